From an optimization exercise on the open Yosys and OpenROAD flow, aimed at small area, a short achievable clock period and few clock cycles per item; shortcuts taken in it are not production practice. Only simulation tests tie the RTL to the original design; equivalence was not proved. Order is by start time. A run may have started before the one above it ended, and the first run may already hold edits. Not every run is shown, and edits may drop behaviour that the tests do not exercise. Power figures rest on the tool's default switching activity, not on a simulated workload.

[design/flow/design.v]
`default_nettype none
package qpc_pkg;
   localparam int COUNT_W    = 32;              
   localparam int DET_W      = 21;              
   localparam int STEP_W     = 7;               
   localparam int OFS_W      = 8;               
   localparam int REQ_TYPE_W = 2;
   localparam int MUL_W      = DET_W + STEP_W + 1;
   localparam int QUO_W      = COUNT_W + 1;     
   localparam int CSR_AW     = 5;
   localparam int CSR_DW     = 32;
   localparam int REG_IDX_W  = CSR_AW - 2;
   localparam logic [REQ_TYPE_W-1:0] REQ_PIN = 2'd0;
   localparam logic [REQ_TYPE_W-1:0] REQ_SET = 2'd1;
   localparam logic [REQ_TYPE_W-1:0] REQ_CLR = 2'd2;
   localparam logic [REG_IDX_W-1:0] REG_MIN_DET  = 3'd0;
   localparam logic [REG_IDX_W-1:0] REG_MAX_DET  = 3'd1;
   localparam logic [REG_IDX_W-1:0] REG_WRAP_EN  = 3'd2;
   localparam logic [REG_IDX_W-1:0] REG_STEPS    = 3'd3;
   localparam logic [REG_IDX_W-1:0] REG_OFFSET   = 3'd4;
   localparam logic [REG_IDX_W-1:0] REG_COUNT_EN = 3'd5;
   typedef struct packed {
      logic                       start;
      logic signed [COUNT_W-1:0]  dividend;
      logic [STEP_W-1:0]          divisor;
   } div_cmd_type;
   typedef struct packed {
      logic                       busy;
      logic                       done;
      logic signed [QUO_W-1:0]    quotient;
   } div_res_type;
endpackage
`default_nettype wire
`default_nettype none
import qpc_pkg::*;
module qpc_div (
   input  wire logic   clock,
   input  wire logic   reset,
   input  qpc_pkg::div_cmd_type cmd,
   output qpc_pkg::div_res_type res
);
   localparam int CNT_W = $clog2(COUNT_W);
   logic               busy_ff, busy_in;
   logic               done_ff, done_in;
   logic [CNT_W-1:0]   cnt_ff, cnt_in;
   logic [COUNT_W-1:0] dvd_ff, dvd_in;    
   logic [STEP_W-1:0]  rem_ff, rem_in;
   logic [STEP_W-1:0]  dsr_ff, dsr_in;
   logic               neg_ff, neg_in;
   logic [STEP_W:0]    trial;
   logic [STEP_W:0]    diff;
   logic               fits;
   logic [QUO_W-1:0]   mag;
   assign trial = {rem_ff, dvd_ff[COUNT_W-1]};
   assign diff  = trial - {1'b0, dsr_ff};
   assign fits  = (trial >= {1'b0, dsr_ff});
   assign mag   = {1'b0, dvd_ff};
   always_comb begin
      busy_in = busy_ff;
      done_in = 1'b0;
      cnt_in  = cnt_ff;
      dvd_in  = dvd_ff;
      rem_in  = rem_ff;
      dsr_in  = dsr_ff;
      neg_in  = neg_ff;
      if (cmd.start) begin
         busy_in = 1'b1;
         cnt_in  = '0;
         neg_in  = cmd.dividend[COUNT_W-1];
         dvd_in  = cmd.dividend[COUNT_W-1] ? COUNT_W'(-cmd.dividend) : COUNT_W'(cmd.dividend);
         rem_in  = '0;
         dsr_in  = cmd.divisor;
      end else if (busy_ff) begin
         rem_in = fits ? diff[STEP_W-1:0] : trial[STEP_W-1:0];
         dvd_in = {dvd_ff[COUNT_W-2:0], fits};
         cnt_in = cnt_ff + CNT_W'(1);
         if (cnt_ff == CNT_W'(COUNT_W - 1)) begin
            busy_in = 1'b0;
            done_in = 1'b1;
         end
      end
   end
   always_ff @(posedge clock) begin
      if (reset) begin
         busy_ff <= 1'b0;
         done_ff <= 1'b0;
         cnt_ff  <= '0;
      end else begin
         busy_ff <= busy_in;
         done_ff <= done_in;
         cnt_ff  <= cnt_in;
      end
      dvd_ff <= dvd_in;
      rem_ff <= rem_in;
      dsr_ff <= dsr_in;
      neg_ff <= neg_in;
   end
   assign res.busy     = busy_ff;
   assign res.done     = done_ff;
   assign res.quotient = neg_ff ? -$signed(mag) : $signed(mag);
endmodule
`default_nettype wire
`default_nettype none
import qpc_pkg::*;
module quadrature_position_counter_unit (
   input  wire logic              clock,
   input  wire logic              reset,
   input  wire logic                  req_valid,
   output logic                       req_ready,
   input  wire logic [qpc_pkg::REQ_TYPE_W-1:0] req_type,
   input  wire logic                  req_pin_a,
   input  wire logic                  req_pin_b,
   input  wire logic [qpc_pkg::DET_W-1:0]      req_new_value,
   output logic                       rsp_valid,
   input  wire logic                  rsp_ready,
   output logic [qpc_pkg::DET_W-1:0]           rsp_position,
   output logic [qpc_pkg::COUNT_W-1:0]         rsp_raw_count,
   input  wire logic              csr_psel,
   input  wire logic              csr_penable,
   input  wire logic              csr_pwrite,
   input  wire logic [qpc_pkg::CSR_AW-1:0] csr_paddr,
   input  wire logic [qpc_pkg::CSR_DW-1:0] csr_pwdata,
   output logic      [qpc_pkg::CSR_DW-1:0] csr_prdata,
   output logic                   csr_pready
);
   typedef enum logic [3:0] {
      ST_IDLE,
      ST_MUL_MIN,
      ST_MUL_MAX,
      ST_MUL_NV,
      ST_LOAD,
      ST_DIV,
      ST_WAIT,
      ST_FIX,
      ST_OUT
   } state_type;
   logic signed [DET_W-1:0] min_ff;
   logic signed [DET_W-1:0] max_ff;
   logic                    wrap_ff;
   logic [STEP_W-1:0]       steps_ff;
   logic signed [OFS_W-1:0] ofs_ff;
   logic                    cnt_en_ff;
   logic [REG_IDX_W-1:0]    csr_idx;
   logic                    csr_wr;
   logic [STEP_W-1:0]       steps_eff;
   assign csr_idx    = csr_paddr[CSR_AW-1:2];
   assign csr_wr     = csr_psel & csr_penable & csr_pwrite;
   assign csr_pready = 1'b1;
   assign steps_eff  = (steps_ff == '0) ? STEP_W'(1) : steps_ff;
   always_ff @(posedge clock) begin
      if (reset) begin
         min_ff    <= {1'b1, {(DET_W-1){1'b0}}};
         max_ff    <= {1'b0, {(DET_W-1){1'b1}}};
         wrap_ff   <= 1'b0;
         steps_ff  <= STEP_W'(1);
         ofs_ff    <= '0;
         cnt_en_ff <= 1'b1;
      end else if (csr_wr) begin
         case (csr_idx)
            REG_MIN_DET:  min_ff    <= csr_pwdata[DET_W-1:0];
            REG_MAX_DET:  max_ff    <= csr_pwdata[DET_W-1:0];
            REG_WRAP_EN:  wrap_ff   <= csr_pwdata[0];
            REG_STEPS:    steps_ff  <= csr_pwdata[STEP_W-1:0];
            REG_OFFSET:   ofs_ff    <= csr_pwdata[OFS_W-1:0];
            REG_COUNT_EN: cnt_en_ff <= csr_pwdata[0];
            default: ;
         endcase
      end
   end
   always_comb begin
      case (csr_idx)
         REG_MIN_DET:  csr_prdata = CSR_DW'(min_ff);
         REG_MAX_DET:  csr_prdata = CSR_DW'(max_ff);
         REG_WRAP_EN:  csr_prdata = CSR_DW'(wrap_ff);
         REG_STEPS:    csr_prdata = CSR_DW'(steps_ff);
         REG_OFFSET:   csr_prdata = CSR_DW'(ofs_ff);
         REG_COUNT_EN: csr_prdata = CSR_DW'(cnt_en_ff);
         default:      csr_prdata = '0;
      endcase
   end
   state_type                 state_ff, state_in;
   logic [3:0]                hist_ff, hist_in;
   logic signed [COUNT_W-1:0] raw_ff, raw_in;
   logic signed [COUNT_W-1:0] work_ff, work_in;    
   logic signed [COUNT_W-1:0] rep_ff, rep_in;      
   logic [REQ_TYPE_W-1:0]     type_ff, type_in;
   logic signed [DET_W-1:0]   nv_ff, nv_in;
   logic signed [MUL_W-1:0]   minr_ff, minr_in;
   logic signed [MUL_W-1:0]   maxr_ff, maxr_in;
   logic signed [MUL_W-1:0]   prod_ff, prod_in;
   logic signed [QUO_W-1:0]   q_ff, q_in;
   logic                      chk_ff, chk_in;      
   logic                      over_ff, over_in;
   logic                      under_ff, under_in;
   logic                      rsp_valid_ff, rsp_valid_in;
   logic signed [DET_W-1:0]   rsp_pos_ff, rsp_pos_in;
   logic signed [COUNT_W-1:0] rsp_raw_ff, rsp_raw_in;
   logic signed [DET_W-1:0]   mul_a;
   logic signed [MUL_W-1:0]   mul_p;
   assign mul_p = MUL_W'(mul_a * $signed({1'b0, steps_eff}));
   logic signed [COUNT_W-1:0] minr_w, maxr_w, steps_w;
   logic signed [COUNT_W-1:0] ld_v, ld_a, ld_b;
   logic signed [QUO_W-1:0]   min_q, max_q;
   logic signed [DET_W-1:0]   pos_w;
   logic                      out_load;
   logic [3:0]                hist_nx;
   logic signed [1:0]         step_nx;
   assign hist_nx = {hist_ff[1:0], req_pin_b, req_pin_a};
   always_comb begin
      case (hist_nx)
         4'd1, 4'd7, 4'd8, 4'd14:  step_nx = -2'sd1;
         4'd2, 4'd4, 4'd11, 4'd13: step_nx = 2'sd1;
         default:                  step_nx = 2'sd0;
      endcase
   end
   qpc_pkg::div_cmd_type div_cmd;
   qpc_pkg::div_res_type div_res;
   assign minr_w  = COUNT_W'(minr_ff);
   assign maxr_w  = COUNT_W'(maxr_ff);
   assign steps_w = $signed({{(COUNT_W-STEP_W){1'b0}}, steps_eff});
   assign min_q   = QUO_W'(min_ff);
   assign max_q   = QUO_W'(max_ff);
   assign ld_v = (type_ff == REQ_SET) ? (COUNT_W'(prod_ff) + COUNT_W'(ofs_ff))
                                      : COUNT_W'(ofs_ff);
   assign ld_a = (ld_v > maxr_w) ? (wrap_ff ? minr_w : maxr_w) : ld_v;
   assign ld_b = (ld_a < minr_w) ? (wrap_ff ? maxr_w : minr_w) : ld_a;
   always_comb begin
      if (q_ff > max_q) begin
         pos_w = max_ff;
      end else if (q_ff < min_q) begin
         pos_w = min_ff;
      end else begin
         pos_w = q_ff[DET_W-1:0];
      end
   end
   assign out_load = (state_ff == ST_OUT) && (!rsp_valid_ff || rsp_ready);
   assign div_cmd.start    = (state_ff == ST_DIV);
   assign div_cmd.dividend = work_ff;
   assign div_cmd.divisor  = steps_eff;
   qpc_div u_div (
      .clock (clock),
      .reset (reset),
      .cmd   (div_cmd),
      .res   (div_res)
   );
   assign req_ready     = (state_ff == ST_IDLE);
   assign rsp_valid     = rsp_valid_ff;
   assign rsp_position  = rsp_pos_ff;
   assign rsp_raw_count = rsp_raw_ff;
   always_comb begin
      state_in     = state_ff;
      hist_in      = hist_ff;
      raw_in       = raw_ff;
      work_in      = work_ff;
      rep_in       = rep_ff;
      type_in      = type_ff;
      nv_in        = nv_ff;
      minr_in      = minr_ff;
      maxr_in      = maxr_ff;
      prod_in      = prod_ff;
      q_in         = q_ff;
      chk_in       = chk_ff;
      over_in      = over_ff;
      under_in     = under_ff;
      rsp_pos_in   = rsp_pos_ff;
      rsp_raw_in   = rsp_raw_ff;
      rsp_valid_in = rsp_valid_ff && !rsp_ready;
      mul_a        = '0;
      case (state_ff)
         ST_IDLE: begin
            if (req_valid) begin
               type_in = req_type;
               nv_in   = req_new_value;
               rep_in  = raw_ff;
               if ((req_type == REQ_PIN) && cnt_en_ff) begin
                  hist_in = hist_nx;
                  work_in = raw_ff + COUNT_W'(step_nx);
                  chk_in  = 1'b1;
               end else begin
                  work_in = raw_ff;
                  chk_in  = 1'b0;
               end
               state_in = ST_MUL_MIN;
            end
         end
         ST_MUL_MIN: begin
            mul_a    = min_ff;
            minr_in  = mul_p;
            state_in = ST_MUL_MAX;
         end
         ST_MUL_MAX: begin
            mul_a   = max_ff;
            maxr_in = mul_p;
            if (type_ff == REQ_SET) begin
               state_in = ST_MUL_NV;
            end else if (type_ff == REQ_CLR) begin
               state_in = ST_LOAD;
            end else begin
               state_in = ST_DIV;
            end
         end
         ST_MUL_NV: begin
            mul_a    = nv_ff;
            prod_in  = mul_p;
            state_in = ST_LOAD;
         end
         ST_LOAD: begin
            raw_in   = ld_b;
            work_in  = ld_b;
            chk_in   = 1'b0;
            state_in = ST_DIV;
         end
         ST_DIV: begin
            state_in = ST_WAIT;
         end
         ST_WAIT: begin
            if (div_res.done) begin
               q_in = div_res.quotient;
               if (chk_ff) begin
                  over_in  = (div_res.quotient > max_q);
                  under_in = (div_res.quotient < min_q);
                  if ((div_res.quotient > max_q) || (div_res.quotient < min_q)) begin
                     state_in = ST_FIX;
                  end else begin
                     raw_in   = work_ff;
                     state_in = ST_OUT;
                  end
               end else begin
                  state_in = ST_OUT;
               end
            end
         end
         ST_FIX: begin
            if (over_ff) begin
               if (wrap_ff) begin
                  raw_in   = minr_w + work_ff - maxr_w - steps_w;
                  work_in  = minr_w + work_ff - maxr_w - steps_w;
                  chk_in   = 1'b0;
                  state_in = ST_DIV;
               end else begin
                  raw_in   = maxr_w;
                  q_in     = max_q;
                  state_in = ST_OUT;
               end
            end else begin
               if (wrap_ff) begin
                  raw_in   = maxr_w + work_ff - minr_w + steps_w;
                  work_in  = maxr_w + work_ff - minr_w + steps_w;
                  chk_in   = 1'b0;
                  state_in = ST_DIV;
               end else begin
                  raw_in   = minr_w;
                  q_in     = min_q;
                  state_in = ST_OUT;
               end
            end
         end
         ST_OUT: begin
            if (out_load) begin
               rsp_valid_in = 1'b1;
               rsp_pos_in   = pos_w;
               rsp_raw_in   = (type_ff == REQ_CLR) ? rep_ff : raw_ff;
               state_in     = ST_IDLE;
            end
         end
         default: begin
            state_in = ST_IDLE;
         end
      endcase
   end
   always_ff @(posedge clock) begin
      if (reset) begin
         state_ff     <= ST_IDLE;
         hist_ff      <= '0;
         raw_ff       <= '0;
         rsp_valid_ff <= 1'b0;
      end else begin
         state_ff     <= state_in;
         hist_ff      <= hist_in;
         raw_ff       <= raw_in;
         rsp_valid_ff <= rsp_valid_in;
      end
      work_ff    <= work_in;
      rep_ff     <= rep_in;
      type_ff    <= type_in;
      nv_ff      <= nv_in;
      minr_ff    <= minr_in;
      maxr_ff    <= maxr_in;
      prod_ff    <= prod_in;
      q_ff       <= q_in;
      chk_ff     <= chk_in;
      over_ff    <= over_in;
      under_ff   <= under_in;
      rsp_pos_ff <= rsp_pos_in;
      rsp_raw_ff <= rsp_raw_in;
   end
endmodule
`default_nettype wire
[design/flow/run.sh]
#!/bin/bash
# synth_recipe.tcl (not shown) runs the flow's synth.tcl, then flattens the netlist and writes it again
# the make line also repeats each setting of config.mk as NAME=value (left out here)
make -C /OpenROAD-flow-scripts/flow DESIGN_CONFIG=/design/flow/config.mk WORK_HOME=/design/flow/orfs CLKGATE_MAP_FILE= SYNTH_SCRIPT=/design/flow/synth_recipe.tcl finish
[design/flow/config.mk]
export PLATFORM = sky130hd
export DESIGN_NAME = quadrature_position_counter_unit
export DESIGN_NICKNAME = quadrature_position_counter_unit
export VERILOG_FILES = /design/flow/design.v
export SDC_FILE = /design/flow/constraint.sdc
export NUM_CORES = 4
export LEC_CHECK = 0
export CAP_MARGIN = 20
export CORE_MARGIN = 2
export CORE_UTILIZATION = 40
export SLEW_MARGIN = 20
[design/flow/constraint.sdc]
create_clock -name core_clock -period 9.0 [get_ports {clock}]
set_input_delay 1.8000 -clock core_clock [delete_from_list [all_inputs] [get_ports {clock}]]
set_output_delay 1.8000 -clock core_clock [all_outputs]
set_load 0.01 [all_outputs]
==> results of run 1 <==
==> logic make-up after synthesis <==
family | share of synthesized area [%]
xor+xnor | 3.96
buf+inv | 6.40
fa+ha+maj | 23.3
other cells | 0.00948
mux | 5.28
compound gates | 18.5
flops | 28.6
simple gates | 13.9
==> synthesized netlist by cell type (12+ instances only) <==
| cell type | n | area (um2) |
|---|---|---|
| and2_1 | 25 | 156 |
| a31oi_1 | 24 | 150 |
| o21a_1 | 31 | 233 |
| edfxtp_1 | 302 | 9070 |
| o41ai_1 | 13 | 114 |
| nand4_1 | 54 | 338 |
| a222oi_1 | 16 | 160 |
| a211oi_1 | 50 | 375 |
| nor2_1 | 428 | 1610 |
| a311oi_1 | 13 | 114 |
| nand3_1 | 61 | 305 |
| or2_2 | 18 | 113 |
| o31ai_1 | 24 | 180 |
| nand2_1 | 359 | 1350 |
| clkbuf_1 | 148 | 556 |
| a21oi_1 | 354 | 1770 |
| mux2i_1 | 148 | 1480 |
| inv_1 | 466 | 1750 |
| nor2b_1 | 43 | 269 |
| mux2_2 | 50 | 563 |
| buf_4 | 13 | 97.6 |
| or3_1 | 18 | 113 |
| a21o_1 | 106 | 796 |
| and3_1 | 16 | 100 |
| o31a_1 | 12 | 105 |
| nor3_1 | 65 | 325 |
| o21ai_0 | 218 | 1090 |
| xor2_1 | 49 | 429 |
| o21bai_1 | 19 | 143 |
| a211o_1 | 44 | 385 |
| nand2b_1 | 70 | 438 |
| a22oi_1 | 16 | 120 |
| buf_1 | 20 | 75.1 |
| o211a_1 | 16 | 160 |
| xnor2_1 | 130 | 1140 |
| ha_1 | 434 | 5430 |
| dfxtp_1 | 112 | 2240 |
| o211ai_1 | 48 | 360 |
| nor4_1 | 16 | 100 |
| fa_1 | 190 | 3800 |
==> layout make-up <==
cell class	instances	area [um2]	area share, %
repair buffers	259	2330	5.24
flip-flops and latches	414	11300	25.4
clock buffers	71	1500	3.36
clock inverters	23	245	0.550
multi-input cells	3329	25800	57.9
well taps	1287	1610	3.61
inverters	471	1770	3.97
==> worst max path at each step <==
| stage | startpoint | to | cells past startpoint |
|---|---|---|---|
| global route | ofs_ff[7] | work_ff[15] | 31 |
| CTS | ofs_ff[6] | work_ff[20] | 32 |
| detailed placement | ofs_ff[6] | work_ff[1] | 32 |
| global placement | ofs_ff[6] | work_ff[15] | 33 |
| floorplan | ofs_ff[7] | work_ff[0] | 33 |
| finish | prod_ff[0] | raw_ff[19] | 34 |
==> worst max-delay path: cells and delay by family (launching register included) <==
family                   cells  cell delay (ps)
AND/OR/NAND/NOR             15             3210
AO/OA/AOI/OAI                9             2330
adder cells (fa/ha/maj)      4             1060
multiplexers                 2              750
buffers and inverters        4              670
flip-flops                   1              370
==> stage by stage <==
| stage | utilization, % | instance area [um2] | cells | worst slack [ps] |
|---|---|---|---|---|
| 2_1_floorplan | - | 39600 | 4400 | 1210 |
| 3_3_place_gp | 43.5 | 42800 | 5754 | 548 |
| 3_5_place_dp | 43.5 | 42800 | 5756 | 496 |
| 4_1_cts | 45.3 | 44500 | 5850 | 465 |
| 5_1_grt | 45.3 | 44600 | 5854 | 29.3 |
| 6_report | 45.3 | 44600 | 5854 | 527 |
==> power by group <==
part | leakage (nW) | switching, mW | internal, mW
clock | 0.848 | 0.874 | 1.25
combinational | 14.8 | 6.67 | 4.25
sequential | 3.73 | 0.432 | 2.59
==> registers in the layout, summed over array words and instances (netlist names), 2 cells and up <==
name and cells:
rsp_raw_ff 32, u_div.dsr_ff 7, u_div.cnt_ff 5, rsp_pos_ff 21, state_ff 4, work_ff 32, q_ff 33, hist_ff 2
minr_ff 29, u_div.rem_ff 7, max_ff 21, u_div.dvd_ff 32, maxr_ff 29, min_ff 21, steps_ff 7, prod_ff 29
rep_ff 32, nv_ff 21, raw_ff 32, ofs_ff 8, type_ff 2
==> metal layers <==
layer	routed length (um)	share of wire [%]
met5	0	0
met4	3800	3.0
met3	9140	7.2
met2	55400	44
met1	58700	46
==> timing repair <==
item                                    CTS  global route
hold endpoints to repair                  0             0
resized for setup                         0             2
endpoints found under the setup margin    0            25
==> impl_metrics.env, run 1 <==
export IMPL_status="timing/DRC/antenna clean"
export IMPL_tns_ps=0
export IMPL_final_antenna_net_count=0
export IMPL_total_power_mw=16.1
export IMPL_reg2reg_from="prod_ff[0]"
export IMPL_relSlewSlack_pct=29.6
export IMPL_final_setup_viol_count=0
export IMPL_synth_cell_area_um2=39600
export IMPL_r2r_cells=34
export IMPL_mostFrequentLayoutCell="inv_1"
export IMPL_slew_violations=0
export IMPL_drc_errors=0
export IMPL_grt_antenna_before_repair=1
export IMPL_ys_ff_latch=414
export IMPL_via_per_inst=5.68
export IMPL_vias=33300
export IMPL_min_path_cells=2
export IMPL_critPathMaxStageDelay_ps=560
export IMPL_diodes=0
export IMPL_critPathMaxFanout=9
export IMPL_syn_to_final_growth_pct=12.6
export IMPL_nets=5218
export IMPL_globalRouteMet1Util_pct=35.7
export IMPL_worst_pin_slew_ps=1050
export IMPL_start_kind="flip-flop"
export IMPL_start_util_pct=40.3
export IMPL_required_ps=9540
export IMPL_worstReg2RegEnd="raw_ff[19]"
export IMPL_crit_path_end_kind="flip-flop"
export IMPL_grt_pass1_wl_mm=193
export IMPL_synthFlopType="edfxtp_1"
export IMPL_min_to="u_div.rem_ff[6]"
export IMPL_met2_usage_pct=37.7
export IMPL_maxCapViolCount=0
export IMPL_crit_slowest_cell="or4_1"
export IMPL_arrival_ps=9010
export IMPL_die_height_um=318
export IMPL_drt_pass1_iter_count=8
export IMPL_syn_nets=5093
export IMPL_pin_count=157
export IMPL_dr_first_iter_drc_count=3231
export IMPL_fp_dieW_um=318
export IMPL_worst_skew_pair_late_latency_ps=640
export IMPL_port_buffers=142
export IMPL_layout_common_cells="inv_1, ha_1, nor2_1"
export IMPL_root_buffer="clkbuf_16"
export IMPL_fmax_mhz=118
export IMPL_drive_gt1_share_pct=6.72
export IMPL_ys_warn_count=2
export IMPL_hp_start="u_div.rem_ff[6]"
export IMPL_fill_cells=9507
export IMPL_hold_buffers=0
export IMPL_crit_type="reg -> reg"
export IMPL_die_area_um2=101000
export IMPL_grt_usage_pct=24.6
export IMPL_yosysUniqueCellTypes=93
export IMPL_cts_buffers=50
export IMPL_grt_busiest_layer="met2"
export IMPL_hold_ws_ps=484
export IMPL_p_leak_nw=19.3
export IMPL_clock_sinks=414
export IMPL_ir_drop_v=0.000223
export IMPL_synthArstFlopShare_pct=0
export IMPL_routabilityCongestion=0.939
export IMPL_fin_crit_ps=8470
export IMPL_overflow=0
export IMPL_synth_edff_count=302
export IMPL_final_period_utilization_pct=94.1
export IMPL_grt_max_degree=110
export IMPL_ys_seq_area_share_pct=28.6
export IMPL_rows=115
export IMPL_detail_route_wl_per_cell_um=21.7
export IMPL_postCtsSetupBuffers=0
export IMPL_grt_setup_unrepaired="false"
export IMPL_cts_buffer_depth=3
export IMPL_hold_violations=0
export IMPL_power_density_nw_per_um2=361
export IMPL_use_met3_pct=3.66
export IMPL_synthCells=4400
export IMPL_hp_class="reg -> reg"
export IMPL_dp_hpwl_mm=101
export IMPL_cts_tree="done"
export IMPL_core_um2=98300
export IMPL_regToRegSetupSlack_ps=530
export IMPL_wirelength_mm=127
export IMPL_clock_skew_ps=41.4
export IMPL_syn_avg_cell_area_um2=8.99
export IMPL_htree_levels=2
export IMPL_clk_pin_slew_ps=60
export IMPL_first_global_vias=31500
Testbench counts, summed over its fixed seeds: cycles 369,912, items 9,600.
==> run 2, diff against run 1 <==
==> design/flow/design.v (replaced) <==
`default_nettype none
package qpc_pkg;
   localparam int COUNT_W    = 32;              
   localparam int DET_W      = 21;              
   localparam int STEP_W     = 7;               
   localparam int OFS_W      = 8;               
   localparam int REQ_TYPE_W = 2;
   localparam int MUL_W      = DET_W + STEP_W + 1;
   localparam int QUO_W      = COUNT_W + 1;     
   localparam int CSR_AW     = 5;
   localparam int CSR_DW     = 32;
   localparam int REG_IDX_W  = CSR_AW - 2;
   localparam logic [REQ_TYPE_W-1:0] REQ_PIN = 2'd0;
   localparam logic [REQ_TYPE_W-1:0] REQ_SET = 2'd1;
   localparam logic [REQ_TYPE_W-1:0] REQ_CLR = 2'd2;
   localparam logic [REG_IDX_W-1:0] REG_MIN_DET  = 3'd0;
   localparam logic [REG_IDX_W-1:0] REG_MAX_DET  = 3'd1;
   localparam logic [REG_IDX_W-1:0] REG_WRAP_EN  = 3'd2;
   localparam logic [REG_IDX_W-1:0] REG_STEPS    = 3'd3;
   localparam logic [REG_IDX_W-1:0] REG_OFFSET   = 3'd4;
   localparam logic [REG_IDX_W-1:0] REG_COUNT_EN = 3'd5;
   typedef struct packed {
      logic                       start;
      logic signed [COUNT_W-1:0]  dividend;
      logic [STEP_W-1:0]          divisor;
   } div_cmd_type;
   typedef struct packed {
      logic                       busy;
      logic                       done;
      logic signed [QUO_W-1:0]    quotient;
   } div_res_type;
endpackage
`default_nettype wire
`default_nettype none
module quadrature_position_counter_unit (
   input  wire logic        clock,
   input  wire logic        reset,
   input  wire logic        req_valid,
   output logic             req_ready,
   input  wire logic [1:0]  req_type,
   input  wire logic        req_pin_a,
   input  wire logic        req_pin_b,
   input  wire logic [20:0] req_new_value,
   output logic             rsp_valid,
   input  wire logic        rsp_ready,
   output logic [20:0]      rsp_position,
   output logic [31:0]      rsp_raw_count,
   input  wire logic        csr_psel,
   input  wire logic        csr_penable,
   input  wire logic        csr_pwrite,
   input  wire logic [4:0]  csr_paddr,
   input  wire logic [31:0] csr_pwdata,
   output logic [31:0]      csr_prdata,
   output logic             csr_pready
);
   logic signed [20:0] min_ff, max_ff;
   logic               wrap_ff;
   logic [6:0]         steps_ff;
   logic signed [7:0]  ofs_ff;
   logic               en_ff;
   logic [31:0]        prdata_ff;
   logic [2:0] csr_idx;
   logic       csr_wr;
   assign csr_idx    = csr_paddr[4:2];
   assign csr_wr     = csr_psel & csr_penable & csr_pwrite;
   assign csr_pready = 1'b1;
   always_ff @(posedge clock) begin
      if (reset) begin
         min_ff   <= 21'h100000;
         max_ff   <= 21'h0FFFFF;
         wrap_ff  <= 1'b0;
         steps_ff <= 7'd1;
         ofs_ff   <= 8'd0;
         en_ff    <= 1'b1;
      end else if (csr_wr) begin
         case (csr_idx)
            3'd0: min_ff   <= csr_pwdata[20:0];
            3'd1: max_ff   <= csr_pwdata[20:0];
            3'd2: wrap_ff  <= csr_pwdata[0];
            3'd3: steps_ff <= csr_pwdata[6:0];
            3'd4: ofs_ff   <= csr_pwdata[7:0];
            3'd5: en_ff    <= csr_pwdata[0];
            default: ;
         endcase
      end
   end
   always_ff @(posedge clock) begin
      case (csr_idx)
         3'd0:    prdata_ff <= {{11{min_ff[20]}}, min_ff};
         3'd1:    prdata_ff <= {{11{max_ff[20]}}, max_ff};
         3'd2:    prdata_ff <= {31'd0, wrap_ff};
         3'd3:    prdata_ff <= {25'd0, steps_ff};
         3'd4:    prdata_ff <= {{24{ofs_ff[7]}}, ofs_ff};
         3'd5:    prdata_ff <= {31'd0, en_ff};
         default: prdata_ff <= 32'd0;
      endcase
   end
   assign csr_prdata = prdata_ff;
   logic       wr_min, wr_max, wr_steps, wr_ofs;
   assign wr_min   = csr_wr && (csr_idx == 3'd0);
   assign wr_max   = csr_wr && (csr_idx == 3'd1);
   assign wr_steps = csr_wr && (csr_idx == 3'd3);
   assign wr_ofs   = csr_wr && (csr_idx == 3'd4);
   logic [6:0] s, sm1;
   logic       s_is1;
   assign s     = {steps_ff[6:1], steps_ff[0] | (steps_ff[6:1] == 6'd0)};
   assign sm1   = s - 7'd1;
   assign s_is1 = (steps_ff[6:1] == 6'd0);
   logic signed [21:0] min_x, max_x;
   assign min_x = {min_ff[20], min_ff};
   assign max_x = {max_ff[20], max_ff};
   logic signed [31:0] minr_ff, maxr_ff, dr_ff;
   logic signed [22:0] w_ff;
   logic               mgt_ff;      
   logic [2:0]         mstep_ff;
   logic               mbusy;
   assign mbusy = (mstep_ff != 3'd0);
   logic [6:0] oq_ff;         
   logic       osg_ff;        
   logic [6:0] or_ff;         
   logic [2:0] ocnt_ff;
   logic       obusy_ff;
   logic [7:0] osrc;
   assign osrc = wr_ofs ? csr_pwdata[7:0] : ofs_ff;
   logic [7:0] otrial, odiff;
   logic       oge;
   logic [6:0] orem;
   assign otrial = {or_ff, oq_ff[6]};
   assign odiff  = otrial - {1'b0, s};
   assign oge    = ~odiff[7];
   assign orem   = oge ? odiff[6:0] : otrial[6:0];
   always_ff @(posedge clock) begin
      if (reset || wr_ofs || wr_steps) begin
         oq_ff    <= reset ? 7'd0 : (osrc[6:0] ^ {7{osrc[7]}});
         osg_ff   <= reset ? 1'b0 : osrc[7];
         or_ff    <= 7'd0;
         ocnt_ff  <= 3'd0;
         obusy_ff <= 1'b1;
      end else if (obusy_ff) begin
         ocnt_ff <= ocnt_ff + 3'd1;
         if (ocnt_ff == 3'd6) begin
            obusy_ff <= 1'b0;
            oq_ff    <= {oq_ff[5:0], oge} ^ {7{osg_ff}};
            or_ff    <= osg_ff ? (sm1 - orem) : orem;
         end else begin
            oq_ff <= {oq_ff[5:0], oge};
            or_ff <= orem;
         end
      end
   end
   logic signed [7:0] qo;
   logic [6:0]        ro;
   assign qo = {osg_ff, oq_ff};
   assign ro = or_ff;
   logic        h_v, k_v, h_redo;
   logic [1:0]  h_kind, k_kind, in_kind;
   logic        h_du, h_dd, k_du, k_dd, in_du, in_dd;
   logic [22:0] h_nv;
   logic [20:0] k_nv;
   logic        rdy_ff;
   logic        pop, push;
   logic [3:0]  hist_ff, hist_n;
   assign req_ready = rdy_ff;
   assign push      = req_valid & rdy_ff;
   assign hist_n    = {hist_ff[1:0], req_pin_b, req_pin_a};
   always_comb begin
      in_kind = req_type;
      if (req_type == 2'd0 && !en_ff) in_kind = 2'd3;
      in_du = 1'b0;
      in_dd = 1'b0;
      if (req_type == 2'd0 && en_ff) begin
         case (hist_n)
            4'd1, 4'd7, 4'd8, 4'd14:  in_dd = 1'b1;
            4'd2, 4'd4, 4'd11, 4'd13: in_du = 1'b1;
            default: ;
         endcase
      end
   end
   logic [31:0] t_ff;           
   logic [31:0] qf_ff;          
   logic [6:0]  rf_ff;          
   logic        qvalid_ff;      
   logic        pclr_ff;        
   logic [1:0]  csel_ff;        
   logic        wpend_ff;       
   logic        wsub_ff;        
   logic        b_v;            
   logic        rsp_v_ff;
   logic [31:0] rsp_raw_ff;
   logic [20:0] rsp_pos_ff;
   logic [31:0] clrv, bt;
   always_comb begin
      case (csel_ff)
         2'd1:    clrv = minr_ff;
         2'd2:    clrv = maxr_ff;
         default: clrv = {{24{ofs_ff[7]}}, ofs_ff};
      endcase
   end
   assign bt = pclr_ff ? clrv : t_ff;
   logic [32:0] dmax, dmin;
   logic        dmax_neg, dmax_z, dmax_1, dmin_neg, dmin_z, dmin_m1;
   logic        qneg, qzero;
   assign dmax     = {qf_ff[31], qf_ff} - {{11{max_x[21]}}, max_x};
   assign dmin     = {qf_ff[31], qf_ff} - {{11{min_x[21]}}, min_x};
   assign dmax_neg = dmax[32];
   assign dmax_z   = (dmax == 33'd0);
   assign dmax_1   = (dmax == 33'd1);
   assign dmin_neg = dmin[32];
   assign dmin_z   = (dmin == 33'd0);
   assign dmin_m1  = (dmin == {33{1'b1}});
   assign qneg     = qf_ff[31];
   assign qzero    = (qf_ff == 32'd0);
   logic rz, r1, cu;
   assign rz = (rf_ff == 7'd0);
   assign r1 = (rf_ff == 7'd1);
   assign cu = (rf_ff == sm1);
   logic        pc, p_over, p_under;
   logic [20:0] p_pos;
   assign pc      = qneg & ~rz;
   assign p_over  = ~dmax_neg & (pc | ~dmax_z);
   assign p_under = dmin_neg & ~(pc & dmin_m1);
   always_comb begin
      if (p_over)       p_pos = max_ff;
      else if (p_under) p_pos = min_ff;
      else              p_pos = qf_ff[20:0] + {20'd0, pc};
   end
   logic is_chk, is_set, is_clr, is_load, du, dd;
   assign is_chk  = (h_kind == 2'd0);
   assign is_set  = (h_kind == 2'd1);
   assign is_clr  = (h_kind == 2'd2);
   assign is_load = is_set | is_clr;
   assign du      = h_du & ~h_redo;
   assign dd      = h_dd & ~h_redo;
   logic [31:0] xadd, yadd, xt, yq;
   logic [32:0] xsum;
   logic        xovf, wovf;
   logic [6:0]  rfn;
   logic        fu, fd;        
   assign fu   = du & cu;
   assign fd   = dd & rz;
   assign xadd = wpend_ff ? (dr_ff ^ {32{wsub_ff}}) : {{31{dd}}, du | dd};
   assign yadd = wpend_ff ? ({{9{w_ff[22]}}, w_ff} ^ {32{wsub_ff}}) : {{31{fd}}, fu | fd};
   assign xsum = {bt[31], bt} + {xadd[31], xadd} + {32'd0, wpend_ff & wsub_ff};
   assign xt   = xsum[31:0];
   assign wovf = xsum[32] ^ xsum[31];
   assign yq   = qf_ff + yadd + {31'd0, wpend_ff & wsub_ff};
   assign xovf = (du & (bt == 32'h7FFFFFFF)) | (dd & (bt == 32'h80000000));
   always_comb begin
      rfn = rf_ff;
      if (du)      rfn = cu ? 7'd0 : rf_ff + 7'd1;
      else if (dd) rfn = rz ? sm1 : rf_ff - 7'd1;
   end
   logic kp, km;
   always_comb begin
      kp = 1'b0;
      km = 1'b0;
      if (du) begin
         kp = cu | qneg;
      end else if (dd) begin
         if (rz) km = ~((qneg | qzero) & ~s_is1);
         else    kp = qneg & ~r1;
      end else begin
         kp = qneg & ~rz;
      end
   end
   logic over, under;
   assign over  = ~dmax_neg & (kp | (~dmax_z & (~km | ~dmax_1)));
   assign under = km ? (dmin_neg | dmin_z) : (dmin_neg & ~(kp & dmin_m1));
   logic signed [29:0] prod;
   logic signed [31:0] mul_p;
   assign prod  = $signed(h_nv) * $signed({1'b0, s});
   assign mul_p = {{2{prod[29]}}, prod} + (mbusy ? 32'd0 : {{24{ofs_ff[7]}}, ofs_ff});
   logic [20:0] nvx;
   logic [21:0] qv;
   logic [22:0] lmax, lmin;
   logic        l_over, l_under;
   logic [1:0]  lsel;      
   assign nvx     = is_set ? h_nv[20:0] : 21'd0;
   assign qv      = {nvx[20], nvx} + {{14{qo[7]}}, qo};
   assign lmax    = {qv[21], qv} - {max_x[21], max_x};
   assign lmin    = {qv[21], qv} - {min_x[21], min_x};
   assign l_over  = ~lmax[22] & ((lmax != 23'd0) | (ro != 7'd0));
   assign l_under = lmin[22];
   always_comb begin
      if (l_over)       lsel = (wrap_ff | mgt_ff) ? 2'd1 : 2'd2;
      else if (l_under) lsel = wrap_ff ? 2'd2 : 2'd1;
      else              lsel = 2'd0;
   end
   logic        rbusy_ff, rsg_ff;
   logic [4:0]  rcnt_ff;
   logic [7:0]  rtrial, rdiff;
   logic        rge;
   logic [6:0]  rrem;
   assign rtrial = {rf_ff, qf_ff[31]};
   assign rdiff  = rtrial - {1'b0, s};
   assign rge    = ~rdiff[7];
   assign rrem   = rge ? rdiff[6:0] : rtrial[6:0];
   logic b_load, a_ok, go, redo, wgo, mstart;
   assign b_load = b_v & qvalid_ff & (~rsp_v_ff | rsp_ready);
   assign a_ok   = ~b_v | b_load;
   assign wgo    = wpend_ff & a_ok;
   assign go     = h_v & ~wpend_ff & ~mbusy & ~obusy_ff & a_ok & (qvalid_ff | is_load);
   assign redo   = go & xovf;
   assign pop    = go & ~xovf;
   assign mstart = reset | wr_min | wr_max | wr_steps;
   always_ff @(posedge clock) begin
      if (mstart) begin
         mstep_ff <= 3'd1;
      end else if (mstep_ff == 3'd4) begin
         mstep_ff <= 3'd0;
      end else if (mbusy) begin
         mstep_ff <= mstep_ff + 3'd1;
      end
      if (mstep_ff == 3'd1) begin
         w_ff   <= {max_x[21], max_x} - {min_x[21], min_x} + 23'sd1;
         mgt_ff <= (min_ff > max_ff);
      end
      case (mstep_ff)
         3'd2: minr_ff <= mul_p;
         3'd3: maxr_ff <= mul_p;
         3'd4: dr_ff   <= mul_p;
         default: ;
      endcase
   end
   always_ff @(posedge clock) begin
      if (reset) begin
         h_v     <= 1'b0;
         k_v     <= 1'b0;
         h_redo  <= 1'b0;
         rdy_ff  <= 1'b0;
         hist_ff <= 4'd0;
      end else begin
         if (push && req_type == 2'd0 && en_ff) hist_ff <= hist_n;
         if (pop) begin
            h_redo <= 1'b0;
            if (k_v) begin
               h_v <= 1'b1;
               k_v <= push;
            end else begin
               h_v <= push;
               k_v <= 1'b0;
            end
         end else begin
            if (redo) h_redo <= 1'b1;
            if (!h_v) begin
               h_v <= push;
            end else if (push) begin
               k_v <= 1'b1;
            end
         end
         rdy_ff <= ~((h_v & ~pop & (k_v | push)) | (pop & k_v & push)) &
                   ~mstart & ~(mbusy & (mstep_ff != 3'd4));
      end
      if (pop && k_v) begin
         h_kind <= k_kind;
         h_du   <= k_du;
         h_dd   <= k_dd;
         h_nv   <= {{2{k_nv[20]}}, k_nv};
      end else if ((pop || !h_v) && push) begin
         h_kind <= in_kind;
         h_du   <= in_du;
         h_dd   <= in_dd;
         h_nv   <= {{2{req_new_value[20]}}, req_new_value};
      end else begin
         case (mstep_ff)
            3'd1: h_nv <= {min_x[21], min_x};
            3'd2: h_nv <= {max_x[21], max_x};
            3'd3: h_nv <= w_ff;
            default: ;
         endcase
      end
      if (push && h_v && !(pop && !k_v)) begin
         k_kind <= in_kind;
         k_du   <= in_du;
         k_dd   <= in_dd;
         k_nv   <= req_new_value;
      end
   end
   always_ff @(posedge clock) begin
      if (reset) begin
         t_ff      <= 32'd0;
         qf_ff     <= 32'd0;
         rf_ff     <= 7'd0;
         qvalid_ff <= 1'b1;
         pclr_ff   <= 1'b0;
         wpend_ff  <= 1'b0;
         rbusy_ff  <= 1'b0;
         b_v       <= 1'b0;
      end else begin
         if (b_load) b_v <= 1'b0;
         if (csr_wr) begin
            if (pclr_ff) begin
               t_ff    <= clrv;
               pclr_ff <= 1'b0;
            end
            if (wr_steps) begin
               qvalid_ff <= 1'b0;
               rbusy_ff  <= 1'b0;
            end
         end else if (wgo) begin
            t_ff      <= xt;
            qf_ff     <= yq;
            qvalid_ff <= ~wovf;
            wpend_ff  <= 1'b0;
            b_v       <= 1'b1;
         end else if (go) begin
            rbusy_ff <= 1'b0;
            if (is_load) begin
               qvalid_ff <= 1'b1;
               case (lsel)
                  2'd1: begin qf_ff <= {{10{min_x[21]}}, min_x}; rf_ff <= 7'd0; end
                  2'd2: begin qf_ff <= {{10{max_x[21]}}, max_x}; rf_ff <= 7'd0; end
                  default: begin qf_ff <= {{10{qv[21]}}, qv}; rf_ff <= ro; end
               endcase
               if (is_set) begin
                  pclr_ff <= 1'b0;
                  case (lsel)
                     2'd1:    t_ff <= minr_ff;
                     2'd2:    t_ff <= maxr_ff;
                     default: t_ff <= mul_p;
                  endcase
               end else begin
                  t_ff    <= bt;
                  pclr_ff <= 1'b1;
                  csel_ff <= lsel;
               end
               b_v <= 1'b1;
            end else begin
               pclr_ff <= 1'b0;
               if (xovf) begin
                  t_ff      <= xt;
                  qvalid_ff <= 1'b0;
               end else if (is_chk && over && !wrap_ff) begin
                  t_ff  <= maxr_ff;
                  qf_ff <= {{10{max_x[21]}}, max_x};
                  rf_ff <= 7'd0;
                  b_v   <= 1'b1;
               end else if (is_chk && !over && under && !wrap_ff) begin
                  t_ff  <= minr_ff;
                  qf_ff <= {{10{min_x[21]}}, min_x};
                  rf_ff <= 7'd0;
                  b_v   <= 1'b1;
               end else begin
                  t_ff  <= xt;
                  qf_ff <= yq;
                  rf_ff <= rfn;
                  if (is_chk && (over || under)) begin
                     wpend_ff <= 1'b1;
                     wsub_ff  <= over;
                  end else begin
                     b_v <= 1'b1;
                  end
               end
            end
         end else if (!qvalid_ff) begin
            if (!rbusy_ff) begin
               rbusy_ff <= 1'b1;
               rsg_ff   <= t_ff[31];
               qf_ff    <= t_ff ^ {32{t_ff[31]}};
               rf_ff    <= 7'd0;
               rcnt_ff  <= 5'd0;
            end else begin
               rcnt_ff <= rcnt_ff + 5'd1;
               if (rcnt_ff == 5'd31) begin
                  qf_ff     <= {qf_ff[30:0], rge} ^ {32{rsg_ff}};
                  rf_ff     <= rsg_ff ? (sm1 - rrem) : rrem;
                  rbusy_ff  <= 1'b0;
                  qvalid_ff <= 1'b1;
               end else begin
                  qf_ff <= {qf_ff[30:0], rge};
                  rf_ff <= rrem;
               end
            end
         end
      end
   end
   always_ff @(posedge clock) begin
      if (reset) begin
         rsp_v_ff <= 1'b0;
      end else begin
         if (b_load)         rsp_v_ff <= 1'b1;
         else if (rsp_ready) rsp_v_ff <= 1'b0;
      end
      if (b_load) begin
         rsp_raw_ff <= t_ff;
         rsp_pos_ff <= p_pos;
      end
   end
   assign rsp_valid     = rsp_v_ff;
   assign rsp_position  = rsp_pos_ff;
   assign rsp_raw_count = rsp_raw_ff;
endmodule
`default_nettype wire
--- a/design/flow/config.mk
+++ b/design/flow/config.mk
@@ -8,4 +8,5 @@
 export CAP_MARGIN = 20
 export CORE_MARGIN = 2
 export CORE_UTILIZATION = 40
+export SETUP_SLACK_MARGIN = 5
 export SLEW_MARGIN = 20
==> run 2 against run 1 <==
Compared with the run above:
- via count rose by 37%
- sequential power down 5%
- critical path type unchanged
- sequential share of layout area fell by 6.3 points
- still clean
- final cell count rose by 23%
- die area grew 11%
- clock-buffer cell count decreased by 9
- sequential cell count increased by 5
- setup slack improved by 900 ps
- maximum frequency up 12%
- global-route usage is 8.6 points higher
==> impl_metrics.env, run 2 <==
export IMPL_min_path_cells=2
export IMPL_port_buffers=142
export IMPL_hp_start="hist_ff[1]"
export IMPL_final_setup_viol_count=0
export IMPL_ir_drop_v=0.000181
export IMPL_mostFrequentLayoutCell="a21oi_1"
export IMPL_hp_class="reg -> reg"
export IMPL_drive_gt1_share_pct=23.5
export IMPL_critPathMaxFanout=7
export IMPL_required_ps=9510
export IMPL_reg2reg_from="h_kind[0]"
export IMPL_clock_skew_ps=25.4
export IMPL_grt_antenna_before_repair=8
export IMPL_wirelength_mm=197
export IMPL_synth_area_leaders="edfxtp_1, ha_1, dfxtp_1, fa_1, a21oi_1"
export IMPL_p_leak_nw=23.7
export IMPL_crit_slowest_cell="or4_4"
export IMPL_synth_edff_count=242
export IMPL_synth_common_cells="a21oi_1, nor2_1, ha_1"
export IMPL_via_per_inst=6.37
export IMPL_synthArstFlopShare_pct=0
export IMPL_dr_first_iter_drc_count=5672
export IMPL_die_area_um2=112000
export IMPL_hold_ws_ps=490
export IMPL_ys_ff_latch=419
export IMPL_core_um2=109000
export IMPL_cts_buffers=52
export IMPL_fp_dieW_um=335
export IMPL_path_common_cell="ha_4"
export IMPL_worst_skew_pair_late_latency_ps=680
export IMPL_pin_count=157
export IMPL_maxCapViolCount=0
export IMPL_crit_start="h_kind[0]"
export IMPL_synthCells=5328
export IMPL_arrival_ps=8090
export IMPL_power_density_nw_per_um2=208
export IMPL_worst_pin_slew_ps=1300
export IMPL_r2r_cells=31
export IMPL_synth_cell_area_um2=43900
export IMPL_htree_levels=2
export IMPL_layout_common_cells="a21oi_1, nor2_1, nand2_1"
export IMPL_final_cells=7177
export IMPL_syn_avg_cell_area_um2=8.25
export IMPL_start_util_pct=40.4
export IMPL_tns_ps=0
export IMPL_dp_hpwl_mm=134
export IMPL_synth_area_leader_cell="edfxtp_1"
export IMPL_crit_type="reg -> reg"
export IMPL_hold_violations=0
export IMPL_grt_pass1_wl_mm=279
export IMPL_place_inst=6692
export IMPL_grt_usage_pct=33.2
export IMPL_relSlewSlack_pct=13.2
export IMPL_grt_max_degree=61
export IMPL_vias=45700
export IMPL_drc_errors=0
export IMPL_cts_tree="done"
export IMPL_root_buffer="clkbuf_16"
export IMPL_synthFlopType="edfxtp_1"
export IMPL_start_kind="flip-flop"
export IMPL_yosysUniqueCellTypes=99
export IMPL_status="timing/DRC/antenna clean"
export IMPL_rows=121
export IMPL_crit_path_end_kind="flip-flop"
export IMPL_yosysMostFrequentCell="a21oi_1"
export IMPL_routabilityCongestion=1.00
export IMPL_clk_pin_slew_ps=60
export IMPL_final_antenna_net_count=0
export IMPL_overflow=0
export IMPL_grt_setup_unrepaired="true"
export IMPL_ys_warn_count=1
export IMPL_final_period_utilization_pct=84.2
export IMPL_syn_nets=5920
export IMPL_ys_seq_area_share_pct=24.6
export IMPL_yosys_area_top_type_share_pct=16.5
export IMPL_critPathMaxStageDelay_ps=540
export IMPL_die_height_um=335
export IMPL_syn_to_final_growth_pct=30.6
export IMPL_nets=6309
export IMPL_detail_route_wl_per_cell_um=27.5
export IMPL_clock_sinks=419
export IMPL_fmax_mhz=132
export IMPL_cts_buffer_depth=3
export IMPL_first_global_vias=42100
export IMPL_fin_crit_ps=7580
export IMPL_slew_violations=0
export IMPL_drt_pass1_iter_count=6
## run 2: cell count changes in the layout (fill, tap and decap cells not counted), moves of 97 or more
| cell | delta |
|---|---|
| inv_1 | -164 |
| buf_6 | +97 |
| ha_1 | -121 |
| and2_1 | +157 |
| buf_4 | +215 |
| o21ai_1 | +103 |
## run 2: metal layers
| layer | track usage [%] | share of wire [%] | vias to the layer above |
|---|---|---|---|
| met4 | 16.5 | 5.7 | 6 |
| li1 | - | - | 20200 |
| met3 | 11.1 | 13 | 596 |
| met5 | 0 | 0.026 | - |
| met2 | 47.2 | 41 | 2858 |
| met1 | 44.7 | 40 | 22000 |
## run 2: cell families after synthesis
kind of cell               Yosys count  synth area share, %
and+or+nand+nor                   1586                 17.6
buffers and inverters              658                 5.83
AOI/OAI and AO/OA                 1686                 25.3
other                                1              0.00854
DFF                                419                 24.6
xor gates and xnor gates           353                 7.04
adders and majority gates          523                 17.2
muxes                              102                 2.44
## run 2: final timing paths
path,endpoint,slack [ps]
hold / removal,hist_ff[1],490
setup / recovery,qf_ff[0],1420
hold reg to reg,hist_ff[1],490
setup reg to reg,qf_ff[0],1420
## run 2: stage by stage
step                setup WS [ps]  utilization (%)  total power, mW  instance area, um2
CTS                          1550             50.1             10.9               54500
detailed placement            461             44.0             7.20               47900
global placement              527             44.0             7.14               47900
floorplan                    1600                -             5.84               45400
finish                       1420             52.7             11.9               57400
global route                 1110             52.7             12.4               57400
## run 2: cell type report
type                            instances  area, um2
Antenna cell                            3       7.51
Multi-Input combinational cell       4263      35000
Tap cell                             1414       1770
Clock inverter                         35        482
Inverter                              355       1480
Sequential cell                       419      10900
Timing Repair Buffer                  625       6250
Fill cell                            9812      51500
Timing Repair inverter                  1       11.3
Clock buffer                           62       1410
## run 2: power by group
group	internal [mW]	switching (mW)	total, mW
combinational	3.05	3.61	6.66
sequential	2.42	0.463	2.88
clock	1.42	0.979	2.40
total	6.89	5.05	11.9
## run 2: repair_timing
item	CTS	global route
endpoints found under the setup margin	300	299
setup buffers	226	128
pin swaps	195	217
hold buffers	0	0
gates cloned	22	9
resized for setup	569	371
## run 2: worst max-delay path, delay by kind of cell, from the launching register on
family,cells,cell delay [ps]
AO/OA/AOI/OAI,15,3090
XOR/XNOR,1,280
AND/OR/NAND/NOR,6,1330
multiplexers,1,390
adder cells (fa/ha/maj),5,1430
buffers and inverters,3,450
flip-flops,1,440
Testbench counts for the RTL of run 2, summed over its fixed seeds: cycles 9,878, items 9,600.
==> run 3, diff against run 2 <==
--- a/design/flow/design.v
+++ b/design/flow/design.v
@@ -55,10 +55,12 @@
 );
    logic signed [20:0] min_ff, max_ff;
    logic               wrap_ff;
-   logic [6:0]         steps_ff;
+   logic [6:0]         s_ff;         
+   logic               sz_ff;        
+   logic [6:0]         sm1_ff;       
    logic signed [7:0]  ofs_ff;
    logic               en_ff;
-   logic [31:0]        prdata_ff;
+   logic [21:0]        prdata_ff;    
    logic [2:0] csr_idx;
    logic       csr_wr;
    assign csr_idx    = csr_paddr[4:2];
@@ -69,7 +71,9 @@
          min_ff   <= 21'h100000;
          max_ff   <= 21'h0FFFFF;
          wrap_ff  <= 1'b0;
-         steps_ff <= 7'd1;
+         s_ff     <= 7'd1;
+         sz_ff    <= 1'b0;
+         sm1_ff   <= 7'd0;
          ofs_ff   <= 8'd0;
          en_ff    <= 1'b1;
       end else if (csr_wr) begin
@@ -77,7 +81,11 @@
             3'd0: min_ff   <= csr_pwdata[20:0];
             3'd1: max_ff   <= csr_pwdata[20:0];
             3'd2: wrap_ff  <= csr_pwdata[0];
-            3'd3: steps_ff <= csr_pwdata[6:0];
+            3'd3: begin
+               s_ff  <= (csr_pwdata[6:0] == 7'd0) ? 7'd1 : csr_pwdata[6:0];
+               sz_ff <= (csr_pwdata[6:0] == 7'd0);
+               sm1_ff <= (csr_pwdata[6:0] == 7'd0) ? 7'd0 : csr_pwdata[6:0] - 7'd1;
+            end
             3'd4: ofs_ff   <= csr_pwdata[7:0];
             3'd5: en_ff    <= csr_pwdata[0];
             default: ;
@@ -86,16 +94,16 @@
    end
    always_ff @(posedge clock) begin
       case (csr_idx)
-         3'd0:    prdata_ff <= {{11{min_ff[20]}}, min_ff};
-         3'd1:    prdata_ff <= {{11{max_ff[20]}}, max_ff};
-         3'd2:    prdata_ff <= {31'd0, wrap_ff};
-         3'd3:    prdata_ff <= {25'd0, steps_ff};
-         3'd4:    prdata_ff <= {{24{ofs_ff[7]}}, ofs_ff};
-         3'd5:    prdata_ff <= {31'd0, en_ff};
-         default: prdata_ff <= 32'd0;
+         3'd0:    prdata_ff <= {min_ff[20], min_ff};
+         3'd1:    prdata_ff <= {max_ff[20], max_ff};
+         3'd2:    prdata_ff <= {21'd0, wrap_ff};
+         3'd3:    prdata_ff <= {15'd0, s_ff & {7{~sz_ff}}};
+         3'd4:    prdata_ff <= {{14{ofs_ff[7]}}, ofs_ff};
+         3'd5:    prdata_ff <= {21'd0, en_ff};
+         default: prdata_ff <= 22'd0;
       endcase
    end
-   assign csr_prdata = prdata_ff;
+   assign csr_prdata = {{10{prdata_ff[21]}}, prdata_ff};
    logic       wr_min, wr_max, wr_steps, wr_ofs;
    assign wr_min   = csr_wr && (csr_idx == 3'd0);
    assign wr_max   = csr_wr && (csr_idx == 3'd1);
@@ -103,18 +111,22 @@
    assign wr_ofs   = csr_wr && (csr_idx == 3'd4);
    logic [6:0] s, sm1;
    logic       s_is1;
-   assign s     = {steps_ff[6:1], steps_ff[0] | (steps_ff[6:1] == 6'd0)};
-   assign sm1   = s - 7'd1;
-   assign s_is1 = (steps_ff[6:1] == 6'd0);
+   assign s     = s_ff;
+   assign sm1   = sm1_ff;
+   assign s_is1 = (sm1_ff == 7'd0);
    logic signed [21:0] min_x, max_x;
+   logic signed [22:0] wdist;        
+   logic signed [22:0] w_ff;
+   logic               mgt;          
    assign min_x = {min_ff[20], min_ff};
    assign max_x = {max_ff[20], max_ff};
+   assign wdist = {max_x[21], max_x} - {min_x[21], min_x} + 23'sd1;
+   assign mgt   = w_ff[22] | (w_ff == 23'd0);
    logic signed [31:0] minr_ff, maxr_ff, dr_ff;
-   logic signed [22:0] w_ff;
-   logic               mgt_ff;      
    logic [2:0]         mstep_ff;
    logic               mbusy;
-   assign mbusy = (mstep_ff != 3'd0);
+   logic               mbusy_ff;
+   assign mbusy = mbusy_ff;
    logic [6:0] oq_ff;         
    logic       osg_ff;        
    logic [6:0] or_ff;         
@@ -197,19 +209,21 @@
       endcase
    end
    assign bt = pclr_ff ? clrv : t_ff;
-   logic [32:0] dmax, dmin;
-   logic        dmax_neg, dmax_z, dmax_1, dmin_neg, dmin_z, dmin_m1;
+   logic signed [21:0] q22, maxp1, minm1;
+   logic        qfit, dmax_neg, dmax_z, dmax_1, dmin_neg, dmin_z, dmin_m1;
    logic        qneg, qzero;
-   assign dmax     = {qf_ff[31], qf_ff} - {{11{max_x[21]}}, max_x};
-   assign dmin     = {qf_ff[31], qf_ff} - {{11{min_x[21]}}, min_x};
-   assign dmax_neg = dmax[32];
-   assign dmax_z   = (dmax == 33'd0);
-   assign dmax_1   = (dmax == 33'd1);
-   assign dmin_neg = dmin[32];
-   assign dmin_z   = (dmin == 33'd0);
-   assign dmin_m1  = (dmin == {33{1'b1}});
    assign qneg     = qf_ff[31];
+   assign qfit     = (qf_ff[31:21] == {11{qneg}});
    assign qzero    = (qf_ff == 32'd0);
+   assign q22      = qf_ff[21:0];
+   assign maxp1    = max_x + 22'sd1;
+   assign minm1    = min_x - 22'sd1;
+   assign dmax_neg = qfit ? (q22 < max_x) : qneg;
+   assign dmax_z   = qfit & (q22 == max_x);
+   assign dmax_1   = qfit & (q22 == maxp1);
+   assign dmin_neg = qfit ? (q22 < min_x) : qneg;
+   assign dmin_z   = qfit & (q22 == min_x);
+   assign dmin_m1  = qfit & (q22 == minm1);
    logic rz, r1, cu;
    assign rz = (rf_ff == 7'd0);
    assign r1 = (rf_ff == 7'd1);
@@ -224,13 +238,12 @@
       else if (p_under) p_pos = min_ff;
       else              p_pos = qf_ff[20:0] + {20'd0, pc};
    end
-   logic is_chk, is_set, is_clr, is_load, du, dd;
+   logic is_chk, is_set, is_load, du, dd;
    assign is_chk  = (h_kind == 2'd0);
    assign is_set  = (h_kind == 2'd1);
-   assign is_clr  = (h_kind == 2'd2);
-   assign is_load = is_set | is_clr;
-   assign du      = h_du & ~h_redo;
-   assign dd      = h_dd & ~h_redo;
+   assign is_load = (h_kind == 2'd1) | (h_kind == 2'd2);
+   assign du      = h_du & h_v & ~h_redo;
+   assign dd      = h_dd & h_v & ~h_redo;
    logic [31:0] xadd, yadd, xt, yq;
    logic [32:0] xsum;
    logic        xovf, wovf;
@@ -266,35 +279,61 @@
    logic over, under;
    assign over  = ~dmax_neg & (kp | (~dmax_z & (~km | ~dmax_1)));
    assign under = km ? (dmin_neg | dmin_z) : (dmin_neg & ~(kp & dmin_m1));
-   logic signed [29:0] prod;
+   logic [8:0]  bsx;
+   logic [29:0] bpp [0:3];
+   logic [3:0]  bneg;
+   logic [29:0] bofs, bcor, prod;
    logic signed [31:0] mul_p;
-   assign prod  = $signed(h_nv) * $signed({1'b0, s});
-   assign mul_p = {{2{prod[29]}}, prod} + (mbusy ? 32'd0 : {{24{ofs_ff[7]}}, ofs_ff});
+   assign bsx = {2'b00, s, 1'b0};
+   always_comb begin
+      for (int i = 0; i < 4; i++) begin
+         case (bsx[2*i +: 3])
+            3'b001, 3'b010: begin bpp[i] = {{7{h_nv[22]}}, h_nv};        bneg[i] = 1'b0; end
+            3'b011:         begin bpp[i] = {{6{h_nv[22]}}, h_nv, 1'b0};  bneg[i] = 1'b0; end
+            3'b100:         begin bpp[i] = ~{{6{h_nv[22]}}, h_nv, 1'b0}; bneg[i] = 1'b1; end
+            3'b101, 3'b110: begin bpp[i] = ~{{7{h_nv[22]}}, h_nv};       bneg[i] = 1'b1; end
+            default:        begin bpp[i] = 30'd0;                        bneg[i] = 1'b0; end
+         endcase
+      end
+   end
+   assign bofs  = mbusy ? 30'd0 : {{22{ofs_ff[7]}}, ofs_ff};
+   assign bcor  = {23'd0, bneg[3], 1'b0, bneg[2], 1'b0, bneg[1], 1'b0, bneg[0]};
+   assign prod  = bpp[0] + {bpp[1][27:0], 2'b0} + {bpp[2][25:0], 4'b0} + {bpp[3][23:0], 6'b0}
+                + bofs + bcor;
+   assign mul_p = {{2{prod[29]}}, prod};
    logic [20:0] nvx;
    logic [21:0] qv;
-   logic [22:0] lmax, lmin;
+   logic [22:0] lovs, luns;
+   logic        rnz;
    logic        l_over, l_under;
    logic [1:0]  lsel;      
-   assign nvx     = is_set ? h_nv[20:0] : 21'd0;
+   assign nvx     = h_nv[20:0];
    assign qv      = {nvx[20], nvx} + {{14{qo[7]}}, qo};
-   assign lmax    = {qv[21], qv} - {max_x[21], max_x};
-   assign lmin    = {qv[21], qv} - {min_x[21], min_x};
-   assign l_over  = ~lmax[22] & ((lmax != 23'd0) | (ro != 7'd0));
-   assign l_under = lmin[22];
+   assign rnz     = (ro != 7'd0);
+   assign lovs    = ~{max_x[21], max_x} + {{2{nvx[20]}}, nvx} + {{15{qo[7]}}, qo} + {22'd0, rnz};
+   assign luns    = ~{min_x[21], min_x} + {{2{nvx[20]}}, nvx} + {{15{qo[7]}}, qo} + 23'd1;
+   assign l_over  = ~lovs[22];
+   assign l_under = luns[22];
    always_comb begin
-      if (l_over)       lsel = (wrap_ff | mgt_ff) ? 2'd1 : 2'd2;
+      if (l_over)       lsel = (wrap_ff | mgt) ? 2'd1 : 2'd2;
       else if (l_under) lsel = wrap_ff ? 2'd2 : 2'd1;
       else              lsel = 2'd0;
    end
-   logic        rbusy_ff, rsg_ff;
+   logic        rbusy_ff, rsg_ff, rlast;
    logic [4:0]  rcnt_ff;
    logic [7:0]  rtrial, rdiff;
    logic        rge;
    logic [6:0]  rrem;
+   logic [31:0] rs_q;
+   logic [6:0]  rs_r;
    assign rtrial = {rf_ff, qf_ff[31]};
    assign rdiff  = rtrial - {1'b0, s};
    assign rge    = ~rdiff[7];
    assign rrem   = rge ? rdiff[6:0] : rtrial[6:0];
+   assign rlast  = (rcnt_ff == 5'd31);
+   assign rs_q   = rbusy_ff ? ({qf_ff[30:0], rge} ^ {32{rlast & rsg_ff}})
+                            : (t_ff ^ {32{t_ff[31]}});
+   assign rs_r   = ~rbusy_ff ? 7'd0 : (rlast & rsg_ff) ? (sm1 - rrem) : rrem;
    logic b_load, a_ok, go, redo, wgo, mstart;
    assign b_load = b_v & qvalid_ff & (~rsp_v_ff | rsp_ready);
    assign a_ok   = ~b_v | b_load;
@@ -303,18 +342,56 @@
    assign redo   = go & xovf;
    assign pop    = go & ~xovf;
    assign mstart = reset | wr_min | wr_max | wr_steps;
+   localparam logic [1:0] T_HOLD = 2'd0, T_X = 2'd1, T_CL = 2'd2, T_MUL = 2'd3;
+   localparam logic [2:0] Q_HOLD = 3'd0, Q_Y = 3'd1, Q_CL = 3'd2, Q_LD = 3'd3, Q_RS = 3'd4;
+   logic [1:0]  tsel;
+   logic [2:0]  qsel;
+   logic        cmax;         
+   logic        clamp_pin, wrap_pin;
+   logic [31:0] t_cl;
+   logic [21:0] q_cl;
+   assign clamp_pin = is_chk & (over | under) & ~wrap_ff;
+   assign wrap_pin  = is_chk & (over | under) & wrap_ff;
+   assign cmax      = is_load ? (lsel == 2'd2) : over;
+   assign t_cl      = cmax ? maxr_ff : minr_ff;
+   assign q_cl      = cmax ? max_x : min_x;
+   always_comb begin
+      tsel = T_HOLD;
+      qsel = Q_HOLD;
+      if (csr_wr) begin
+         if (pclr_ff) tsel = T_X;
+      end else if (wgo) begin
+         tsel = T_X;
+         qsel = Q_Y;
+      end else if (go) begin
+         if (is_load) begin
+            qsel = (lsel == 2'd0) ? Q_LD : Q_CL;
+            if (is_set) tsel = (lsel == 2'd0) ? T_MUL : T_CL;
+            else        tsel = T_X;
+         end else if (xovf) begin
+            tsel = T_X;
+         end else if (clamp_pin) begin
+            tsel = T_CL;
+            qsel = Q_CL;
+         end else begin
+            tsel = T_X;
+            qsel = Q_Y;
+         end
+      end else if (!qvalid_ff) begin
+         qsel = Q_RS;
+      end
+   end
    always_ff @(posedge clock) begin
       if (mstart) begin
          mstep_ff <= 3'd1;
+         mbusy_ff <= 1'b1;
       end else if (mstep_ff == 3'd4) begin
          mstep_ff <= 3'd0;
+         mbusy_ff <= 1'b0;
       end else if (mbusy) begin
          mstep_ff <= mstep_ff + 3'd1;
       end
-      if (mstep_ff == 3'd1) begin
-         w_ff   <= {max_x[21], max_x} - {min_x[21], min_x} + 23'sd1;
-         mgt_ff <= (min_ff > max_ff);
-      end
+      if (mstep_ff == 3'd1) w_ff <= wdist;
       case (mstep_ff)
          3'd2: minr_ff <= mul_p;
          3'd3: maxr_ff <= mul_p;
@@ -360,7 +437,7 @@
          h_kind <= in_kind;
          h_du   <= in_du;
          h_dd   <= in_dd;
-         h_nv   <= {{2{req_new_value[20]}}, req_new_value};
+         h_nv   <= (req_type == 2'd1) ? {{2{req_new_value[20]}}, req_new_value} : 23'd0;
       end else begin
          case (mstep_ff)
             3'd1: h_nv <= {min_x[21], min_x};
@@ -373,14 +450,32 @@
          k_kind <= in_kind;
          k_du   <= in_du;
          k_dd   <= in_dd;
-         k_nv   <= req_new_value;
+         k_nv   <= (req_type == 2'd1) ? req_new_value : 21'd0;
+      end
+   end
+   always_ff @(posedge clock) begin
+      if (reset) begin
+         t_ff  <= 32'd0;
+         qf_ff <= 32'd0;
+         rf_ff <= 7'd0;
+      end else begin
+         case (tsel)
+            T_X:     t_ff <= xt;
+            T_CL:    t_ff <= t_cl;
+            T_MUL:   t_ff <= mul_p;
+            default: ;
+         endcase
+         case (qsel)
+            Q_Y:     begin qf_ff <= yq; if (!wgo) rf_ff <= rfn; end
+            Q_CL:    begin qf_ff <= {{10{q_cl[21]}}, q_cl}; rf_ff <= 7'd0; end
+            Q_LD:    begin qf_ff <= {{10{qv[21]}}, qv}; rf_ff <= ro; end
+            Q_RS:    begin qf_ff <= rs_q; rf_ff <= rs_r; end
+            default: ;
+         endcase
       end
    end
    always_ff @(posedge clock) begin
       if (reset) begin
-         t_ff      <= 32'd0;
-         qf_ff     <= 32'd0;
-         rf_ff     <= 7'd0;
          qvalid_ff <= 1'b1;
          pclr_ff   <= 1'b0;
          wpend_ff  <= 1'b0;
@@ -389,17 +484,12 @@
       end else begin
          if (b_load) b_v <= 1'b0;
          if (csr_wr) begin
-            if (pclr_ff) begin
-               t_ff    <= clrv;
-               pclr_ff <= 1'b0;
-            end
+            pclr_ff <= 1'b0;
             if (wr_steps) begin
                qvalid_ff <= 1'b0;
                rbusy_ff  <= 1'b0;
             end
          end else if (wgo) begin
-            t_ff      <= xt;
-            qf_ff     <= yq;
             qvalid_ff <= ~wovf;
             wpend_ff  <= 1'b0;
             b_v       <= 1'b1;
@@ -407,72 +497,31 @@
             rbusy_ff <= 1'b0;
             if (is_load) begin
                qvalid_ff <= 1'b1;
-               case (lsel)
-                  2'd1: begin qf_ff <= {{10{min_x[21]}}, min_x}; rf_ff <= 7'd0; end
-                  2'd2: begin qf_ff <= {{10{max_x[21]}}, max_x}; rf_ff <= 7'd0; end
-                  default: begin qf_ff <= {{10{qv[21]}}, qv}; rf_ff <= ro; end
-               endcase
-               if (is_set) begin
-                  pclr_ff <= 1'b0;
-                  case (lsel)
-                     2'd1:    t_ff <= minr_ff;
-                     2'd2:    t_ff <= maxr_ff;
-                     default: t_ff <= mul_p;
-                  endcase
-               end else begin
-                  t_ff    <= bt;
-                  pclr_ff <= 1'b1;
-                  csel_ff <= lsel;
-               end
-               b_v <= 1'b1;
+               pclr_ff   <= ~is_set;
+               b_v       <= 1'b1;
             end else begin
                pclr_ff <= 1'b0;
                if (xovf) begin
-                  t_ff      <= xt;
                   qvalid_ff <= 1'b0;
-               end else if (is_chk && over && !wrap_ff) begin
-                  t_ff  <= maxr_ff;
-                  qf_ff <= {{10{max_x[21]}}, max_x};
-                  rf_ff <= 7'd0;
-                  b_v   <= 1'b1;
-               end else if (is_chk && !over && under && !wrap_ff) begin
-                  t_ff  <= minr_ff;
-                  qf_ff <= {{10{min_x[21]}}, min_x};
-                  rf_ff <= 7'd0;
-                  b_v   <= 1'b1;
+               end else if (wrap_pin) begin
+                  wpend_ff <= 1'b1;
                end else begin
-                  t_ff  <= xt;
-                  qf_ff <= yq;
-                  rf_ff <= rfn;
-                  if (is_chk && (over || under)) begin
-                     wpend_ff <= 1'b1;
-                     wsub_ff  <= over;
-                  end else begin
-                     b_v <= 1'b1;
-                  end
+                  b_v <= 1'b1;
                end
             end
          end else if (!qvalid_ff) begin
-            if (!rbusy_ff) begin
-               rbusy_ff <= 1'b1;
-               rsg_ff   <= t_ff[31];
-               qf_ff    <= t_ff ^ {32{t_ff[31]}};
-               rf_ff    <= 7'd0;
-               rcnt_ff  <= 5'd0;
-            end else begin
-               rcnt_ff <= rcnt_ff + 5'd1;
-               if (rcnt_ff == 5'd31) begin
-                  qf_ff     <= {qf_ff[30:0], rge} ^ {32{rsg_ff}};
-                  rf_ff     <= rsg_ff ? (sm1 - rrem) : rrem;
-                  rbusy_ff  <= 1'b0;
-                  qvalid_ff <= 1'b1;
-               end else begin
-                  qf_ff <= {qf_ff[30:0], rge};
-                  rf_ff <= rrem;
-               end
-            end
+            rbusy_ff <= ~rlast | ~rbusy_ff;
+            if (rbusy_ff && rlast) qvalid_ff <= 1'b1;
          end
       end
+      if (go && !is_load) wsub_ff <= over;
+      if (go && is_load && !is_set) csel_ff <= lsel;
+      if (!rbusy_ff) begin
+         rsg_ff  <= t_ff[31];
+         rcnt_ff <= 5'd0;
+      end else if (qsel == Q_RS) begin
+         rcnt_ff <= rcnt_ff + 5'd1;
+      end
    end
    always_ff @(posedge clock) begin
       if (reset) begin
==> run 3 against run 2 <==
Compared with the run above:
- routed wire length down 18%
- synthesized area fell by 13%
- first-iteration DRC count decreased by 14%
- critical endpoint is now t_ff[28]
- largest power group unchanged
- highest routed layer unchanged
==> impl_metrics.env, run 3 <==
export IMPL_grt_setup_unrepaired="true"
export IMPL_drc_errors=0
export IMPL_final_setup_viol_count=0
export IMPL_syn_to_final_growth_pct=28.4
export IMPL_synth_edff_count=230
export IMPL_grt_antenna_before_repair=6
export IMPL_clock_skew_ps=34.2
export IMPL_mostFrequentLayoutCell="nand2_1"
export IMPL_synth_cell_area_um2=38200
export IMPL_worst_pin_slew_ps=1120
export IMPL_crit_type="reg -> reg"
export IMPL_clk_pin_slew_ps=60
export IMPL_p_leak_nw=20.4
export IMPL_power_density_nw_per_um2=203
export IMPL_cts_buffers=52
export IMPL_yosysUniqueCellTypes=99
export IMPL_clock_sinks=421
export IMPL_dp_hpwl_mm=108
export IMPL_ys_warn_count=2
export IMPL_hold_ws_ps=464
export IMPL_p_comb_share_pct=50.5
export IMPL_final_cells=6129
export IMPL_final_antenna_net_count=0
export IMPL_via_per_inst=6.18
export IMPL_required_ps=9570
export IMPL_reg_top3="qf_ff x32, rsp_raw_ff x32, t_ff x32"
export IMPL_synth_area_leader_cell="edfxtp_1"
export IMPL_wirelength_mm=162
export IMPL_seq_power_share_pct=26.8
export IMPL_ys_ff_latch=421
export IMPL_yosysMostFrequentCell="a21oi_1"
export IMPL_final_period_utilization_pct=60.0
export IMPL_syn_nets=4991
export IMPL_layout_common_cells="nand2_1, a21oi_1, inv_1"
export IMPL_tns_ps=0
export IMPL_nets=5308
export IMPL_hp_class="reg -> reg"
export IMPL_swShare_pct=41.7
export IMPL_pin_count=157
export IMPL_regToRegSetupSlack_ps=3600
export IMPL_switchingPower_mw=4.16
export IMPL_htree_levels=2
export IMPL_place_inst=5670
export IMPL_fmax_mhz=185
export IMPL_fin_crit_ps=5400
export IMPL_intPower_mw=5.81
export IMPL_hold_violations=0
export IMPL_die_height_um=313
export IMPL_hold_buffers=0
export IMPL_cts_buffer_depth=3
export IMPL_start_kind="flip-flop"
export IMPL_dr_first_iter_drc_count=4897
export IMPL_cts_tree="done"
export IMPL_synth_area_leaders="edfxtp_1, dfxtp_1, ha_1, fa_1, xnor2_1"
export IMPL_power_frac_clock_pct=22.7
export IMPL_detail_route_wl_per_cell_um=26.5
export IMPL_total_power_mw=9.97
export IMPL_root_buffer="clkbuf_16"
export IMPL_final_core_util_pct=51.7
export IMPL_synthFlopType="edfxtp_1"
export IMPL_ir_drop_v=0.000164
export IMPL_synthCells=4501
export IMPL_synth_common_cells="a21oi_1, inv_1, nand2_1"
export IMPL_slew_violations=0
export IMPL_synthArstFlopShare_pct=0
export IMPL_crit_path_end_kind="flip-flop"
export IMPL_rows=113
export IMPL_worst_skew_pair_late_latency_ps=660
export IMPL_ys_seq_area_share_pct=28.1
export IMPL_core_um2=94900
export IMPL_arrival_ps=5970
export IMPL_first_global_vias=35600
export IMPL_maxCapViolCount=0
export IMPL_status="timing/DRC/antenna clean"
export IMPL_relSlewSlack_pct=24.6
export IMPL_drive_gt1_share_pct=21.6
export IMPL_vias=37900
export IMPL_grt_usage_pct=31.7
export IMPL_syn_avg_cell_area_um2=8.48
export IMPL_drt_pass1_iter_count=6
export IMPL_grt_max_degree=67
export IMPL_die_area_um2=98000
export IMPL_yosys_area_top_type_share_pct=18.1
export IMPL_grt_pass1_wl_mm=233
export IMPL_overflow=0
export IMPL_port_buffers=142
export IMPL_fp_dieW_um=313
export IMPL_routabilityCongestion=0.969
export IMPL_critPathMaxFanout=5
export IMPL_start_util_pct=40.3
run 3: cell types whose count changed after synthesis, moves of 46 or more:
| cell | previous run | this run |
|---|---|---|
| and2_1 | 195 | 38 |
| xor2_1 | 109 | 184 |
| o21ai_0 | 310 | 233 |
| a21oi_1 | 489 | 372 |
| nor2_1 | 439 | 308 |
| ha_1 | 390 | 295 |
| o21a_1 | 68 | 22 |
run 3: cells by family (layout without fill, tap and decap cells):
| group | count (synthesis) | in the layout | synth area share [%] |
|---|---|---|---|
| AO/OA/AOI/OAI | 1260 | 1260 | 21.6 |
| AND/OR/NAND/NOR | 1235 | 1252 | 15.7 |
| buffers and inverters | 677 | 1019 | 6.93 |
| adder cells (fa/ha/maj) | 421 | 421 | 16.3 |
| flip-flops | 421 | 421 | 28.1 |
| XOR/XNOR | 415 | 416 | 9.52 |
| multiplexers | 71 | 71 | 1.89 |
| other | 1 | 4 | 0.00982 |
run 3: power groups by stage:
stage	clock network, mW	logic (mW)	registers (mW)
after floorplan	0	2.51	2.53
after global placement	0	3.25	2.88
after detailed placement	0	3.29	2.89
after CTS	2.28	4.54	2.64
after global routing	2.35	5.35	2.67
final	2.26	5.03	2.67
run 3: per-stage QoR:
step / worst slack (ps) / cell area, um2
final: 3600 / 49000
after global routing: 3410 / 49000
after CTS: 3740 / 47600
after detailed placement: 1950 / 41100
after global placement: 2070 / 41100
after floorplan: 4200 / 38900
run 3: final timing paths:
path	cells after the start	startpoint	endpoint
max reg2reg	26	s_ff[1]	t_ff[28]
min reg2reg	2	rcnt_ff[4]	rcnt_ff[4]
max	26	s_ff[1]	t_ff[28]
min	2	rcnt_ff[4]	rcnt_ff[4]
run 3: repair_timing:
item | in CTS | in global routing
resized for setup | 464 | 198
pin swaps | 178 | 133
setup buffers | 265 | 64
gates cloned | 27 | 3
setup endpoints to repair | 294 | 233
run 3: layer usage:
metal	vias to the layer above	track usage (%)	part of all wire, %
met1	18200	43.1	40
met5	-	0	0.012
met3	537	8.05	12
met2	2301	47.0	42
met4	4	14.9	6.0
li1	16800	-	-
run 3: layout make-up:
class                   count  area, um2
diodes                      3       7.51
clock buffers              63       1420
clock inverters            34        379
fillers                  8603      45800
inverters                 356       1390
multi-input cells        3421      27700
flip-flops and latches    421      10900
well taps                1265       1580
repair buffers            564       5700
repair inverters            2       16.3
run 3: worst max-delay path, cell delays in order (launching register included):
cell,delay (ps)
dfxtp_4,380
buf_6,120
buf_6,120
nand2_8,90
nor2_4,60
buf_12,120
buf_16,130
a221oi_4,280
fa_2,250
inv_2,40
fa_1,540
inv_2,40
fa_2,590
inv_2,60
ha_4,210
a21o_1,190
a21oi_2,170
o21a_1,190
nor3_2,70
or3_4,420
nand2_4,80
o211ai_1,120
a311o_1,390
o211ai_1,120
buf_4,220
nand3_2,80
a311oi_1,250
Testbench counts for the RTL of run 3, summed over its fixed seeds: cycles 9,878, items 9,600.
==> run 4, diff against run 3 <==
--- a/design/flow/design.v
+++ b/design/flow/design.v
@@ -58,6 +58,17 @@
    logic [6:0]         s_ff;         
    logic               sz_ff;        
    logic [6:0]         sm1_ff;       
+   logic [3:0]         bone_ff, btwo_ff, bneg_ff;    
+   logic [8:0]         bw;
+   logic [3:0]         bw_one, bw_two, bw_neg;
+   assign bw = {2'b00, ((csr_pwdata[6:0] == 7'd0) ? 7'd1 : csr_pwdata[6:0]), 1'b0};
+   always_comb begin
+      for (int i = 0; i < 4; i++) begin
+         bw_one[i] = bw[2*i] ^ bw[2*i+1];
+         bw_two[i] = (bw[2*i +: 3] == 3'b011) | (bw[2*i +: 3] == 3'b100);
+         bw_neg[i] = bw[2*i+2] & ~(bw[2*i+1] & bw[2*i]);
+      end
+   end
    logic signed [7:0]  ofs_ff;
    logic               en_ff;
    logic [21:0]        prdata_ff;    
@@ -74,6 +85,9 @@
          s_ff     <= 7'd1;
          sz_ff    <= 1'b0;
          sm1_ff   <= 7'd0;
+         bone_ff  <= 4'b0001;
+         btwo_ff  <= 4'b0000;
+         bneg_ff  <= 4'b0000;
          ofs_ff   <= 8'd0;
          en_ff    <= 1'b1;
       end else if (csr_wr) begin
@@ -85,6 +99,9 @@
                s_ff  <= (csr_pwdata[6:0] == 7'd0) ? 7'd1 : csr_pwdata[6:0];
                sz_ff <= (csr_pwdata[6:0] == 7'd0);
                sm1_ff <= (csr_pwdata[6:0] == 7'd0) ? 7'd0 : csr_pwdata[6:0] - 7'd1;
+               bone_ff <= bw_one;
+               btwo_ff <= bw_two;
+               bneg_ff <= bw_neg;
             end
             3'd4: ofs_ff   <= csr_pwdata[7:0];
             3'd5: en_ff    <= csr_pwdata[0];
@@ -122,7 +139,12 @@
    assign max_x = {max_ff[20], max_ff};
    assign wdist = {max_x[21], max_x} - {min_x[21], min_x} + 23'sd1;
    assign mgt   = w_ff[22] | (w_ff == 23'd0);
-   logic signed [31:0] minr_ff, maxr_ff, dr_ff;
+   logic signed [27:0] minr_ff, maxr_ff;    
+   logic signed [28:0] dr_ff;               
+   logic [31:0]        minr, maxr, dr;
+   assign minr = {{4{minr_ff[27]}}, minr_ff};
+   assign maxr = {{4{maxr_ff[27]}}, maxr_ff};
+   assign dr   = {{3{dr_ff[28]}}, dr_ff};
    logic [2:0]         mstep_ff;
    logic               mbusy;
    logic               mbusy_ff;
@@ -150,10 +172,10 @@
          obusy_ff <= 1'b1;
       end else if (obusy_ff) begin
          ocnt_ff <= ocnt_ff + 3'd1;
-         if (ocnt_ff == 3'd6) begin
+         if (ocnt_ff == 3'd7) begin
             obusy_ff <= 1'b0;
-            oq_ff    <= {oq_ff[5:0], oge} ^ {7{osg_ff}};
-            or_ff    <= osg_ff ? (sm1 - orem) : orem;
+            oq_ff    <= oq_ff ^ {7{osg_ff}};
+            or_ff    <= osg_ff ? (sm1 - or_ff) : or_ff;
          end else begin
             oq_ff <= {oq_ff[5:0], oge};
             or_ff <= orem;
@@ -168,7 +190,10 @@
    logic [1:0]  h_kind, k_kind, in_kind;
    logic        h_du, h_dd, k_du, k_dd, in_du, in_dd;
    logic [22:0] h_nv;
-   logic [20:0] k_nv;
+   logic [21:0] k_nv;
+   logic [21:0] in_qv;      
+   assign in_qv = ((req_type == 2'd1) ? {req_new_value[20], req_new_value} : 22'd0)
+                + {{14{osg_ff}}, osg_ff, oq_ff};
    logic        rdy_ff;
    logic        pop, push;
    logic [3:0]  hist_ff, hist_n;
@@ -203,27 +228,30 @@
    logic [31:0] clrv, bt;
    always_comb begin
       case (csel_ff)
-         2'd1:    clrv = minr_ff;
-         2'd2:    clrv = maxr_ff;
+         2'd1:    clrv = minr;
+         2'd2:    clrv = maxr;
          default: clrv = {{24{ofs_ff[7]}}, ofs_ff};
       endcase
    end
    assign bt = pclr_ff ? clrv : t_ff;
-   logic signed [21:0] q22, maxp1, minm1;
+   logic signed [21:0] q22;
+   logic [21:0] e1x, e1m, e2x, e2m;
    logic        qfit, dmax_neg, dmax_z, dmax_1, dmin_neg, dmin_z, dmin_m1;
    logic        qneg, qzero;
    assign qneg     = qf_ff[31];
    assign qfit     = (qf_ff[31:21] == {11{qneg}});
    assign qzero    = (qf_ff == 32'd0);
    assign q22      = qf_ff[21:0];
-   assign maxp1    = max_x + 22'sd1;
-   assign minm1    = min_x - 22'sd1;
+   assign e1x      = q22 ^ ~max_x;
+   assign e1m      = (q22 & ~max_x) | (e1x & 22'h3FFFFF);
+   assign e2x      = q22 ^ ~min_x ^ 22'h3FFFFE;
+   assign e2m      = (q22 & ~min_x) | ((q22 ^ ~min_x) & ~22'h3FFFFE);
    assign dmax_neg = qfit ? (q22 < max_x) : qneg;
    assign dmax_z   = qfit & (q22 == max_x);
-   assign dmax_1   = qfit & (q22 == maxp1);
+   assign dmax_1   = qfit & (e1x[21:1] == e1m[20:0]) & ~e1x[0];
    assign dmin_neg = qfit ? (q22 < min_x) : qneg;
    assign dmin_z   = qfit & (q22 == min_x);
-   assign dmin_m1  = qfit & (q22 == minm1);
+   assign dmin_m1  = qfit & (e2x[21:1] == e2m[20:0]) & ~e2x[0];
    logic rz, r1, cu;
    assign rz = (rf_ff == 7'd0);
    assign r1 = (rf_ff == 7'd1);
@@ -246,16 +274,16 @@
    assign dd      = h_dd & h_v & ~h_redo;
    logic [31:0] xadd, yadd, xt, yq;
    logic [32:0] xsum;
-   logic        xovf, wovf;
+   logic        xovf;
+   logic        wchk_ff, wsgt_ff, wsgx_ff;    
    logic [6:0]  rfn;
    logic        fu, fd;        
    assign fu   = du & cu;
    assign fd   = dd & rz;
-   assign xadd = wpend_ff ? (dr_ff ^ {32{wsub_ff}}) : {{31{dd}}, du | dd};
+   assign xadd = wpend_ff ? (dr ^ {32{wsub_ff}}) : {{31{dd}}, du | dd};
    assign yadd = wpend_ff ? ({{9{w_ff[22]}}, w_ff} ^ {32{wsub_ff}}) : {{31{fd}}, fu | fd};
    assign xsum = {bt[31], bt} + {xadd[31], xadd} + {32'd0, wpend_ff & wsub_ff};
    assign xt   = xsum[31:0];
-   assign wovf = xsum[32] ^ xsum[31];
    assign yq   = qf_ff + yadd + {31'd0, wpend_ff & wsub_ff};
    assign xovf = (du & (bt == 32'h7FFFFFFF)) | (dd & (bt == 32'h80000000));
    always_comb begin
@@ -279,39 +307,31 @@
    logic over, under;
    assign over  = ~dmax_neg & (kp | (~dmax_z & (~km | ~dmax_1)));
    assign under = km ? (dmin_neg | dmin_z) : (dmin_neg & ~(kp & dmin_m1));
-   logic [8:0]  bsx;
    logic [29:0] bpp [0:3];
-   logic [3:0]  bneg;
-   logic [29:0] bofs, bcor, prod;
+   logic [29:0] bro, bcor, prod;
    logic signed [31:0] mul_p;
-   assign bsx = {2'b00, s, 1'b0};
+   logic [6:0]  ro_g;        
    always_comb begin
       for (int i = 0; i < 4; i++) begin
-         case (bsx[2*i +: 3])
-            3'b001, 3'b010: begin bpp[i] = {{7{h_nv[22]}}, h_nv};        bneg[i] = 1'b0; end
-            3'b011:         begin bpp[i] = {{6{h_nv[22]}}, h_nv, 1'b0};  bneg[i] = 1'b0; end
-            3'b100:         begin bpp[i] = ~{{6{h_nv[22]}}, h_nv, 1'b0}; bneg[i] = 1'b1; end
-            3'b101, 3'b110: begin bpp[i] = ~{{7{h_nv[22]}}, h_nv};       bneg[i] = 1'b1; end
-            default:        begin bpp[i] = 30'd0;                        bneg[i] = 1'b0; end
-         endcase
+         bpp[i] = (bone_ff[i] ? {{7{h_nv[22]}}, h_nv} : 30'd0)
+                | (btwo_ff[i] ? {{6{h_nv[22]}}, h_nv, 1'b0} : 30'd0);
+         bpp[i] = bpp[i] ^ {30{bneg_ff[i]}};
       end
    end
-   assign bofs  = mbusy ? 30'd0 : {{22{ofs_ff[7]}}, ofs_ff};
-   assign bcor  = {23'd0, bneg[3], 1'b0, bneg[2], 1'b0, bneg[1], 1'b0, bneg[0]};
+   assign bro   = {23'd0, ro_g};
+   assign bcor  = {23'd0, bneg_ff[3], 1'b0, bneg_ff[2], 1'b0, bneg_ff[1], 1'b0, bneg_ff[0]};
    assign prod  = bpp[0] + {bpp[1][27:0], 2'b0} + {bpp[2][25:0], 4'b0} + {bpp[3][23:0], 6'b0}
-                + bofs + bcor;
+                + bro + bcor;
    assign mul_p = {{2{prod[29]}}, prod};
-   logic [20:0] nvx;
    logic [21:0] qv;
    logic [22:0] lovs, luns;
    logic        rnz;
    logic        l_over, l_under;
    logic [1:0]  lsel;      
-   assign nvx     = h_nv[20:0];
-   assign qv      = {nvx[20], nvx} + {{14{qo[7]}}, qo};
+   assign qv      = h_nv[21:0];
    assign rnz     = (ro != 7'd0);
-   assign lovs    = ~{max_x[21], max_x} + {{2{nvx[20]}}, nvx} + {{15{qo[7]}}, qo} + {22'd0, rnz};
-   assign luns    = ~{min_x[21], min_x} + {{2{nvx[20]}}, nvx} + {{15{qo[7]}}, qo} + 23'd1;
+   assign lovs    = ~{max_x[21], max_x} + {qv[21], qv} + {22'd0, rnz};
+   assign luns    = ~{min_x[21], min_x} + {qv[21], qv} + 23'd1;
    assign l_over  = ~lovs[22];
    assign l_under = luns[22];
    always_comb begin
@@ -320,7 +340,7 @@
       else              lsel = 2'd0;
    end
    logic        rbusy_ff, rsg_ff, rlast;
-   logic [4:0]  rcnt_ff;
+   logic [5:0]  rcnt_ff;
    logic [7:0]  rtrial, rdiff;
    logic        rge;
    logic [6:0]  rrem;
@@ -330,12 +350,12 @@
    assign rdiff  = rtrial - {1'b0, s};
    assign rge    = ~rdiff[7];
    assign rrem   = rge ? rdiff[6:0] : rtrial[6:0];
-   assign rlast  = (rcnt_ff == 5'd31);
-   assign rs_q   = rbusy_ff ? ({qf_ff[30:0], rge} ^ {32{rlast & rsg_ff}})
+   assign rlast  = rcnt_ff[5];    
+   assign rs_q   = rbusy_ff ? (rlast ? (qf_ff ^ {32{rsg_ff}}) : {qf_ff[30:0], rge})
                             : (t_ff ^ {32{t_ff[31]}});
-   assign rs_r   = ~rbusy_ff ? 7'd0 : (rlast & rsg_ff) ? (sm1 - rrem) : rrem;
+   assign rs_r   = ~rbusy_ff ? 7'd0 : ~rlast ? rrem : rsg_ff ? (sm1 - rf_ff) : rf_ff;
    logic b_load, a_ok, go, redo, wgo, mstart;
-   assign b_load = b_v & qvalid_ff & (~rsp_v_ff | rsp_ready);
+   assign b_load = b_v & qvalid_ff & ~wchk_ff & (~rsp_v_ff | rsp_ready);
    assign a_ok   = ~b_v | b_load;
    assign wgo    = wpend_ff & a_ok;
    assign go     = h_v & ~wpend_ff & ~mbusy & ~obusy_ff & a_ok & (qvalid_ff | is_load);
@@ -353,7 +373,7 @@
    assign clamp_pin = is_chk & (over | under) & ~wrap_ff;
    assign wrap_pin  = is_chk & (over | under) & wrap_ff;
    assign cmax      = is_load ? (lsel == 2'd2) : over;
-   assign t_cl      = cmax ? maxr_ff : minr_ff;
+   assign t_cl      = cmax ? maxr : minr;
    assign q_cl      = cmax ? max_x : min_x;
    always_comb begin
       tsel = T_HOLD;
@@ -392,10 +412,11 @@
          mstep_ff <= mstep_ff + 3'd1;
       end
       if (mstep_ff == 3'd1) w_ff <= wdist;
+      ro_g <= (mstart || (mbusy && mstep_ff != 3'd4) || obusy_ff) ? 7'd0 : or_ff;
       case (mstep_ff)
-         3'd2: minr_ff <= mul_p;
-         3'd3: maxr_ff <= mul_p;
-         3'd4: dr_ff   <= mul_p;
+         3'd2: minr_ff <= mul_p[27:0];
+         3'd3: maxr_ff <= mul_p[27:0];
+         3'd4: dr_ff   <= mul_p[28:0];
          default: ;
       endcase
    end
@@ -426,18 +447,19 @@
             end
          end
          rdy_ff <= ~((h_v & ~pop & (k_v | push)) | (pop & k_v & push)) &
-                   ~mstart & ~(mbusy & (mstep_ff != 3'd4));
+                   ~mstart & ~(mbusy & (mstep_ff != 3'd4)) &
+                   ~wr_ofs & ~wr_steps & ~(obusy_ff & (ocnt_ff != 3'd7));
       end
       if (pop && k_v) begin
          h_kind <= k_kind;
          h_du   <= k_du;
          h_dd   <= k_dd;
-         h_nv   <= {{2{k_nv[20]}}, k_nv};
+         h_nv   <= {k_nv[21], k_nv};
       end else if ((pop || !h_v) && push) begin
          h_kind <= in_kind;
          h_du   <= in_du;
          h_dd   <= in_dd;
-         h_nv   <= (req_type == 2'd1) ? {{2{req_new_value[20]}}, req_new_value} : 23'd0;
+         h_nv   <= {in_qv[21], in_qv};
       end else begin
          case (mstep_ff)
             3'd1: h_nv <= {min_x[21], min_x};
@@ -446,11 +468,11 @@
             default: ;
          endcase
       end
-      if (push && h_v && !(pop && !k_v)) begin
+      if (!k_v) begin
          k_kind <= in_kind;
          k_du   <= in_du;
          k_dd   <= in_dd;
-         k_nv   <= (req_type == 2'd1) ? req_new_value : 21'd0;
+         k_nv   <= in_qv;
       end
    end
    always_ff @(posedge clock) begin
@@ -489,8 +511,9 @@
                qvalid_ff <= 1'b0;
                rbusy_ff  <= 1'b0;
             end
+         end else if (wchk_ff) begin
+            qvalid_ff <= ~((wsgt_ff == wsgx_ff) && (t_ff[31] != wsgt_ff));
          end else if (wgo) begin
-            qvalid_ff <= ~wovf;
             wpend_ff  <= 1'b0;
             b_v       <= 1'b1;
          end else if (go) begin
@@ -515,12 +538,15 @@
          end
       end
       if (go && !is_load) wsub_ff <= over;
+      wchk_ff <= wgo & ~reset & (t_ff[31] != t_ff[30]);
+      wsgt_ff <= t_ff[31];
+      wsgx_ff <= xadd[31];
       if (go && is_load && !is_set) csel_ff <= lsel;
       if (!rbusy_ff) begin
          rsg_ff  <= t_ff[31];
-         rcnt_ff <= 5'd0;
+         rcnt_ff <= 6'd0;
       end else if (qsel == Q_RS) begin
-         rcnt_ff <= rcnt_ff + 5'd1;
+         rcnt_ff <= rcnt_ff + 6'd1;
       end
    end
    always_ff @(posedge clock) begin
--- a/design/flow/config.mk
+++ b/design/flow/config.mk
@@ -7,6 +7,7 @@
 export LEC_CHECK = 0
 export CAP_MARGIN = 20
 export CORE_MARGIN = 2
-export CORE_UTILIZATION = 40
+export CORE_UTILIZATION = 50
 export SETUP_SLACK_MARGIN = 5
 export SLEW_MARGIN = 20
+export TNS_END_PERCENT = 0
==> run 4 against run 3 <==
Compared with the run above:
- critical endpoint is now qf_ff[9]
- total power down 20%
- global-route usage up 2.8 points
- largest power group unchanged
- synthesized cell count is 7.3% lower
- worst hold slack improved by 9.2 ps
- final cell count is 14% lower
- clock skew hardly changed
- still clean
- routed wire length shrank 18%
- clock power shrank 3%
- first-iteration DRC count fell by 26%
- non-clock buffer count down 278
- largest cell class unchanged
- sequential power about the same
- register-to-register slack better by 140 ps
==> impl_metrics.env, run 4 <==
export IMPL_grt_usage_pct=34.5
export IMPL_power_density_nw_per_um2=190
export IMPL_crit_path_end_kind="flip-flop"
export IMPL_dr_first_iter_drc_count=3618
export IMPL_reg_top3="qf_ff x32, rsp_raw_ff x32, t_ff x32"
export IMPL_core_um2=72800
export IMPL_relSlewSlack_pct=22.2
export IMPL_dp_hpwl_mm=96.9
export IMPL_pin_count=157
export IMPL_start_kind="flip-flop"
export IMPL_wirelength_mm=133
export IMPL_p_leak_nw=16.6
export IMPL_detail_route_wl_per_cell_um=25.3
export IMPL_worst_slack_ps=3740
export IMPL_first_global_vias=30500
export IMPL_synthCells=4174
export IMPL_hp_class="reg -> reg"
export IMPL_port_buffers=142
export IMPL_vias=33100
export IMPL_cts_buffers=51
export IMPL_rows=99
export IMPL_total_power_mw=7.99
export IMPL_final_core_util_pct=57.8
export IMPL_syn_avg_cell_area_um2=8.81
export IMPL_grt_pass1_wl_mm=196
export IMPL_synth_cell_area_um2=36800
export IMPL_worst_pin_slew_ps=1150
export IMPL_fin_crit_ps=5260
export IMPL_arrival_ps=5750
export IMPL_crit_type="reg -> reg"
export IMPL_syn_to_final_growth_pct=14.6
export IMPL_drt_pass1_iter_count=6
export IMPL_final_antenna_net_count=0
export IMPL_yosysUniqueCellTypes=95
export IMPL_layout_common_cells="nand2_1, a21oi_1, ha_1"
export IMPL_worst_skew_pair_late_latency_ps=620
export IMPL_clock_sinks=437
export IMPL_ys_warn_count=2
export IMPL_yosys_area_top_type_share_pct=18.5
export IMPL_via_per_inst=6.31
export IMPL_cts_buffer_depth=3
export IMPL_synth_area_leaders="edfxtp_1, ha_1, dfxtp_1, xnor2_1, a21oi_1"
export IMPL_grt_antenna_before_repair=3
export IMPL_ys_ff_latch=437
export IMPL_syn_nets=4658
export IMPL_start_util_pct=50.5
export IMPL_status="timing/DRC/antenna clean"
export IMPL_synth_area_leader_cell="edfxtp_1"
export IMPL_drive_gt1_share_pct=9.93
export IMPL_yosysMostFrequentCell="nand2_1"
export IMPL_cts_tree="done"
export IMPL_synth_edff_count=226
export IMPL_final_period_utilization_pct=58.4
export IMPL_tns_ps=0
export IMPL_htree_levels=2
export IMPL_hold_violations=0
export IMPL_die_area_um2=75700
export IMPL_nets=4723
export IMPL_routabilityCongestion=0.980
export IMPL_drc_errors=0
export IMPL_ir_drop_v=0.000234
export IMPL_ys_seq_area_share_pct=29.9
export IMPL_die_height_um=275
export IMPL_hold_buffers=0
export IMPL_final_cells=5242
export IMPL_critPathMaxFanout=13
export IMPL_mostFrequentLayoutCell="nand2_1"
export IMPL_grt_max_degree=97
export IMPL_place_ws_ps=2560
export IMPL_place_inst=5059
export IMPL_synth_common_cells="nand2_1, ha_1, a21oi_1"
export IMPL_grt_setup_unrepaired="true"
export IMPL_required_ps=9490
export IMPL_fmax_mhz=190
export IMPL_maxCapViolCount=0
export IMPL_final_setup_viol_count=0
export IMPL_synthFlopType="edfxtp_1"
export IMPL_root_buffer="clkbuf_16"
export IMPL_clock_skew_ps=34.1
export IMPL_synthArstFlopShare_pct=0
export IMPL_overflow=0
export IMPL_slew_violations=0
export IMPL_fp_dieW_um=275
export IMPL_clk_pin_slew_ps=60
==> run 4: area by class of cell <==
class	instances	area, um2
fill	6724	30700
multi-input combinational	3216	24400
sequential	437	11100
timing repair buffer	286	2760
clock buffer	61	1370
tap	959	1200
inverter	247	932
clock inverter	35	369
antenna	1	2.50
==> run 4: stage by stage <==
stage	hold WS (ps)	area, um2
floorplan	388	37000
global placement	442	39000
detailed placement	451	39000
CTS	471	41700
global route	491	42100
finish	473	42100
==> run 4: path summary, 6_finish.rpt <==
| kind | depth (start not counted) | slack (ps) | startpoint | to |
|---|---|---|---|---|
| max reg2reg | 14 | 3740 | min_ff[20] | qf_ff[9] |
| min | 2 | 470 | bneg_ff[1] | bneg_ff[1] |
| min reg2reg | 2 | 470 | bneg_ff[1] | bneg_ff[1] |
| max | 14 | 3740 | min_ff[20] | qf_ff[9] |
==> run 4: where the power goes <==
group / total [mW] / switching (mW) / internal, mW
combinational: 3.11 / 1.89 / 1.22
sequential: 2.69 / 0.249 / 2.44
clock: 2.19 / 0.906 / 1.28
total: 7.99 / 3.04 / 4.95
==> run 4: cell families (layout without fill, tap and decap cells) <==
| group | after synthesis | after routing | share of synthesized area (%) |
|---|---|---|---|
| AOI/OAI and AO/OA | 1192 | 1193 | 21.8 |
| and+or+nand+nor | 1080 | 1081 | 14.0 |
| buffers and inverters | 523 | 629 | 5.56 |
| DFF | 437 | 437 | 29.9 |
| adders and majority gates | 415 | 415 | 15.7 |
| xor gates and xnor gates | 404 | 404 | 9.62 |
| muxes | 122 | 122 | 3.38 |
| other | 1 | 2 | 0.0102 |
==> run 4: worst max-delay path, stage by stage, from the launching register on <==
cell,delay (ps)
dfxtp_1,690
inv_1,430
ha_1,350
fa_1,470
nor4bb_1,450
nand4_1,150
nor4_1,400
nor2b_1,180
a21oi_1,70
a21bo_1,380
a2111oi_4,170
o21ai_2,890
mux2i_1,280
o221a_2,200
nor2_1,30
==> run 4: what timing repair did <==
action                     in CTS  in global routing
pin swaps                      28                 28
gates resized for setup        95                 32
setup endpoints to repair     287                294
setup buffers                  64                 19
cloned                          2                  0
==> run 4: metal layers <==
layer,GRT usage (%),up-vias,wire [um]
met3,6.53,215,13200
met4,11.7,4,5010
met1,50.5,16000,59400
li1,-,15400,-
met5,0,-,27
met2,50.9,1491,55100
Testbench counts for the RTL of run 4, summed over its fixed seeds: cycles 9,942, items 9,600.
==> run 5, diff against run 4 <==
--- a/design/flow/design.v
+++ b/design/flow/design.v
@@ -71,7 +71,6 @@
    end
    logic signed [7:0]  ofs_ff;
    logic               en_ff;
-   logic [21:0]        prdata_ff;    
    logic [2:0] csr_idx;
    logic       csr_wr;
    assign csr_idx    = csr_paddr[4:2];
@@ -109,18 +108,17 @@
          endcase
       end
    end
-   always_ff @(posedge clock) begin
+   always_comb begin
       case (csr_idx)
-         3'd0:    prdata_ff <= {min_ff[20], min_ff};
-         3'd1:    prdata_ff <= {max_ff[20], max_ff};
-         3'd2:    prdata_ff <= {21'd0, wrap_ff};
-         3'd3:    prdata_ff <= {15'd0, s_ff & {7{~sz_ff}}};
-         3'd4:    prdata_ff <= {{14{ofs_ff[7]}}, ofs_ff};
-         3'd5:    prdata_ff <= {21'd0, en_ff};
-         default: prdata_ff <= 22'd0;
+         3'd0:    csr_prdata = {{11{min_ff[20]}}, min_ff};
+         3'd1:    csr_prdata = {{11{max_ff[20]}}, max_ff};
+         3'd2:    csr_prdata = {31'd0, wrap_ff};
+         3'd3:    csr_prdata = {25'd0, s_ff & {7{~sz_ff}}};
+         3'd4:    csr_prdata = {{24{ofs_ff[7]}}, ofs_ff};
+         3'd5:    csr_prdata = {31'd0, en_ff};
+         default: csr_prdata = 32'd0;
       endcase
    end
-   assign csr_prdata = {{10{prdata_ff[21]}}, prdata_ff};
    logic       wr_min, wr_max, wr_steps, wr_ofs;
    assign wr_min   = csr_wr && (csr_idx == 3'd0);
    assign wr_max   = csr_wr && (csr_idx == 3'd1);
@@ -186,19 +184,17 @@
    logic [6:0]        ro;
    assign qo = {osg_ff, oq_ff};
    assign ro = or_ff;
-   logic        h_v, k_v, h_redo;
-   logic [1:0]  h_kind, k_kind, in_kind;
-   logic        h_du, h_dd, k_du, k_dd, in_du, in_dd;
+   logic        h_v, h_redo;
+   logic [1:0]  h_kind, in_kind;
+   logic        h_du, h_dd, in_du, in_dd;
    logic [22:0] h_nv;
-   logic [21:0] k_nv;
    logic [21:0] in_qv;      
    assign in_qv = ((req_type == 2'd1) ? {req_new_value[20], req_new_value} : 22'd0)
                 + {{14{osg_ff}}, osg_ff, oq_ff};
-   logic        rdy_ff;
    logic        pop, push;
    logic [3:0]  hist_ff, hist_n;
-   assign req_ready = rdy_ff;
-   assign push      = req_valid & rdy_ff;
+   assign req_ready = (~h_v | pop) & ~mbusy & ~obusy_ff;
+   assign push      = req_valid & req_ready;
    assign hist_n    = {hist_ff[1:0], req_pin_b, req_pin_a};
    always_comb begin
       in_kind = req_type;
@@ -423,39 +419,15 @@
    always_ff @(posedge clock) begin
       if (reset) begin
          h_v     <= 1'b0;
-         k_v     <= 1'b0;
          h_redo  <= 1'b0;
-         rdy_ff  <= 1'b0;
          hist_ff <= 4'd0;
       end else begin
          if (push && req_type == 2'd0 && en_ff) hist_ff <= hist_n;
-         if (pop) begin
-            h_redo <= 1'b0;
-            if (k_v) begin
-               h_v <= 1'b1;
-               k_v <= push;
-            end else begin
-               h_v <= push;
-               k_v <= 1'b0;
-            end
-         end else begin
-            if (redo) h_redo <= 1'b1;
-            if (!h_v) begin
-               h_v <= push;
-            end else if (push) begin
-               k_v <= 1'b1;
-            end
-         end
-         rdy_ff <= ~((h_v & ~pop & (k_v | push)) | (pop & k_v & push)) &
-                   ~mstart & ~(mbusy & (mstep_ff != 3'd4)) &
-                   ~wr_ofs & ~wr_steps & ~(obusy_ff & (ocnt_ff != 3'd7));
+         h_v <= push | (h_v & ~pop);
+         if (pop)       h_redo <= 1'b0;
+         else if (redo) h_redo <= 1'b1;
       end
-      if (pop && k_v) begin
-         h_kind <= k_kind;
-         h_du   <= k_du;
-         h_dd   <= k_dd;
-         h_nv   <= {k_nv[21], k_nv};
-      end else if ((pop || !h_v) && push) begin
+      if (push) begin
          h_kind <= in_kind;
          h_du   <= in_du;
          h_dd   <= in_dd;
@@ -468,12 +440,6 @@
             default: ;
          endcase
       end
-      if (!k_v) begin
-         k_kind <= in_kind;
-         k_du   <= in_du;
-         k_dd   <= in_dd;
-         k_nv   <= in_qv;
-      end
    end
    always_ff @(posedge clock) begin
       if (reset) begin
==> run 5 against run 4 <==
Compared with the run above:
- design area shrank 5.5%
- register-to-register slack lost 90 ps
- setup slack lost 150 ps
- largest cell class unchanged
- still clean
- total power shrank 6.7%
==> impl_metrics.env, run 5 <==
export IMPL_status="timing/DRC/antenna clean"
export IMPL_regToRegSetupSlack_ps=3650
export IMPL_cts_tree="done"
export IMPL_required_ps=7200
export IMPL_ys_warn_count=2
export IMPL_path_common_cell="buf_6"
export IMPL_crit_path_end_kind="output pin"
export IMPL_maxCapViolCount=0
export IMPL_yosys_area_top_type_share_pct=17.3
export IMPL_grt_usage_pct=36.6
export IMPL_relSlewSlack_pct=28.7
export IMPL_syn_nets=4508
export IMPL_ys_seq_area_share_pct=28.1
export IMPL_worst_pin_slew_ps=1060
export IMPL_synth_cell_area_um2=34800
export IMPL_intPower_mw=4.49
export IMPL_crit_type="reg -> out"
export IMPL_p_leak_nw=15.6
export IMPL_dp_hpwl_mm=96.5
export IMPL_syn_avg_cell_area_um2=8.64
export IMPL_switchingPower_mw=2.97
export IMPL_final_setup_viol_count=0
export IMPL_worst_skew_pair_late_latency_ps=630
export IMPL_vias=32300
export IMPL_dr_first_iter_drc_count=3706
export IMPL_hp_start="s_ff[4]"
export IMPL_cts_buffers=48
export IMPL_grt_max_degree=67
export IMPL_die_height_um=268
export IMPL_synth_common_cells="nand2_1, ha_1, xnor2_1"
export IMPL_htree_levels=2
export IMPL_routabilityCongestion=1.01
export IMPL_synthCells=4025
export IMPL_tns_ps=0
export IMPL_hold_buffers=0
export IMPL_min_to="s_ff[4]"
export IMPL_swShare_pct=39.8
export IMPL_final_core_util_pct=57.9
export IMPL_syn_to_final_growth_pct=14.5
export IMPL_fmax_mhz=185
export IMPL_worst_slack_ps=3590
export IMPL_crit_slowest_cell="edfxtp_1"
export IMPL_critPathMaxFanout=6
export IMPL_r2r_cells=13
export IMPL_via_per_inst=6.36
export IMPL_start_kind="flip-flop"
export IMPL_place_ws_ps=2390
export IMPL_synth_area_leader_cell="edfxtp_1"
export IMPL_synth_area_leaders="edfxtp_1, ha_1, dfxtp_1, xnor2_1, fa_1"
export IMPL_grt_setup_unrepaired="true"
export IMPL_power_density_nw_per_um2=187
export IMPL_final_period_utilization_pct=60.1
export IMPL_reg_top3="qf_ff x32, rsp_raw_ff x32, t_ff x32"
export IMPL_path_cells="inv_2 -> ha_4 -> buf_12 -> buf_6 -> a221o_1 -> buf_4 -> nand3_1 -> a21oi_2 -> nand4_1 -> o32ai_4 -> or2_4 -> nand2_4 -> and2_4 -> buf_6"
export IMPL_fin_crit_ps=5410
export IMPL_ys_ff_latch=388
export IMPL_mostFrequentLayoutCell="nand2_1"
export IMPL_root_buffer="clkbuf_16"
export IMPL_grt_pass1_wl_mm=195
export IMPL_seq_power_share_pct=33.6
export IMPL_pin_count=157
export IMPL_clock_sinks=388
export IMPL_final_antenna_net_count=0
export IMPL_p_comb_share_pct=39.6
export IMPL_reg2reg_from="max_ff[19]"
export IMPL_worstReg2RegEnd="t_ff[14]"
export IMPL_critPathMaxStageDelay_ps=440
export IMPL_power_frac_clock_pct=26.8
export IMPL_wirelength_mm=134
export IMPL_min_path_cells=2
export IMPL_grt_antenna_before_repair=3
export IMPL_clk_pin_slew_ps=50
export IMPL_drive_gt1_share_pct=9.48
export IMPL_total_power_mw=7.46
export IMPL_yosysUniqueCellTypes=93
export IMPL_port_buffers=142
export IMPL_die_area_um2=71700
export IMPL_overflow=0
export IMPL_synth_edff_count=200
export IMPL_slew_violations=0
export IMPL_synthArstFlopShare_pct=0
export IMPL_drc_errors=0
export IMPL_first_global_vias=29800
export IMPL_rows=96
export IMPL_yosysMostFrequentCell="nand2_1"
export IMPL_nets=4587
export IMPL_detail_route_wl_per_cell_um=26.3
export IMPL_synthFlopType="edfxtp_1"
export IMPL_core_um2=68700
export IMPL_hold_violations=0
export IMPL_hold_ws_ps=480
export IMPL_layout_common_cells="nand2_1, ha_1, xnor2_1"
export IMPL_fp_dieW_um=268
export IMPL_ir_drop_v=0.000163
export IMPL_arrival_ps=3610
export IMPL_clock_skew_ps=31.1
export IMPL_start_util_pct=50.6
export IMPL_drt_pass1_iter_count=6
export IMPL_hp_class="reg -> reg"
export IMPL_cts_buffer_depth=3
[run 5: cell types whose count changed in the layout (fill, tap and decap cells not counted), sizes merged, moves of 16 or more]
| cell | change |
|---|---|
| a211oi | -55 |
| a21oi | -19 |
| a221oi | +30 |
| and3 | -16 |
| dfxtp | -23 |
| edfxtp | -26 |
| inv | +16 |
| mux2i | -58 |
| nor2 | -20 |
| o21ai | +28 |
| o221a | -16 |
| xnor2 | +19 |
[run 5: power groups by stage]
| stage | Clock [mW] | Combinational [mW] | Sequential (mW) |
|---|---|---|---|
| 4_1_cts | 2.00 | 2.86 | 2.48 |
| 5_1_grt | 2.07 | 3.16 | 2.51 |
| 2_1_floorplan | 0 | 1.85 | 2.37 |
| 3_5_place_dp | 0 | 2.51 | 2.69 |
| 3_3_place_gp | 0 | 2.50 | 2.69 |
| 6_report | 2.00 | 2.95 | 2.50 |
[run 5: repair_timing]
action,CTS,global route
setup endpoints to repair,281,283
setup buffers,68,8
resized for setup,97,42
cloned,5,2
pin swaps,15,20
[run 5: logic make-up after synthesis]
group / Yosys count / synth area share (%)
multiplexers: 76 / 2.32
AND/OR/NAND/NOR: 1023 / 13.9
buffers and inverters: 525 / 6.07
AO/OA/AOI/OAI: 1187 / 22.7
adder cells (fa/ha/maj): 414 / 16.6
other: 1 / 0.0108
flip-flops: 388 / 28.1
XOR/XNOR: 411 / 10.4
[run 5: worst max-delay path by stage]
stage	from	to	slack, ps	depth (start not counted)
2_1_floorplan	rsp_ready	req_ready	4340	7
3_3_place_gp	csr_paddr[4]	csr_prdata[27]	2420	5
3_5_place_dp	csr_paddr[4]	csr_prdata[29]	2390	5
4_1_cts	csel_ff[1]	req_ready	3640	12
5_1_grt	csel_ff[1]	req_ready	3550	13
6_report	csel_ff[1]	req_ready	3590	14
[run 5: final cells by class]
| cell class | count | area [um2] |
|---|---|---|
| Fill cell | 6373 | 28900 |
| Multi-Input combinational cell | 3115 | 23500 |
| Sequential cell | 388 | 9800 |
| Timing Repair Buffer | 288 | 2790 |
| Clock buffer | 69 | 1330 |
| Tap cell | 931 | 1160 |
| Inverter | 263 | 992 |
| Clock inverter | 21 | 241 |
| Antenna cell | 2 | 5.00 |
[run 5: layer usage]
layer | share of wire (%) | vias to the layer above | track usage (%)
met4 | 4.3 | 4 | 14.2
met3 | 11 | 269 | 7.48
met5 | 0.069 | - | 0.608
met1 | 43 | 15500 | 53.2
met2 | 41 | 1778 | 52.8
li1 | - | 14800 | -
[run 5: metrics by stage]
step / instance area (um2) / std cells
finish: 39800 / 5077
global route: 39800 / 5075
CTS: 39500 / 5065
detailed placement: 36900 / 4902
global placement: 36900 / 4902
floorplan: 35000 / 4025
[run 5: critical path: cells and delay by family (launching register included)]
kind,cells,cell delay (ps)
AOI/OAI and AO/OA,3,960
and+or+nand+nor,5,740
buffers and inverters,5,660
DFF,1,440
adders and majority gates,1,190
Testbench counts for the RTL of run 5, summed over its fixed seeds: cycles 9,942, items 9,600.
==> run 6, diff against run 5 <==
--- a/design/flow/config.mk
+++ b/design/flow/config.mk
@@ -5,9 +5,10 @@
 export SDC_FILE = /design/flow/constraint.sdc
 export NUM_CORES = 4
 export LEC_CHECK = 0
+export ABC_AREA = 1
 export CAP_MARGIN = 20
 export CORE_MARGIN = 2
-export CORE_UTILIZATION = 50
+export CORE_UTILIZATION = 60
 export SETUP_SLACK_MARGIN = 5
 export SLEW_MARGIN = 20
 export TNS_END_PERCENT = 0
==> run 6 against run 5 <==
Compared with the run above:
- synthesized area up 2.9%
- final cell count up 16%
- critical path depth down 7
- worst hold slack worse by 18 ps
- non-clock buffer count down 5
- die area down 14%
- core utilization up 11 points
- via count up 13%
==> impl_metrics.env, run 6 <==
export IMPL_regToRegSetupSlack_ps=4060
export IMPL_top_layer="met5"
export IMPL_reg2reg_from="csel_ff[0]"
export IMPL_crit_type="in -> out"
export IMPL_synth_area_leader_cell="edfxtp_1"
export IMPL_syn_avg_cell_area_um2=7.23
export IMPL_synth_common_cells="nand2_1, inv_1, nor2_1"
export IMPL_hp_start="hist_ff[0]"
export IMPL_detail_route_wl_per_cell_um=23.1
export IMPL_yosysUniqueCellTypes=65
export IMPL_relSlewSlack_pct=26.3
export IMPL_final_cells=5877
export IMPL_synth_compound_area_share_pct=18.1
export IMPL_crit_start="csr_paddr[3]"
export IMPL_total_power_mw=7.22
export IMPL_grt_pass1_wl_mm=199
export IMPL_dr_first_iter_drc_count=5292
export IMPL_cts_buffers=45
export IMPL_vias=36500
export IMPL_synthCells=4945
export IMPL_required_ps=7200
export IMPL_ys_warn_count=2
export IMPL_fill_cells=5110
export IMPL_start_kind="input port"
export IMPL_mostFrequentLayoutCell="nand2_1"
export IMPL_worst_pin_slew_ps=1100
export IMPL_routabilityCongestion=1.01
export IMPL_first_global_vias=32600
export IMPL_htree_levels=2
export IMPL_critPathMaxFanout=7
export IMPL_yosys_area_top_type_share_pct=16.8
export IMPL_core_um2=59000
export IMPL_grt_max_degree=70
export IMPL_synth_edff_count=200
export IMPL_tns_ps=0
export IMPL_synth_fa_ha_area_share_pct=16.1
export IMPL_synthXorXnorAreaFrac_pct=7.52
export IMPL_port_buffers=142
export IMPL_crit_buf_inv=4
export IMPL_p_leak_nw=18.8
export IMPL_crit_family="buffers and inverters"
export IMPL_status="timing/DRC/antenna clean"
export IMPL_syn_to_final_growth_pct=13.6
export IMPL_synth_area_leaders="edfxtp_1, ha_1, dfxtp_1, nand2_1, inv_1"
export IMPL_crit_path_end_kind="output pin"
export IMPL_via_per_inst=6.22
export IMPL_overflow=0
export IMPL_worst_skew_pair_late_latency_ps=620
export IMPL_path_cells="clkdlybuf4s15_2 -> inv_2 -> nor3_4 -> inv_4 -> o32ai_2 -> a221o_1 -> dlygate4sd2_1"
export IMPL_root_buffer="clkbuf_16"
export IMPL_reg_top3="qf_ff x32, rsp_raw_ff x32, t_ff x32"
export IMPL_nets=5551
export IMPL_ys_ff_latch=388
export IMPL_ir_drop_v=0.000149
export IMPL_hold_buffers=0
export IMPL_fp_dieW_um=248
export IMPL_pin_count=157
export IMPL_final_core_util_pct=68.8
export IMPL_arrival_ps=3250
export IMPL_synthMuxAreaShare_pct=0.0280
export IMPL_maxCapViolCount=0
export IMPL_final_period_utilization_pct=56.2
export IMPL_place_inst=5671
export IMPL_dp_hpwl_mm=98.1
export IMPL_final_setup_viol_count=0
export IMPL_drt_pass1_iter_count=8
export IMPL_cts_tree="done"
export IMPL_rows=89
export IMPL_diodes=0
export IMPL_grt_setup_unrepaired="true"
export IMPL_wirelength_mm=136
export IMPL_seqCellArea_um2=9790
export IMPL_drc_errors=0
export IMPL_met1Wirelength_mm=54.6
export IMPL_layout_common_cells="nand2_1, inv_1, nor2_1"
export IMPL_fin_crit_ps=5050
export IMPL_clk_pin_slew_ps=60
export IMPL_drive_gt1_share_pct=8.05
export IMPL_die_area_um2=61600
export IMPL_critPathMaxStageDelay_ps=280
export IMPL_die_height_um=248
export IMPL_grt_usage_pct=42.9
export IMPL_yosysMostFrequentCell="nand2_1"
export IMPL_synthFlopType="edfxtp_1"
export IMPL_slew_violations=0
export IMPL_hold_violations=0
export IMPL_start_util_pct=60.6
export IMPL_wl_met3_mm=20.2
export IMPL_synth_comb_area_leader="simple AND/OR/NAND/NOR gates"
export IMPL_fmax_mhz=198
export IMPL_cts_buffer_depth=3
export IMPL_hp_class="reg -> reg"
export IMPL_grt_antenna_before_repair=2
export IMPL_crit_slowest_cell="dlygate4sd2_1"
export IMPL_synth_cell_area_um2=35800
export IMPL_synth_simple_area_share_pct=21.2
export IMPL_dr_wl_met2_mm=54.1
export IMPL_power_density_nw_per_um2=178
export IMPL_syn_nets=5428
export IMPL_ys_seq_area_share_pct=27.3
export IMPL_multiInputGateArea_um2=23200
export IMPL_clock_skew_ps=45.2
export IMPL_clock_sinks=388
export IMPL_synthArstFlopShare_pct=0
export IMPL_final_antenna_net_count=0
==> run 6: final timing paths <==
| path | depth (start not counted) | to |
|---|---|---|
| max | 7 | csr_prdata[3] |
| min | 2 | hist_ff[0] |
| max reg2reg | 35 | wpend_ff |
| min reg2reg | 2 | hist_ff[0] |
==> run 6: cells by family after synthesis <==
family | Yosys count
xor gates and xnor gates | 307
adders and majority gates | 414
and+or+nand+nor | 1819
DFF | 388
AOI/OAI and AO/OA | 1139
muxes | 1
other | 1
buffers and inverters | 876
==> run 6: cell type report <==
| cell class | count | area share, % |
|---|---|---|
| multi-input cells | 3686 | 57.0 |
| well taps | 773 | 2.38 |
| clock buffers | 59 | 3.13 |
| clock inverters | 24 | 0.594 |
| repair buffers | 283 | 6.35 |
| inverters | 654 | 6.23 |
| flip-flops and latches | 388 | 24.1 |
| repair inverters | 10 | 0.169 |
==> run 6: where the power goes <==
group          leakage (nW)  internal, mW  switching [mW]
Clock                 0.729          1.09           0.840
Sequential             3.43          2.19           0.326
Combinational          14.6         0.937            1.84
==> run 6: worst register-to-register path: cells and delay by family (launching register included) <==
family / cells / cell delay, ps
AND/OR/NAND/NOR: 8 / 860
buffers and inverters: 23 / 2660
AO/OA/AOI/OAI: 3 / 480
flip-flops: 1 / 410
adder cells (fa/ha/maj): 1 / 430
==> run 6: routing by layer <==
metal / vias to the layer above / track usage [%]
li1: 16900 / -
met1: 16800 / 61.2
met2: 2487 / 59.9
met3: 366 / 12.6
met4: 4 / 18.4
met5: - / 0
==> run 6: repair_timing <==
| item | in CTS | in global routing |
|---|---|---|
| endpoints found under the setup margin | 316 | 283 |
| pin swaps | 10 | 16 |
| gates cloned | 10 | 5 |
| gates resized for setup | 149 | 81 |
| setup buffers | 66 | 41 |
==> run 6: per-stage QoR <==
stage | setup slack, ps | hold slack [ps] | instance area (um2)
finish | 3950 | 463 | 40600
global route | 3870 | 479 | 40600
CTS | 4020 | 465 | 39900
detailed placement | 2700 | 449 | 37500
global placement | 2710 | 446 | 37500
floorplan | 4350 | 357 | 35800
==> run 7, diff against run 6 <==
--- a/design/flow/design.v
+++ b/design/flow/design.v
@@ -147,42 +147,46 @@
    logic               mbusy;
    logic               mbusy_ff;
    assign mbusy = mbusy_ff;
-   logic [6:0] oq_ff;         
+   logic [7:0] oq_ff;         
    logic       osg_ff;        
    logic [6:0] or_ff;         
    logic [2:0] ocnt_ff;
    logic       obusy_ff;
    logic [7:0] osrc;
    assign osrc = wr_ofs ? csr_pwdata[7:0] : ofs_ff;
-   logic [7:0] otrial, odiff;
-   logic       oge;
-   logic [6:0] orem;
-   assign otrial = {or_ff, oq_ff[6]};
-   assign odiff  = otrial - {1'b0, s};
-   assign oge    = ~odiff[7];
-   assign orem   = oge ? odiff[6:0] : otrial[6:0];
+   logic [7:0] otrial, odiff, otrial2, odiff2;
+   logic       oge, oge2;
+   logic [6:0] orem, orem2;
+   assign otrial  = {or_ff, oq_ff[7]};
+   assign odiff   = otrial - {1'b0, s};
+   assign oge     = ~odiff[7];
+   assign orem    = oge ? odiff[6:0] : otrial[6:0];
+   assign otrial2 = {orem, oq_ff[6]};
+   assign odiff2  = otrial2 - {1'b0, s};
+   assign oge2    = ~odiff2[7];
+   assign orem2   = oge2 ? odiff2[6:0] : otrial2[6:0];
    always_ff @(posedge clock) begin
       if (reset || wr_ofs || wr_steps) begin
-         oq_ff    <= reset ? 7'd0 : (osrc[6:0] ^ {7{osrc[7]}});
+         oq_ff    <= reset ? 8'd0 : {1'b0, osrc[6:0] ^ {7{osrc[7]}}};
          osg_ff   <= reset ? 1'b0 : osrc[7];
          or_ff    <= 7'd0;
          ocnt_ff  <= 3'd0;
          obusy_ff <= 1'b1;
       end else if (obusy_ff) begin
          ocnt_ff <= ocnt_ff + 3'd1;
-         if (ocnt_ff == 3'd7) begin
+         if (ocnt_ff == 3'd4) begin
             obusy_ff <= 1'b0;
-            oq_ff    <= oq_ff ^ {7{osg_ff}};
+            oq_ff    <= {1'b0, oq_ff[6:0] ^ {7{osg_ff}}};
             or_ff    <= osg_ff ? (sm1 - or_ff) : or_ff;
          end else begin
-            oq_ff <= {oq_ff[5:0], oge};
-            or_ff <= orem;
+            oq_ff <= {oq_ff[5:0], oge, oge2};
+            or_ff <= orem2;
          end
       end
    end
    logic signed [7:0] qo;
    logic [6:0]        ro;
-   assign qo = {osg_ff, oq_ff};
+   assign qo = {osg_ff, oq_ff[6:0]};
    assign ro = or_ff;
    logic        h_v, h_redo;
    logic [1:0]  h_kind, in_kind;
@@ -190,7 +194,7 @@
    logic [22:0] h_nv;
    logic [21:0] in_qv;      
    assign in_qv = ((req_type == 2'd1) ? {req_new_value[20], req_new_value} : 22'd0)
-                + {{14{osg_ff}}, osg_ff, oq_ff};
+                + {{14{osg_ff}}, osg_ff, oq_ff[6:0]};
    logic        pop, push;
    logic [3:0]  hist_ff, hist_n;
    assign req_ready = (~h_v | pop) & ~mbusy & ~obusy_ff;
==> run 7 against run 6 <==
Compared with the run above:
- setup slack improved by 66 ps
- first-iteration DRC count is 14% lower
- critical path depth up 11
- core utilization is 0.73 points higher
- maximum frequency increased by 1.3%
- critical path type is now reg -> out
- highest routed layer unchanged
==> impl_metrics.env, run 7 <==
export IMPL_status="timing/DRC/antenna clean"
export IMPL_rows=89
export IMPL_syn_nets=5319
export IMPL_drc_errors=0
export IMPL_clock_sinks=389
export IMPL_cts_tree="done"
export IMPL_synthCells=4828
export IMPL_vias=36100
export IMPL_grt_usage_pct=42.9
export IMPL_yosysMostFrequentCell="nand2_1"
export IMPL_detail_route_wl_per_cell_um=23.5
export IMPL_ir_drop_v=0.000324
export IMPL_ys_warn_count=2
export IMPL_root_buffer="clkbuf_16"
export IMPL_mostFrequentLayoutCell="nand2_1"
export IMPL_cts_buffers=46
export IMPL_slew_violations=0
export IMPL_hold_violations=0
export IMPL_syn_to_final_growth_pct=15.2
export IMPL_final_setup_viol_count=0
export IMPL_relSlewSlack_pct=11.5
export IMPL_port_buffers=142
export IMPL_critPathMaxFanout=26
export IMPL_routabilityCongestion=1.06
export IMPL_dp_hpwl_mm=98.7
export IMPL_grt_setup_unrepaired="true"
export IMPL_synthArstFlopShare_pct=0
export IMPL_fmax_mhz=200
export IMPL_drive_gt1_share_pct=9.58
export IMPL_nets=5465
export IMPL_syn_avg_cell_area_um2=7.36
export IMPL_grt_antenna_before_repair=5
export IMPL_yosys_area_top_type_share_pct=17.0
export IMPL_worst_pin_slew_ps=1330
export IMPL_maxCapViolCount=0
export IMPL_tns_ps=0
export IMPL_start_util_pct=60.4
export IMPL_die_height_um=247
export IMPL_total_power_mw=7.84
export IMPL_min_path_cells=2
export IMPL_clock_skew_ps=27.2
export IMPL_arrival_ps=3190
export IMPL_power_density_nw_per_um2=192
export IMPL_drt_pass1_iter_count=8
export IMPL_overflow=0
export IMPL_layout_common_cells="nand2_1, inv_1, nor2_1"
export IMPL_htree_levels=2
export IMPL_final_period_utilization_pct=55.4
export IMPL_grt_max_degree=82
export IMPL_synth_cell_area_um2=35500
export IMPL_reg_top3="qf_ff x32, rsp_raw_ff x32, t_ff x32"
export IMPL_synth_edff_count=201
export IMPL_placed_cell_area_um2=37300
export IMPL_start_kind="flip-flop"
export IMPL_p_leak_nw=18.5
export IMPL_place_inst=5570
export IMPL_cts_buffer_depth=3
export IMPL_fin_crit_ps=4990
export IMPL_first_global_vias=32200
export IMPL_hp_class="reg -> reg"
export IMPL_hold_buffers=0
export IMPL_fp_dieW_um=247
export IMPL_synthFlopType="edfxtp_1"
export IMPL_final_cells=5787
export IMPL_r2r_cells=21
export IMPL_crit_type="reg -> out"
export IMPL_final_core_util_pct=69.6
export IMPL_wirelength_mm=136
export IMPL_crit_path_end_kind="output pin"
export IMPL_clk_pin_slew_ps=60
export IMPL_die_area_um2=61200
export IMPL_core_um2=58800
export IMPL_synth_area_leaders="edfxtp_1, ha_1, dfxtp_1, nand2_1, inv_1"
export IMPL_grt_pass1_wl_mm=197
export IMPL_synth_area_leader_cell="edfxtp_1"
export IMPL_worst_skew_pair_late_latency_ps=620
export IMPL_ys_ff_latch=389
export IMPL_yosysUniqueCellTypes=60
export IMPL_synth_common_cells="nand2_1, inv_1, nor2_1"
export IMPL_dr_first_iter_drc_count=4539
export IMPL_final_area_um2=40900
export IMPL_via_per_inst=6.24
export IMPL_final_antenna_net_count=0
export IMPL_required_ps=7200
export IMPL_ys_seq_area_share_pct=27.6
export IMPL_pin_count=157
[run 7: cell count changes after synthesis, moves of 13 or more]
cell      previous run  this run
inv_1              631       577
nand2_1            921       865
nor2_1             464       438
a21oi_1            352       392
o21a_1              11        31
o21ai_0            373       414
nand3_1            251       174
o22ai_1            122       137
o21ai_1             80        47
o211ai_1            37        57
o21ai_2             20         0
a211oi_1            36        23
[run 7: cells by family (layout without fill, tap and decap cells)]
kind of cell | Yosys count | count (layout) | synth area share [%]
and+or+nand+nor | 1664 | 1665 | 19.6
AOI/OAI and AO/OA | 1236 | 1238 | 19.8
buffers and inverters | 813 | 994 | 9.03
adders and majority gates | 422 | 422 | 16.5
DFF | 389 | 389 | 27.6
xor gates and xnor gates | 303 | 303 | 7.47
other | 1 | 3 | 0.0106
[run 7: routing by layer]
layer	vias to the layer above	track usage (%)	share of wire (%)
li1	16700	-	-
met1	16700	59.0	39
met2	2335	61.7	40
met3	389	12.4	15
met5	-	0	0.017
met4	4	20.3	5.7
[run 7: what timing repair did]
action / in CTS / in global routing
endpoints found under the setup margin: 293 / 265
gates cloned: 13 / 5
pin swaps: 14 / 43
hold endpoints to repair: 0 / 0
setup buffers: 63 / 48
resized for setup: 163 / 145
[run 7: cell type report]
class                   count  area, um2
repair buffers            296       2680
repair inverters           13       95.1
flip-flops and latches    389       9820
fillers                  5069      17900
clock buffers              60       1280
multi-input cells        3629      23400
inverters                 599       2330
clock inverters            26        348
well taps                 773        967
diodes                      2       5.00
[run 7: per-stage QoR]
stage	hold WS [ps]	worst slack [ps]
2_1_floorplan	357	4370
3_3_place_gp	448	2880
3_5_place_dp	448	2850
4_1_cts	459	4020
5_1_grt	485	3930
6_report	459	4010
[run 7: final timing paths]
path / slack [ps] / startpoint / to
max: 4010 / pclr_ff / req_ready
min: 460 / hist_ff[1] / hist_ff[1]
max reg2reg: 4100 / h_nv[4] / t_ff[20]
min reg2reg: 460 / hist_ff[1] / hist_ff[1]
[run 7: critical path, cell delays in order, from the launching register on]
cell and delay (ps):
dfxtp_1 360, buf_12 220, inv_4 180, a21oi_4 280, clkbuf_16 210, nand2_2 60
nand2_2 110, nand2_1 60, nor2_1 120, nand2_1 110, nor2_4 150, nand3_2 100
nand2_4 150, nor2_4 50, inv_2 60, nand2_2 40, inv_2 70, nor2_4 60
buf_6 130
[run 7: where the power goes]
part | total (mW) | switching, mW | internal, mW
clock network | 2.05 | 0.839 | 1.21
registers | 2.50 | 0.305 | 2.19
logic | 3.29 | 2.18 | 1.12
Testbench counts for the RTL of run 7, summed over its fixed seeds: cycles 9,846, items 9,600.
==> run 8, diff against run 7 <==
==> design/flow/flow/run.sh (new file) <==
#!/bin/bash
# Standard layout, with the port buffers the standard flow's flow inserts made the
# smallest plain buffer instead of the default choice.
set -e
export BUFFER_PORTS_ARGS="-buffer_cell sky130_fd_sc_hd__buf_1"
bash standard.sh > standard.log 2>&1
==> design/flow/standard.sh (new file) <==
#!/bin/bash
# synth_recipe.tcl (not shown) runs the flow's synth.tcl, then flattens the netlist and writes it again
# the make line also repeats each setting of config.mk as NAME=value (left out here)
make -C /OpenROAD-flow-scripts/flow DESIGN_CONFIG=/design/flow/config.mk WORK_HOME=/design/flow/orfs CLKGATE_MAP_FILE= SYNTH_SCRIPT=/design/flow/synth_recipe.tcl "${@:-finish}"
removed: design/flow/run.sh
==> run 8 against run 7 <==
Compared with the run above:
- critical path depth increased by 2
- still clean
- total power decreased by 2.6%
- design area fell by 2.1%
- synthesized area unchanged
- final cell count is essentially flat
- combinational power is 4% lower
- clock-buffer cell count rose by 3
- worst hold slack got worse by 2.2 ps
- sequential power up 2%
==> impl_metrics.env, run 8 <==
export IMPL_power_density_nw_per_um2=191
export IMPL_hold_ws_ps=457
export IMPL_clk_pin_slew_ps=60
export IMPL_grt_setup_unrepaired="true"
export IMPL_overflow=0
export IMPL_core_um2=58800
export IMPL_synthCells=4828
export IMPL_first_global_vias=31900
export IMPL_path_cells="inv_2 -> o22ai_1 -> xor2_1 -> fa_1 -> inv_1 -> fa_1 -> inv_1 -> ha_1 -> ha_1 -> nand4_1 -> nor3_2 -> a21oi_4 -> o21ai_4 -> nand3_1 -> nand2_1 -> xor2_2 -> nand4_1 -> nand2_1 -> nor2_1 -> nor2_1"
export IMPL_layout_common_cells="nand2_1, inv_1, nor2_1"
export IMPL_synth_simple_area_share_pct=19.6
export IMPL_crit_slowest_cell="edfxtp_1"
export IMPL_synth_comb_area_leader="compound AO/OA/AOI/OAI gates"
export IMPL_synthXorXnorAreaFrac_pct=7.47
export IMPL_die_area_um2=61200
export IMPL_reg_top3="qf_ff x32, rsp_raw_ff x32, t_ff x32"
export IMPL_htree_levels=2
export IMPL_syn_to_final_growth_pct=12.8
export IMPL_ir_drop_v=0.000345
export IMPL_synth_cell_area_um2=35500
export IMPL_die_height_um=247
export IMPL_dp_hpwl_mm=99.9
export IMPL_final_period_utilization_pct=55.8
export IMPL_yosys_area_top_type_share_pct=17.0
export IMPL_critPathMaxStageDelay_ps=580
export IMPL_clock_sinks=389
export IMPL_total_power_mw=7.64
export IMPL_via_per_inst=6.25
export IMPL_tns_ps=0
export IMPL_start_util_pct=60.4
export IMPL_port_buffers=142
export IMPL_fin_crit_ps=5020
export IMPL_pin_count=157
export IMPL_worst_pin_slew_ps=1160
export IMPL_synth_common_cells="nand2_1, inv_1, nor2_1"
export IMPL_synth_edff_count=201
export IMPL_dr_first_iter_drc_count=4586
export IMPL_cts_buffer_depth=3
export IMPL_ys_warn_count=2
export IMPL_syn_nets=5319
export IMPL_synthMuxAreaShare_pct=0
export IMPL_synthArstFlopShare_pct=0
export IMPL_mostFrequentLayoutCell="nand2_1"
export IMPL_synth_compound_area_share_pct=19.8
export IMPL_hp_class="reg -> reg"
export IMPL_maxCapViolCount=0
export IMPL_arrival_ps=5550
export IMPL_fill_cells=5094
export IMPL_p_leak_nw=18.0
export IMPL_wirelength_mm=138
export IMPL_fp_dieW_um=247
export IMPL_synth_fa_ha_area_share_pct=16.5
export IMPL_crit_path_end_kind="flip-flop"
export IMPL_required_ps=9530
export IMPL_yosysUniqueCellTypes=60
export IMPL_detail_route_wl_per_cell_um=23.8
export IMPL_yosysMostFrequentCell="nand2_1"
export IMPL_root_buffer="clkbuf_16"
export IMPL_crit_buf_inv=3
export IMPL_syn_avg_cell_area_um2=7.36
export IMPL_critPathMaxFanout=8
export IMPL_routabilityCongestion=0.998
export IMPL_hold_violations=0
export IMPL_synthFlopType="edfxtp_1"
export IMPL_fmax_mhz=199
export IMPL_crit_family="adder cells"
export IMPL_relSlewSlack_pct=22.4
export IMPL_rows=89
export IMPL_start_kind="flip-flop"
export IMPL_status="timing/DRC/antenna clean"
export IMPL_drt_pass1_iter_count=9
export IMPL_grt_pass1_wl_mm=197
export IMPL_grt_usage_pct=43.0
export IMPL_cts_buffers=45
export IMPL_ys_seq_area_share_pct=27.6
export IMPL_drive_gt1_share_pct=9.72
export IMPL_ys_ff_latch=389
export IMPL_grt_max_degree=72
export IMPL_drc_errors=0
export IMPL_crit_type="reg -> reg"
export IMPL_cts_tree="done"
export IMPL_nets=5464
export IMPL_synth_area_leaders="edfxtp_1, ha_1, dfxtp_1, nand2_1, inv_1"
export IMPL_hold_buffers=0
export IMPL_clock_skew_ps=21.5
export IMPL_slew_violations=0
export IMPL_vias=36200
export IMPL_final_antenna_net_count=0
export IMPL_worst_skew_pair_late_latency_ps=610
export IMPL_synth_area_leader_cell="edfxtp_1"
export IMPL_final_setup_viol_count=0
export IMPL_grt_antenna_before_repair=6
==> run 8: logic make-up after synthesis <==
logic type               after synthesis
adder cells (fa/ha/maj)              422
AO/OA/AOI/OAI                       1236
buffers and inverters                813
XOR/XNOR                             303
flip-flops                           389
AND/OR/NAND/NOR                     1664
other                                  1
==> run 8: power breakdown <==
part / switching [mW] / internal, mW
logic: 2.12 / 1.05
clock network: 0.832 / 1.11
registers: 0.345 / 2.19
total: 3.29 / 4.35
==> run 8: final cells by class <==
type,count,area (um2),area share [%]
clock buffers,63,1260,3.16
repair inverters,15,113,0.281
well taps,773,967,2.41
clock inverters,21,268,0.668
multi-input cells,3627,23300,58.2
flip-flops and latches,389,9830,24.5
diodes,3,7.51,0.0187
inverters,599,2310,5.77
repair buffers,296,1960,4.90
==> run 8: metrics by stage <==
| step | instance area, um2 | setup WS [ps] | instances | util (%) |
|---|---|---|---|---|
| after floorplan | 35600 | 4370 | 4828 | - |
| after global placement | 36400 | 3220 | 5566 | 61.9 |
| after detailed placement | 36400 | 3110 | 5566 | 61.9 |
| after CTS | 38900 | 4030 | 5734 | 66.2 |
| after global routing | 40100 | 3880 | 5784 | 68.1 |
| final | 40100 | 3980 | 5786 | 68.1 |
==> run 8: worst paths after layout <==
kind	from	endpoint	slack, ps	cells after the start
worst max register to register	h_nv[13]	t_ff[23]	3980	20
worst min register to register	hist_ff[0]	hist_ff[0]	460	2
worst min-delay path	hist_ff[0]	hist_ff[0]	460	2
worst max-delay path	h_nv[13]	t_ff[23]	3980	20
==> run 8: what timing repair did <==
action,4_1_cts,5_1_grt
setup buffers,74,39
gates resized for setup,98,184
cloned,10,9
pin swaps,13,42
endpoints found under the setup margin,262,256
==> run 8: routing by layer <==
| metal | GRT usage (%) | vias to the layer above | share of wire [%] |
|---|---|---|---|
| li1 | - | 16700 | - |
| met1 | 59.2 | 16800 | 40 |
| met2 | 60.8 | 2282 | 40 |
| met3 | 14.5 | 381 | 15 |
| met4 | 19.6 | 6 | 5.6 |
| met5 | 0 | - | 0.030 |
==> run 8: worst reg2reg max path, cell delays in order (launching register included) <==
cell and delay [ps]:
edfxtp_1 580, inv_2 170, o22ai_1 250, xor2_1 140, fa_1 530, inv_1 60, fa_1 470, inv_1 40
ha_1 270, ha_1 420, nand4_1 210, nor3_2 320, a21oi_4 110, o21ai_4 210, nand3_1 100, nand2_1 110
xor2_2 540, nand4_1 180, nand2_1 100, nor2_1 50, nor2_1 90

[separate check: timing with driven ports]
Ports are ideal in the flow. The routed layouts listed here were re-timed in OpenROAD. Step 1: set_driving_cell puts a clkbuf_16 on clock and a buf_2 on each other input, an assumption about the parent block. Step 2 also shifts input and output timing later by t, the mid clock arrival at the registers, as if the neighbouring blocks saw the same clock. a / b / c = ideal ports / drivers / drivers and shift; a / b = the first two.
run	t (ns)	setup slack, ns	hold slack, ns	latest minus earliest clock arrival (ns)	worst slew at a driven data input, ns
run 1	0.694	0.527 / 0.527 / 0.527	0.484 / 0.484 / 0.484	0.041 / 0.041	0.05
run 2	0.741	1.423 / 1.423 / 1.423	0.490 / 0.490 / 0.490	0.029 / 0.030	0.06
run 3	0.712	3.604 / 3.604 / 3.604	0.464 / 0.464 / 0.464	0.034 / 0.035	0.19
run 4	0.679	3.740 / 3.740 / 3.112	0.473 / 0.473 / 0.473	0.036 / 0.036	0.05
run 5	0.682	3.588 / 3.522 / 3.403	0.480 / 0.480 / 0.480	0.031 / 0.031	0.06
run 6	0.665	3.945 / 3.896 / 3.346	0.463 / 0.463 / 0.463	0.047 / 0.046	0.07
run 7	0.671	4.012 / 3.942 / 3.677	0.459 / 0.459 / 0.459	0.027 / 0.027	0.11
run 8	0.672	3.976 / 3.914 / 3.533	0.457 / 0.457 / 0.457	0.022 / 0.022	0.09
After both steps every run listed still meets setup and hold. For run 4, which loses most, drivers alone change the setup slack by 0.000 ns; drivers and shift together by -0.628 ns.
